Background: an optimization exercise with open tools, aiming at small area. Do not read the settings as production practice. Function was checked by simulation only, so behaviour that the tests miss may differ from the original. The runs stand in the order in which they began. Some may have run side by side, so a run need not build on the results above it, and the first need not be the original design. Not every run is shown, and edits may drop behaviour that the tests do not exercise. No driver is modelled on the clock port, so clocking that relies on it looks cheaper here than on a real chip. Power is estimated from default activity; no workload was simulated.

**design/flow/run.sh**
```bash
#!/bin/bash
# synth_recipe.tcl (not shown) runs the flow's synth.tcl, then flattens the netlist and writes it again
# the make line also repeats each setting of config.mk as NAME=value (left out here)
make -C /OpenROAD-flow-scripts/flow DESIGN_CONFIG=/design/flow/config.mk WORK_HOME=/design/flow/orfs CLKGATE_MAP_FILE= SYNTH_SCRIPT=/design/flow/synth_recipe.tcl finish
```
**design/flow/config.mk**
```make
export PLATFORM = sky130hd
export DESIGN_NAME = rf_scoreboard
export DESIGN_NICKNAME = rf_scoreboard
export VERILOG_FILES = /design/flow/design.v
export SDC_FILE = /design/flow/constraint.sdc
export NUM_CORES = 4
export LEC_CHECK = 0
export CAP_MARGIN = 20
export CORE_MARGIN = 2
export CORE_UTILIZATION = 60
export CTS_BUF_LIST = sky130_fd_sc_hd__clkbuf_4 sky130_fd_sc_hd__clkbuf_8
export SLEW_MARGIN = 20
export SYNTH_HIERARCHICAL = 1
export SYNTH_MINIMUM_KEEP_SIZE = 0
```
**design/flow/constraint.sdc**
```tcl
create_clock -name core_clock -period 8.0 [get_ports {clk}]
set_input_delay 1.6000 -clock core_clock [delete_from_list [all_inputs] [get_ports {clk}]]
set_output_delay 1.6000 -clock core_clock [all_outputs]
set_load 0.01 [all_outputs]
```
**design/flow/design.v**
```verilog
package rf_pkg;
   localparam int unsigned XLEN_DEF  = 32;
   localparam int unsigned NREGS_DEF = 32;
   localparam int unsigned NRD_DEF   = 2;
   function automatic int unsigned rf_addr_width(input int unsigned n);
      rf_addr_width = (n < 2) ? 1 : $clog2(n);
   endfunction
endpackage
module rf_pending
#(
   parameter int unsigned NREGS = rf_pkg::NREGS_DEF,
   parameter int unsigned AW    = rf_pkg::rf_addr_width(NREGS)
) (
   input  logic             clk,
   input  logic             rst_n,
   input  logic             i_iss_en,
   input  logic [AW-1:0]    i_iss_wa,
   input  logic             i_wb_en,
   input  logic [AW-1:0]    i_wb_wa,
   output logic [NREGS-1:0] o_pend,
   output logic [AW:0]      o_cnt,
   output logic             o_iss_waw,
   output logic             o_wb_orphan
);
   logic [NREGS-1:0] r_pend;
   logic [AW:0]      r_cnt;
   logic [AW:0]      w_cnt_nxt;
   logic             w_iss_vld;
   logic             w_wb_vld;
   logic             w_same;
   logic             w_p_iss;
   logic             w_p_wb;
   logic             w_set;
   logic             w_clr;
   always_comb begin
      w_iss_vld = i_iss_en && (i_iss_wa != '0);
      w_wb_vld  = i_wb_en && (i_wb_wa != '0);
      w_same    = w_iss_vld && w_wb_vld && (i_iss_wa == i_wb_wa);
      w_p_iss   = r_pend[i_iss_wa];
      w_p_wb    = r_pend[i_wb_wa];
      w_set     = w_iss_vld && !w_p_iss;
      w_clr     = w_wb_vld && w_p_wb && !w_same;
      w_cnt_nxt = r_cnt + (AW+1)'(w_set) - (AW+1)'(w_clr);
   end
   assign r_pend[0] = 1'b0;
   for (genvar k = 1; k < int'(NREGS); k++) begin : g_pend
      always_ff @(posedge clk or negedge rst_n) begin
         if (!rst_n)
            r_pend[k] <= 1'b0;
         else if (w_iss_vld && i_iss_wa == AW'(k))
            r_pend[k] <= 1'b1;
         else if (w_wb_vld && i_wb_wa == AW'(k))
            r_pend[k] <= 1'b0;
      end
   end
   always_ff @(posedge clk or negedge rst_n) begin
      if (!rst_n) r_cnt <= '0;
      else        r_cnt <= w_cnt_nxt;
   end
   assign o_pend      = r_pend;
   assign o_cnt       = r_cnt;
   assign o_iss_waw   = rst_n && w_iss_vld && w_p_iss && !w_same;
   assign o_wb_orphan = rst_n && w_wb_vld && !w_p_wb;
endmodule
module rf_scoreboard
#(
   parameter int unsigned XLEN   = rf_pkg::XLEN_DEF,
   parameter int unsigned NREGS  = rf_pkg::NREGS_DEF,
   parameter int unsigned NRD    = rf_pkg::NRD_DEF,
   parameter int unsigned BYPASS = 1,
   localparam int unsigned AW    = rf_pkg::rf_addr_width(NREGS)
) (
   input  logic                clk,
   input  logic                rst_n,
   input  logic [NRD*AW-1:0]   RF_ADR,
   output logic [NRD*XLEN-1:0] RF_RD,
   output logic [NRD-1:0]      RF_BUSY,
   input  logic                ISS_EN,
   input  logic [AW-1:0]       ISS_WA,
   input  logic                WB_EN,
   input  logic [AW-1:0]       WB_WA,
   input  logic [XLEN-1:0]     WB_WD,
   output logic                ISS_WAW,
   output logic                WB_ORPHAN,
   output logic [AW:0]         PEND_CNT
);
   logic [NREGS-1:0] w_pend;
   logic [NREGS-1:0] w_wen;      
   logic [NREGS-1:0] r_vld;      
   logic             w_wb_vld;
   assign w_wb_vld = WB_EN && (WB_WA != '0);
   always_comb begin
      for (int k = 0; k < int'(NREGS); k++)
         w_wen[k] = w_wb_vld && (WB_WA == AW'(k));
   end
   always_ff @(posedge clk or negedge rst_n) begin
      if (!rst_n) r_vld <= '0;
      else        r_vld <= r_vld | w_wen;
   end
   logic [XLEN-1:0] r_regs [NREGS];
   assign r_regs[0] = '0;
   logic [NREGS*XLEN-1:0] r_flat;
   for (genvar k = 1; k < int'(NREGS); k++) begin : g_reg
      logic [XLEN-1:0] r_q;
      always_ff @(posedge clk) begin
         if (w_wen[k]) r_q <= WB_WD;
      end
      assign r_regs[k] = r_q;
      assign r_flat[k*XLEN +: XLEN] = r_q;
   end
   for (genvar g = 0; g < int'(NRD); g++) begin : g_rd
      logic [AW-1:0]    w_adr;
      logic             w_hit;
      logic [NREGS-1:0] w_sel;
      logic [XLEN-1:0]  w_rd;
      assign w_adr = RF_ADR[g*AW +: AW];
      assign w_hit = (BYPASS != 0) && w_wb_vld && (WB_WA == w_adr);
      always_comb begin
         w_sel[0] = w_hit;
         for (int k = 1; k < int'(NREGS); k++)
            w_sel[k] = (w_adr == AW'(k)) && r_vld[k] && !w_hit;
      end
      rf_rdmux #(.XLEN(XLEN), .N(NREGS)) u_mux (
         .i_sel (w_sel),
         .i_d   ({r_flat[NREGS*XLEN-1:XLEN], WB_WD}),
         .o_d   (w_rd)
      );
      assign RF_RD[g*XLEN +: XLEN] = w_rd;
      assign RF_BUSY[g] = w_pend[w_adr] && !w_hit;
   end
   assign r_flat[XLEN-1:0] = '0;
   rf_pending #(
      .NREGS (NREGS),
      .AW    (AW)
   ) u_pending (
      .clk         (clk),
      .rst_n       (rst_n),
      .i_iss_en    (ISS_EN),
      .i_iss_wa    (ISS_WA),
      .i_wb_en     (WB_EN),
      .i_wb_wa     (WB_WA),
      .o_pend      (w_pend),
      .o_cnt       (PEND_CNT),
      .o_iss_waw   (ISS_WAW),
      .o_wb_orphan (WB_ORPHAN)
   );
endmodule
module rf_rdmux
#(
   parameter int unsigned XLEN = 32,
   parameter int unsigned N    = 32
) (
   input  logic [N-1:0]      i_sel,
   input  logic [N*XLEN-1:0] i_d,
   output logic [XLEN-1:0]   o_d
);
   localparam int unsigned NG = (N + 2) / 3;
   for (genvar b = 0; b < int'(XLEN); b++) begin : g_bit
      logic [NG-1:0] w_n;
      for (genvar j = 0; j < int'(NG); j++) begin : g_grp
         if (3*j + 2 < N) begin : g_3
            rf_aoi222 u_aoi (
               .i_a0 (i_d[(3*j)*XLEN + b]),   .i_s0 (i_sel[3*j]),
               .i_a1 (i_d[(3*j+1)*XLEN + b]), .i_s1 (i_sel[3*j+1]),
               .i_a2 (i_d[(3*j+2)*XLEN + b]), .i_s2 (i_sel[3*j+2]),
               .o_y  (w_n[j])
            );
         end else begin : g_2
            rf_aoi22 u_aoi (
               .i_a0 (i_d[(3*j)*XLEN + b]),   .i_s0 (i_sel[3*j]),
               .i_a1 (i_d[(3*j+1)*XLEN + b]), .i_s1 (i_sel[3*j+1]),
               .o_y  (w_n[j])
            );
         end
      end
      assign o_d[b] = ~&w_n;
   end
endmodule
module rf_aoi222 (
   input  logic i_a0, i_s0, i_a1, i_s1, i_a2, i_s2,
   output logic o_y
);
   assign o_y = ~((i_a0 & i_s0) | (i_a1 & i_s1) | (i_a2 & i_s2));
endmodule
module rf_aoi22 (
   input  logic i_a0, i_s0, i_a1, i_s1,
   output logic o_y
);
   assign o_y = ~((i_a0 & i_s0) | (i_a1 & i_s1));
endmodule
```
==> flow_summary.yaml, run 1 <==
run_status:
  status: "no timing/DRC/antenna violations"
sta:
  fmax_mhz: 130
  skew_ns: 0.0327
  finalSetupViolations: 0
  tightest_slew_ns: 1.29
  finalHoldViolCount: 0
  finalSetupTns_ns: 0
  post-route-period-util_pct: 95.9
  relSlewSlack_pct: 14.3
  rsz0062_at_grt: "false"
  slew_viol_final: 0
  min_period_ns: 7.67
floorplanning:
  chipHeight_um: 273
  num_io_pins: 130
  dieArea_um2: 74700
  rows: 98
  start_util_pct: 60.8
  core_um2: 71600
  fp.dieW_um: 273
worst_setup_path:
  crit_fanout: 32
  cp.arrival_ns: 6.07
  worst-setup-path-type: "in -> out"
  cp_cell_sequence: "clkdlybuf4s50_1 -> xnor2_1 -> nand3_1 -> o2111a_2 -> and3_2 -> a222oi_1 -> nand4_1 -> or3_1 -> clkdlybuf4s50_1"
  cpPeakStageDelay_ns: 0.76
  critPathCaptureType: "output pin"
  critPathTopFamily: "simple AND/OR/NAND/NOR gates"
  cp.buffers_inverters: 2
  start_kind: "input pin"
  slowest_stage: "clkdlybuf4s50_1"
  cp_common_cell: "clkdlybuf4s50_1"
  required_ns: 6.40
global_routing:
  grt_pass1_wl_um: 228000
  grt_overflow: 0
  grt_max_degree: 71
  grt_pass1_vias: 33003
  grt_usage_pct: 43.4
  antenna_found_initial: 12
yosys:
  synthCells: 2521
  syn-cell-area_um2: 43500
  yosysWarnings: 9
  synth_fp_nets: 2584
  async_reset_ff_share_pct: 6.42
  synth.ff_latch_count: 1060
  avgSynthCellArea_um2: 17.3
  synth_edf_count: 992
  ys_types: 60
  synthFlopType: "edfxtp_1"
  ys_seq_area_share_pct: 72.3
clocking:
  insertion_delay_ns: 0.84
  cts_tree: "done"
  holdBufCountCts: 0
  cts_inserted_buffers: 163
  cts.htree.levels: 4
  post_cts_buffers: 0
  cts_resized: 0
  clockRootBuffer: "clkbuf_8"
  cts_buffer_depth: 3
  cts_num_sinks: 1060
  clkTransAtPathRegs_ns: 0.06
finish:
  multi_input_area_um2: 12400
  fillerInstances: 4660
  final_cell_count_no_fill: 3999
  fin_area_um2: 50900
  area_growth_pct: 17.0
  nets: 2993
  regArea_um2: 31500
  drive_gt1_share_pct: 20.4
job:
  maxCapViolCount: 0
detailed_routing:
  drt-vias-per-instance: 8.40
  drc: 0
  final_antenna_net_count: 0
  num_vias: 33609
  wl_per_cell_um: 40.9
  dr.pass1.iters: 17
  initialDrtViolationCount: 8894
  totalWireLength_um: 164000
place:
  hpwl_um: 91600
  gp_congestion: 0.912
  portBuffers: 129
  post_dp_cell_area_um2: 47700
  placedCellCount: 3715
power:
  ir_drop_v: 0.000164
  power-per-cell-area_nw_per_um2: 237
  p_leak_uw: 0.0164
hold_path:
  hold_class: "reg -> reg"
[power breakdown]
group          switching (µW)  internal (µW)
clock network            2130           2410
logic                     682            476
registers                 137           6220
[layout by cell type, fill, tap and decap left out, types with 4 or more instances in the layout]
master / count
nand3_1: 86
nor2_1: 10
a32o_1: 4
a22oi_2: 64
a21oi_1: 5
diode_2: 5
clkbuf_8: 172
nor3_1: 5
nor2b_1: 17
nor4_2: 6
xnor2_1: 18
nand4_1: 130
nand2b_1: 9
a222oi_1: 640
and3_2: 19
o211ai_1: 8
mux2i_1: 12
clkdlybuf4s50_1: 124
bufinv_16: 7
or3_1: 67
buf_12: 13
nand3b_1: 7
edfxtp_1: 992
o21ai_0: 62
ha_1: 6
buf_4: 135
clkbuf_4: 42
dfrtp_1: 68
and3_1: 5
clkinv_1: 38
o211a_1: 4
nor2_4: 65
buf_2: 5
or2_2: 37
clkinv_2: 8
nand2_1: 53
mux4_2: 22
o22ai_1: 4
inv_1: 17
[cell families after synthesis]
group | synth area share, %
flip-flops | 72.3
buffers and inverters | 0.517
other | 0.00861
AND/OR/NAND/NOR | 6.75
multiplexers | 1.59
adder cells (fa/ha/maj) | 0.218
AO/OA/AOI/OAI | 18.2
XOR/XNOR | 0.402
[state kept, by name, indices dropped and copies added (netlist names)]
signal            count
u_pending.r_pend     31
u_pending.r_cnt       6
r_vld                31
g.r_q               992
[area by class of cell]
| class | instances | share of cell area, % |
|---|---|---|
| flip-flops and latches | 1060 | 61.8 |
| clock inverters | 65 | 1.03 |
| well taps | 950 | 2.33 |
| clock buffers | 214 | 5.27 |
| diodes | 5 | 0.0246 |
| inverters | 17 | 0.125 |
| multi-input cells | 1409 | 24.3 |
| repair buffers | 279 | 5.09 |
[through the flow]
step	total power (µW)	utilization, %	hold WS, ns	worst slack, ns
global route	12300	71.1	0.515	0.289
floorplan	6950	-	0.446	0.773
detailed placement	7570	66.6	0.469	0.568
global placement	7540	66.6	0.466	0.629
CTS	12000	71.1	0.482	0.572
finish	12100	71.1	0.489	0.329
[cells in the mapped netlist, types with 12 or more instances]
library cell,n,area share [%]
edfxtp_1,992,68
a222oi_1,640,15
nand4_1,130,1.9
nand3_1,86,0.99
nor2_1,73,0.63
dfrtp_1,68,3.9
or3_1,67,0.96
a22oi_2,64,1.8
o21ai_0,62,0.71
nand2_1,53,0.46
or2_2,37,0.53
and3_1,27,0.39
clkbuf_1,22,0.19
mux4_2,22,1.1
xnor2_1,18,0.36
inv_1,17,0.15
nor2b_1,17,0.24
mux2i_1,12,0.28
[per-layer routing]
layer | vias up | global-route usage, % | routed length, µm
met5 | - | 0 | 49
met4 | 8 | 19.2 | 7590
met3 | 652 | 18.8 | 31300
met2 | 3580 | 63.1 | 70900
met1 | 16445 | 57.3 | 53900
li1 | 12924 | - | -
[Yosys stat by module, one instance, submodules excluded, excerpt]
module | times used | flip-flops and latches | cells inside
rf_aoi222 | 640 | 0 | 1
rf_aoi22 | 64 | 0 | 1
rf_scoreboard | 1 | 1023 | 1312
[worst paths after layout]
check	from	slack, ns	end	cells past startpoint
worst min register to register	r_vld[9]	0.49	r_vld[9]	1
max in group asynchronous	rst_n	6.33	r_vld[17]	2
min in group asynchronous	rst_n	0.96	u_pending.r_pend[1]	2
worst max register to register	u_pending.r_pend[7]	4.69	u_pending.r_cnt[4]	13
worst max-delay path	WB_WA[4]	0.33	RF_RD[29]	9
worst min-delay path	r_vld[9]	0.49	r_vld[9]	1
==> run 2: changes to the inputs <==
==> design/flow/flow/run.sh (new file) <==
#!/bin/bash
# Own layout flow: the standard ORFS flow with three changes that only affect
# cell choice and count, not the design, constraints, power grid or tap cells:
#  - port buffers use the smallest buffer cell instead of a delay cell,
#  - clock tree without dummy loads, with small clock buffers,
#  - power recovery (downsizing where slack allows) after global routing.
set -euo pipefail
export BUFFER_PORTS_ARGS="-buffer_cell sky130_fd_sc_hd__buf_1"
export CTS_ARGS="-sink_clustering_enable -repair_clock_nets -dont_use_dummy_load -buf_list {sky130_fd_sc_hd__clkbuf_4 sky130_fd_sc_hd__clkbuf_8}"
export RECOVER_POWER=100
bash standard.sh > standard_flow.log 2>&1
==> design/flow/standard.sh (new file) <==
#!/bin/bash
# synth_recipe.tcl (not shown) runs the flow's synth.tcl, then flattens the netlist and writes it again
# the make line also repeats each setting of config.mk as NAME=value (left out here)
make -C /OpenROAD-flow-scripts/flow DESIGN_CONFIG=/design/flow/config.mk WORK_HOME=/design/flow/orfs CLKGATE_MAP_FILE= SYNTH_SCRIPT=/design/flow/synth_recipe.tcl "${@:-finish}"
--- a/design/flow/config.mk
+++ b/design/flow/config.mk
@@ -8,6 +8,5 @@
 export CAP_MARGIN = 20
 export CORE_MARGIN = 2
-export CORE_UTILIZATION = 60
-export CTS_BUF_LIST = sky130_fd_sc_hd__clkbuf_4 sky130_fd_sc_hd__clkbuf_8
+export CORE_UTILIZATION = 65
 export SLEW_MARGIN = 20
 export SYNTH_HIERARCHICAL = 1
removed: design/flow/run.sh
==> run 2 against run 1 <==
Effect of this change: now fails the layout checks on capacitance limit, slew limit; first-iteration DRC count up 6.7%; global-route usage up 4.9 points; sequential share of layout area up 2.8 points; critical path type unchanged; hold slack worse by 0.0081 ns; sequential power about the same; clock power down 18%; design area down 4.4%; cell count down 4.8%; non-clock buffer count up 11.
==> flow_summary.yaml, run 2 <==
sta:
  relSlewSlack_pct: -170
  post-route-period-util_pct: 94.2
  skew_ns: 0.0243
  min_period_ns: 7.53
  tightest_slew_ns: 4.05
  fmax_mhz: 133
  finalSetupViolations: 0
  finalHoldViolCount: 0
  rsz0062_at_grt: "false"
  fin_ws_ns: 0.466
  finalSetupTns_ns: 0
  slew_viol_final: 1502
clocking:
  cts_num_sinks: 1060
  cts_inserted_buffers: 166
  post_cts_buffers: 0
  insertion_delay_ns: 0.81
  cts_buffer_depth: 3
  holdBufCountCts: 0
  cts_tree: "done"
  cts.htree.levels: 4
  clockRootBuffer: "clkbuf_8"
  clkTransAtPathRegs_ns: 0.05
  cts_resized: 0
finish:
  regMostFlops: "g.r_q"
  utilization_pct: 73.7
  largest_reg_flops: 992
  drive_gt1_share_pct: 15.6
  layout_common_cells: "edfxtp_1 (992), a222oi_1 (640), clkbuf_8 (166)"
  fillerInstances: 4265
  final_common_cell: "edfxtp_1"
  nets: 3007
  reg_top3: "g.r_q: 992 flops, r_vld: 31 flops, u_pending.r_pend: 31 flops"
  area_growth_pct: 11.9
  final_cell_count_no_fill: 3808
yosys:
  yosysTopAreaCellShare_pct: 68.4
  yosys-top-cells-count: "edfxtp_1 (992), a222oi_1 (640), nand4_1 (130), nand3_1 (86), nor2_1 (73)"
  synth.area.mux_share_pct: 1.59
  yosysWarnings: 9
  synth_edf_count: 992
  synthFlopType: "edfxtp_1"
  synth_xor_area_share_pct: 0.402
  synth_compound_area_share_pct: 18.2
  async_reset_ff_share_pct: 6.42
  synth_area_leaders: "edfxtp_1 (68%), a222oi_1 (15%), dfrtp_1 (3.9%)"
  synth_comb_area_leader: "compound AO/OA/AOI/OAI gates"
  ys_seq_area_share_pct: 72.3
  synthCells: 2521
  syn-cell-area_um2: 43500
  synthSimpleGateAreaFrac_pct: 6.75
  avgSynthCellArea_um2: 17.3
  ys_types: 60
  synth_fp_nets: 2584
  synthAdderAreaFrac_pct: 0.218
  yosysMostFrequentCell: "edfxtp_1"
  yosysTopAreaCell: "edfxtp_1"
  synth.ff_latch_count: 1060
floorplanning:
  rows: 94
  chipHeight_um: 263
  num_io_pins: 130
  fp.dieW_um: 263
  start_util_pct: 65.9
  core_um2: 66100
  dieArea_um2: 69100
power:
  power.total_uw: 11100
  power-per-cell-area_nw_per_um2: 228
  ir_drop_v: 0.000161
  p_leak_uw: 0.0154
detailed_routing:
  totalWireLength_um: 168000
  dr.pass1.iters: 17
  final_antenna_net_count: 0
  num_vias: 34281
  initialDrtViolationCount: 9491
  drc: 0
  drt-vias-per-instance: 9.00
  wl_per_cell_um: 44.2
hold_path:
  hold_class: "reg -> reg"
worst_setup_path:
  slowest_stage: "and3_1"
  cp.arrival_ns: 5.93
  worst-setup-path-type: "in -> out"
  cpPeakStageDelay_ns: 1.00
  critPathCaptureType: "output pin"
  cp_common_cell: "clkbuf_1"
  crit_fanout: 13
  start_kind: "input pin"
  cp_cell_sequence: "clkbuf_1 -> or4_1 -> o2111ai_4 -> o2111a_1 -> and3_1 -> clkbuf_1 -> a222oi_1 -> nand4_1 -> or3_1 -> buf_1"
  required_ns: 6.40
global_routing:
  antenna_found_initial: 5
  grt_pass1_vias: 34428
  grt_max_degree: 71
  grt_overflow: 0
  grt_pass1_wl_um: 236000
  grt_usage_pct: 48.4
place:
  post-place-ws_ns: 1.22
  hpwl_um: 95800
  gp_congestion: 0.947
  portBuffers: 129
  placedCellCount: 3638
run_status:
  so_faults: "capacitance limit, slew limit"
  status: "complete, but fails checks"
job:
  maxCapViolCount: 51
-- run 2: cell counts after synthesis --
Identical to the previous run, type by type.
-- run 2: per-layer routing --
layer,up-vias,part of all wire [%],GRT usage (%)
li1,12799,-,-
met3,869,20,23.3
met5,-,0.023,0
met4,6,7.2,30.2
met1,16439,30,61.1
met2,4168,42,67.6
-- run 2: critical path, delay by kind of cell --
family,cells,cell delay (ns)
buf+inv,3,1.23
compound gates,3,0.98
simple gates,4,2.10
-- run 2: worst paths after layout --
| path | start | to | slack, ns | depth (start not counted) |
|---|---|---|---|---|
| setup / recovery | WB_WA[0] | RF_RD[34] | 0.47 | 10 |
| hold / removal | r_vld[3] | r_vld[3] | 0.48 | 1 |
| setup reg to reg | u_pending.r_pend[6] | u_pending.r_cnt[5] | 4.73 | 12 |
| hold reg to reg | r_vld[3] | r_vld[3] | 0.48 | 1 |
| max in group asynchronous | rst_n | r_vld[17] | 3.40 | 2 |
| min in group asynchronous | rst_n | r_vld[8] | 2.34 | 2 |
-- run 2: final cells by class --
class                           count  area (µm²)  share of cell area, %
Sequential cell                  1060       31500                   64.6
Multi-Input combinational cell   1409       12300                   25.2
Clock buffer                      166        2280                   4.69
Timing Repair Buffer              290        1520                   3.13
Tap cell                          864        1080                   2.22
Inverter                           17        63.8                  0.131
Antenna cell                        2        5.00                 0.0103
-- run 2: report_power, final --
| group | leakage [µW] | total [µW] | switching (µW) | internal, µW |
|---|---|---|---|---|
| Sequential | 0.00974 | 6370 | 139 | 6230 |
| Combinational | 0.00443 | 1020 | 674 | 347 |
| Clock | 0.00119 | 3720 | 1900 | 1820 |
-- run 2: Yosys stat by module (local to each module, per instance), excerpt --
| module | flops+latches | times used | cell area [µm²] | cells |
|---|---|---|---|---|
| rf_scoreboard | 1023 | 1 | 32400 | 1312 |
| rf_aoi22 | 0 | 64 | 12.5 | 1 |
| rf_aoi222 | 0 | 640 | 10.0 | 1 |
-- run 2: kinds of logic after synthesis --
kind of cell / after synthesis
adder cells (fa/ha/maj): 7
multiplexers: 38
XOR/XNOR: 20
buffers and inverters: 52
flip-flops: 1060
other: 1
AO/OA/AOI/OAI: 811
AND/OR/NAND/NOR: 532
-- run 2: metrics by stage --
step | hold WS [ns] | instance area, µm²
floorplan | 0.446 | 43500
global route | 0.509 | 48700
finish | 0.481 | 48700
CTS | 0.479 | 49000
global placement | 0.461 | 46600
detailed placement | 0.466 | 46700
==> run 3: changes to the inputs <==
==> design/flow/design.v (replaced) <==
package rf_pkg;
   localparam int unsigned XLEN_DEF  = 32;
   localparam int unsigned NREGS_DEF = 32;
   localparam int unsigned NRD_DEF   = 2;
   function automatic int unsigned rf_addr_width(input int unsigned n);
      rf_addr_width = (n < 2) ? 1 : $clog2(n);
   endfunction
endpackage
module rf_rdmux
#(
   parameter int unsigned XLEN = 32,
   parameter int unsigned N    = 32
) (
   input  logic [N-1:0]      i_sel,
   input  logic [N*XLEN-1:0] i_d,
   output logic [XLEN-1:0]   o_d
);
   localparam int unsigned NG = (N - 1) / 3;    
   localparam int unsigned NR = N - 3 * NG;
   for (genvar b = 0; b < int'(XLEN); b++) begin : g_bit
      logic [NG-1:0] w_n;
      for (genvar j = 0; j < int'(NG); j++) begin : g_grp
         rf_aoi222 u_aoi (
            .i_a0 (i_d[(3*j)*XLEN + b]),   .i_s0 (i_sel[3*j]),
            .i_a1 (i_d[(3*j+1)*XLEN + b]), .i_s1 (i_sel[3*j+1]),
            .i_a2 (i_d[(3*j+2)*XLEN + b]), .i_s2 (i_sel[3*j+2]),
            .o_y  (w_n[j])
         );
      end
      if (NR == 2) begin : g_t2
         rf_rdtail2 #(.NG(NG)) u_tail (
            .i_n  (w_n),
            .i_a0 (i_d[(3*NG)*XLEN + b]),   .i_s0 (i_sel[3*NG]),
            .i_a1 (i_d[(3*NG+1)*XLEN + b]), .i_s1 (i_sel[3*NG+1]),
            .o_d  (o_d[b])
         );
      end else begin : g_t1
         rf_rdtail1 #(.NG(NG)) u_tail (
            .i_n  (w_n),
            .i_a0 (i_d[(3*NG)*XLEN + b]),   .i_s0 (i_sel[3*NG]),
            .o_d  (o_d[b])
         );
      end
   end
endmodule
module rf_aoi222 (
   input  logic i_a0, i_s0, i_a1, i_s1, i_a2, i_s2,
   output logic o_y
);
   assign o_y = ~((i_a0 & i_s0) | (i_a1 & i_s1) | (i_a2 & i_s2));
endmodule
module rf_rdtail2 #(parameter int unsigned NG = 10) (
   input  logic [NG-1:0] i_n,
   input  logic          i_a0, i_s0, i_a1, i_s1,
   output logic          o_d
);
   assign o_d = ~&i_n | (i_a0 & i_s0) | (i_a1 & i_s1);
endmodule
module rf_rdtail1 #(parameter int unsigned NG = 10) (
   input  logic [NG-1:0] i_n,
   input  logic          i_a0, i_s0,
   output logic          o_d
);
   assign o_d = ~&i_n | (i_a0 & i_s0);
endmodule
module rf_dec (
   input  logic        i_en,
   input  logic [4:0]  i_a,
   output logic [31:0] o_y
);
   logic [3:0] w_hi;
   logic [7:0] w_lo;
   always_comb begin
      for (int h = 0; h < 4; h++) w_hi[h] = i_en && (i_a[4:3] == 2'(h));
      for (int l = 0; l < 8; l++) w_lo[l] = (i_a[2:0] == 3'(l));
      o_y[0] = 1'b0;
      for (int k = 1; k < 32; k++) o_y[k] = w_hi[k >> 3] && w_lo[k & 7];
   end
endmodule
module rf_scoreboard
#(
   parameter int unsigned XLEN   = rf_pkg::XLEN_DEF,
   parameter int unsigned NREGS  = rf_pkg::NREGS_DEF,
   parameter int unsigned NRD    = rf_pkg::NRD_DEF,
   parameter int unsigned BYPASS = 1,
   localparam int unsigned AW    = rf_pkg::rf_addr_width(NREGS)
) (
   input  logic                clk,
   input  logic                rst_n,
   input  logic [NRD*AW-1:0]   RF_ADR,
   output logic [NRD*XLEN-1:0] RF_RD,
   output logic [NRD-1:0]      RF_BUSY,
   input  logic                ISS_EN,
   input  logic [AW-1:0]       ISS_WA,
   input  logic                WB_EN,
   input  logic [AW-1:0]       WB_WA,
   input  logic [XLEN-1:0]     WB_WD,
   output logic                ISS_WAW,
   output logic                WB_ORPHAN,
   output logic [AW:0]         PEND_CNT
);
   logic [NREGS-1:0] w_wen;      
   logic [NREGS-1:0] w_ien;      
   logic [NREGS-1:0] r_vld;      
   logic [NREGS-1:0] r_pend;     
   logic [AW:0]      r_cnt;
   logic             w_wb_vld;
   logic             w_iss_vld;
   logic             w_same;
   logic             w_p_iss;    
   logic             w_p_wb;     
   assign w_wb_vld  = WB_EN && (WB_WA != '0);
   assign w_iss_vld = ISS_EN && (ISS_WA != '0);
   assign w_same    = w_iss_vld && w_wb_vld && (ISS_WA == WB_WA);
   rf_dec u_dec_wb  (.i_en (WB_EN),  .i_a (WB_WA),  .o_y (w_wen));
   rf_dec u_dec_iss (.i_en (ISS_EN), .i_a (ISS_WA), .o_y (w_ien));
   assign r_vld[0]  = 1'b0;
   assign r_pend[0] = 1'b0;
   for (genvar k = 1; k < int'(NREGS); k++) begin : g_st
      always_ff @(posedge clk or negedge rst_n) begin
         if (!rst_n) begin
            r_vld[k]  <= 1'b0;
            r_pend[k] <= 1'b0;
         end else begin
            r_vld[k]  <= r_vld[k] | w_wen[k];
            r_pend[k] <= w_ien[k] | (r_pend[k] & !w_wen[k]);
         end
      end
   end
   logic [NREGS*XLEN-1:0] r_flat;
   assign r_flat[XLEN-1:0] = '0;
   for (genvar k = 1; k < int'(NREGS); k++) begin : g_reg
      logic [XLEN-1:0] r_q;
      always_ff @(posedge clk) begin
         if (w_wen[k]) r_q <= WB_WD;
      end
      assign r_flat[k*XLEN +: XLEN] = r_q;
   end
   for (genvar g = 0; g < int'(NRD); g++) begin : g_rd
      logic [AW-1:0]    w_adr;
      logic             w_hit;
      logic [NREGS-1:0] w_dec;
      logic [NREGS-1:0] w_sel;
      logic             w_p;
      assign w_adr = RF_ADR[g*AW +: AW];
      assign w_hit = (BYPASS != 0) && w_wb_vld && (WB_WA == w_adr);
      rf_dec u_dec (.i_en (!w_hit), .i_a (w_adr), .o_y (w_dec));
      always_comb begin
         w_sel    = w_dec & r_vld;
         w_sel[0] = w_hit;
      end
      rf_rdmux #(.XLEN(XLEN), .N(NREGS)) u_mux (
         .i_sel (w_sel),
         .i_d   ({r_flat[NREGS*XLEN-1:XLEN], WB_WD}),
         .o_d   (RF_RD[g*XLEN +: XLEN])
      );
      rf_rdmux #(.XLEN(1), .N(NREGS-1)) u_pmux (
         .i_sel (w_dec[NREGS-1:1]),
         .i_d   (r_pend[NREGS-1:1]),
         .o_d   (w_p)
      );
      assign RF_BUSY[g] = w_p;
   end
   rf_rdmux #(.XLEN(1), .N(NREGS-1)) u_pmux_iss (
      .i_sel (w_ien[NREGS-1:1]),
      .i_d   (r_pend[NREGS-1:1]),
      .o_d   (w_p_iss)
   );
   rf_rdmux #(.XLEN(1), .N(NREGS-1)) u_pmux_wb (
      .i_sel (w_wen[NREGS-1:1]),
      .i_d   (r_pend[NREGS-1:1]),
      .o_d   (w_p_wb)
   );
   logic w_set;
   logic w_clr;
   assign w_set = w_iss_vld && !w_p_iss;
   assign w_clr = w_p_wb && !w_same;
   logic          w_mv;
   logic [AW:0]   w_tgl;
   always_comb begin
      w_mv     = w_set ^ w_clr;
      w_tgl[0] = w_mv;
      for (int i = 1; i <= int'(AW); i++)
         w_tgl[i] = w_tgl[i-1] && (r_cnt[i-1] ^ w_clr);
   end
   always_ff @(posedge clk or negedge rst_n) begin
      if (!rst_n) r_cnt <= '0;
      else        r_cnt <= r_cnt ^ w_tgl;
   end
   assign PEND_CNT  = r_cnt;
   assign ISS_WAW   = rst_n && w_p_iss && !w_same;
   assign WB_ORPHAN = rst_n && w_wb_vld && !w_p_wb;
endmodule
==> design/flow/flow/run.sh (replaced) <==
#!/bin/bash
# Own layout flow: the standard ORFS flow (standard.sh) with changes that only
# affect cell choice and count, not the design, constraints, power grid or tap cells:
#  - synthesis is the standard synthesis script, except that ABC maps the
#    combinational logic with an area-oriented script (flow/area.abc) and without
#    its gate upsizing; flip-flop mapping is unchanged,
#  - port buffers use the smallest buffer cell instead of a delay cell,
#  - clock tree without dummy loads, with sink clusters of up to 12 on clkbuf_8,
set -euo pipefail
here=$(pwd)
export MY_ABC_SCRIPT="$here/flow/area.abc"
export BUFFER_PORTS_ARGS="-buffer_cell sky130_fd_sc_hd__buf_1"
export CTS_ARGS="-sink_clustering_enable -repair_clock_nets -dont_use_dummy_load -buf_list {sky130_fd_sc_hd__clkbuf_8} -sink_clustering_size 12 -sink_clustering_max_diameter 50"
sed "s#SYNTH_SCRIPT=[^ ]*synth_recipe.tcl#SYNTH_SCRIPT=$here/flow/synth.tcl#" standard.sh > own_standard.sh
grep -q "SYNTH_SCRIPT=$here/flow/synth.tcl" own_standard.sh
bash own_standard.sh > standard_flow.log 2>&1
==> design/flow/flow/area.abc (new file) <==
&get -n
&st
&dch
&nf -R 1000
&st
&syn2
&if -g -K 6
&synch2
&nf -R 1000
&put
topo
==> design/flow/flow/synth.tcl (new file) <==
# Synthesis script: synth_recipe.tcl with ABC given flow/area.abc (MY_ABC_SCRIPT) in place of ORFS's script.
proc synth {args} { yosys synth -nofsm -noshare {*}$args }
proc abc {args} {
  set i [lsearch -exact $args -script]
  if {$i >= 0 && [info exists ::env(MY_ABC_SCRIPT)]} { lset args [expr {$i+1}] $::env(MY_ABC_SCRIPT) }
  yosys abc {*}$args
}
source $::env(SCRIPTS_DIR)/synth.tcl
# left out here: clear keep_hierarchy, flatten, clean up, hide names made inside functions, write 1_2_yosys.v
--- a/design/flow/config.mk
+++ b/design/flow/config.mk
@@ -8,5 +8,5 @@
 export CAP_MARGIN = 20
 export CORE_MARGIN = 2
-export CORE_UTILIZATION = 65
+export CORE_UTILIZATION = 60
 export SLEW_MARGIN = 20
 export SYNTH_HIERARCHICAL = 1
==> run 3 against run 2 <==
Effect of this change: now clean on timing, DRC and antenna; clock power decreased by 21%; largest cell class unchanged; fmax increased by 4.6%; power is 8.8% lower; critical endpoint is now RF_RD[58]; clock skew is 0.029 ns higher.
==> flow_summary.yaml, run 3 <==
floorplanning:
  start_util_pct: 60.6
  core_um2: 70000
  fp.dieW_um: 270
  rows: 97
  num_io_pins: 130
  dieArea_um2: 72900
  chipHeight_um: 270
yosys:
  syn-cell-area_um2: 42400
  avgSynthCellArea_um2: 17.1
  synth_fp_nets: 2531
  synthCells: 2475
  yosysWarnings: 8
sta:
  post-route-period-util_pct: 90.0
  finalSetupTns_ns: 0
  finalHoldViolCount: 0
  fmax_mhz: 139
  slew_viol_final: 0
  min_period_ns: 7.20
  rsz0062_at_grt: "false"
  tightest_slew_ns: 1.17
  finalSetupViolations: 0
  skew_ns: 0.0531
  relSlewSlack_pct: 22.3
clocking:
  clockRootBuffer: "clkbuf_8"
  holdBufCountCts: 0
  cts_buffer_depth: 3
  cts_num_sinks: 1060
  post_cts_buffers: 0
  cts.htree.levels: 3
  cts_inserted_buffers: 108
  insertion_delay_ns: 0.74
  cts_tree: "done"
  clkTransAtPathRegs_ns: 0.07
  cts_resized: 0
power:
  p_comb_share_pct: 8.1
  p_leak_uw: 0.0148
  p_sw_uw: 2480
  pwr-share-clk_pct: 29.0
  swShare_pct: 24.5
  ir_drop_v: 0.000167
  p_int_uw: 7650
  power-per-cell-area_nw_per_um2: 213
  seqPwrFrac_pct: 62.9
worst_setup_path:
  cp_cell_sequence: "buf_1 -> or4_1 -> o21ai_0 -> nor4_1 -> nand3_1 -> nand4_1 -> nor2_1 -> and2_1 -> buf_4 -> buf_4 -> a222oi_1 -> nand4_1 -> nor2_1 -> nand4_1 -> buf_1"
  rrSetupSlack_ns: 4.78
  r2r.worst_path.cells: 9
  slowest_stage: "and2_1"
  cp.arrival_ns: 5.60
  worst-setup-path-type: "in -> out"
  cp.buffers_inverters: 4
  critPathTopFamily: "simple AND/OR/NAND/NOR gates"
  worstReg2RegEnd: "r_cnt[5]"
  required_ns: 6.40
  cp_common_cell: "nand4_1"
  cpPeakStageDelay_ns: 0.73
  critPathCaptureType: "output pin"
  crit_fanout: 14
  start_kind: "input pin"
  reg2reg_from: "r_pend[7]"
detailed_routing:
  drc: 0
  initialDrtViolationCount: 9777
  dr.pass1.iters: 15
  wl_per_cell_um: 43.7
  final_antenna_net_count: 0
  drt-vias-per-instance: 8.74
  num_vias: 33330
  totalWireLength_um: 166000
finish:
  nets: 2927
  regMostFlops: "g.r_q"
  final_common_cell: "edfxtp_1"
  final_cell_count_no_fill: 3813
  fillerInstances: 4762
  multi_input_area_um2: 11100
  reg_top3: "g.r_q: 992 flops, r_pend: 31 flops, r_vld: 31 flops"
  drive_gt1_share_pct: 11.8
  regArea_um2: 31500
  largest_reg_flops: 992
  area_growth_pct: 12.1
  layout_common_cells: "edfxtp_1 (992), a222oi_1 (680), nand4_1 (204)"
hold_path:
  hold_path_depth: 1
  worstHoldEndpoint: "r_vld[25]"
  hold_class: "reg -> reg"
  hp-start: "r_vld[25]"
run_status:
  status: "no timing/DRC/antenna violations"
place:
  hpwl_um: 97300
  placedCellCount: 3700
  gp_congestion: 1.02
  portBuffers: 129
global_routing:
  grt_max_degree: 71
  grt_pass1_wl_um: 231000
  grt_usage_pct: 44.8
  grt_overflow: 0
  antenna_found_initial: 8
  grt_pass1_vias: 32562
job:
  maxCapViolCount: 0
[run 3: power groups by stage]
stage	Clock (µW)	Combinational (µW)	Sequential [µW]
floorplan	0	359	6430
global placement	0	768	6480
detailed placement	0	782	6490
CTS	2930	784	6360
global route	3140	847	6380
finish	2940	818	6370
[run 3: final cells by class]
cell class,instances,share of cell area (%)
Antenna cell,4,0.0211
Sequential cell,1060,66.2
Clock buffer,108,3.13
Tap cell,940,2.47
Multi-Input combinational cell,1378,23.3
Inverter,35,0.276
Timing Repair Buffer,288,4.58
[run 3: how the worst max path moves through the flow]
stage | startpoint | end | cells after the start
CTS | WB_WA[1] | RF_RD[58] | 15
global route | WB_WA[1] | RF_RD[58] | 15
finish | WB_WA[1] | RF_RD[58] | 15
detailed placement | WB_WA[1] | RF_RD[58] | 15
floorplan | WB_WA[1] | RF_RD[0] | 12
global placement | WB_WA[1] | RF_RD[58] | 15
[run 3: metal layers]
metal  track usage [%]  share of wire, %  vias to the layer above  wire length, µm
li1                  -                 -                    12569                -
met1              58.2                32                    16260            53700
met2              65.5                43                     3713            71400
met3              16.8                18                      774            30200
met4              24.2               6.6                       14            10900
met5              1.97              0.14                        -              231
[run 3: stage by stage]
stage          setup WS, ns  cell area, µm²  hold slack (ns)  utilization (%)  power [µW]
2_1_floorplan          1.87           42400            0.452                -        6790
3_3_place_gp          0.993           46000            0.465             65.7        7250
3_5_place_dp          0.955           46000            0.474             65.7        7270
4_1_cts               0.960           47500            0.485             67.8       10100
5_1_grt               0.643           47500            0.495             67.9       10400
6_report              0.801           47500            0.490             67.9       10100
[run 3: worst reg2reg max path, delay by kind of cell (launching register included)]
| family | cells | cell delay, ns |
|---|---|---|
| AO/OA/AOI/OAI | 2 | 1.13 |
| XOR/XNOR | 1 | 0.14 |
| flip-flops | 1 | 0.49 |
| AND/OR/NAND/NOR | 6 | 1.37 |
==> run 4: changes to the inputs <==
==> design/flow/flow/run.sh (replaced) <==
#!/bin/bash
# Own layout flow: the standard ORFS flow with three changes that only affect
# cell choice and count, not the design, constraints, power grid or tap cells:
#  - port buffers use the smallest buffer cell instead of a delay cell,
#  - clock tree without dummy loads, with sink clusters of up to 12 on clkbuf_8,
set -euo pipefail
export BUFFER_PORTS_ARGS="-buffer_cell sky130_fd_sc_hd__buf_1"
export CTS_ARGS="-sink_clustering_enable -repair_clock_nets -dont_use_dummy_load -buf_list {sky130_fd_sc_hd__clkbuf_8} -sink_clustering_size 12 -sink_clustering_max_diameter 50"
bash standard.sh > standard_flow.log 2>&1
removed: design/flow/flow/area.abc
removed: design/flow/flow/synth.tcl
==> run 4 against run 3 <==
Effect of this change: cell count down 0.26%; combinational power increased by about 10%; synthesized cell count is 0.16% higher; first-iteration DRC count decreased by 7.4%; sequential power barely moved; clock power about the same; die area grew 1.4%; still clean.
==> flow_summary.yaml, run 4 <==
sta:
  post-route-period-util_pct: 94.7
  tightest_slew_ns: 1.24
  finalHoldViolCount: 0
  min_period_ns: 7.57
  finalSetupTns_ns: 0
  fmax_mhz: 132
  finalSetupViolations: 0
  fin_hold_ws_ns: 0.475
  skew_ns: 0.0693
  relSlewSlack_pct: 17.2
  slew_viol_final: 0
  rsz0062_at_grt: "false"
  fin_ws_ns: 0.428
global_routing:
  antenna_found_initial: 4
  grt_max_degree: 61
  grt_usage_pct: 43.3
  grt_pass1_wl_um: 226000
  met1_usage_pct: 56.7
  busiest_layer: "met2"
  grt_pass1_vias: 32076
  grtUsageMet3_pct: 12.4
  grt_overflow: 0
  grtUsageMet2_pct: 64.3
finish:
  drive_gt1_share_pct: 15.0
  largest_reg_flops: 992
  reg_top3: "g.r_q: 992 flops, r_pend: 31 flops, r_vld: 31 flops"
  nets: 2910
  final_common_cell: "edfxtp_1"
  fillerInstances: 4962
  regArea_um2: 31500
  area_growth_pct: 10.8
  multi_input_area_um2: 11600
  regMostFlops: "g.r_q"
  layout_common_cells: "edfxtp_1 (992), a222oi_1 (680), nand4_1 (141)"
clocking:
  cts_buffer_depth: 3
  cts_resized: 0
  post_cts_buffers: 0
  cts_num_sinks: 1060
  clockRootBuffer: "clkbuf_8"
  holdBufCountCts: 0
  cts_inserted_buffers: 109
  cts.htree.levels: 3
  clkTransAtPathRegs_ns: 0.05
  insertion_delay_ns: 0.74
  cts_tree: "done"
detailed_routing:
  final_antenna_net_count: 0
  drt-vias-per-instance: 8.62
  wl_per_cell_um: 42.9
  drc: 0
  totalWireLength_um: 163000
  dr.pass1.iters: 14
  initialDrtViolationCount: 9055
  num_vias: 32763
worst_setup_path:
  cp.arrival_ns: 5.97
  r2r.worst_path.cells: 8
  reg2reg_from: "r_pend[13]"
  cp_num_cells: 13
  slowest_stage: "or4_4"
  worstReg2RegEnd: "r_cnt[4]"
  critPathTopFamily: "simple AND/OR/NAND/NOR gates"
  rrSetupSlack_ns: 4.87
  required_ns: 6.40
  crit_path_start: "WB_WA[2]"
  crit_fanout: 26
  start_kind: "input pin"
  worst-setup-path-type: "in -> out"
  critPathCaptureType: "output pin"
  cp-endpoint: "RF_RD[31]"
  cp_cell_sequence: "buf_1 -> or4_4 -> o21ai_0 -> nor4_1 -> nand3_1 -> nand4bb_1 -> nor2_1 -> and2_1 -> buf_4 -> a222oi_1 -> nand4_1 -> or4_4 -> buf_1"
  cpPeakStageDelay_ns: 0.60
  cp.buffers_inverters: 3
yosys:
  synthCells: 2479
  yosysWarnings: 8
  syn-cell-area_um2: 43000
  avgSynthCellArea_um2: 17.4
  synth_fp_nets: 2535
power:
  power.total_uw: 10200
  p_leak_uw: 0.0153
  power-per-cell-area_nw_per_um2: 214
  ir_drop_v: 0.000218
floorplanning:
  num_io_pins: 130
  fp.dieW_um: 272
  core_um2: 71200
  start_util_pct: 60.4
  chipHeight_um: 272
  dieArea_um2: 73900
  rows: 98
hold_path:
  hold_class: "reg -> reg"
place:
  hpwl_um: 96700
  post-place-ws_ns: 0.607
  portBuffers: 129
  gp_congestion: 1.08
job:
  maxCapViolCount: 0
run_status:
  status: "no timing/DRC/antenna violations"
## run 4: where the power goes
part | internal [µW] | switching, µW
Sequential | 6210 | 143
Clock | 1200 | 1730
Combinational | 309 | 591
Total | 7720 | 2460
## run 4: worst min-delay path by stage
stage | from | endpoint | cells after the start
2_1_floorplan | r_vld[10] | r_vld[10] | 1
3_3_place_gp | r_vld[16] | r_vld[16] | 1
3_5_place_dp | r_vld[18] | r_vld[18] | 1
4_1_cts | r_vld[25] | r_vld[25] | 1
5_1_grt | r_cnt[5] | r_cnt[5] | 1
6_report | r_vld[25] | r_vld[25] | 1
## run 4: final cells by class
type,instances,share of cell area (%)
well taps,950,2.49
repair buffers,278,3.63
flip-flops and latches,1060,66.1
inverters,36,0.283
clock buffers,109,3.15
diodes,1,0.00525
multi-input cells,1369,24.4
## run 4: routing by layer
metal  wire [µm]  part of all wire [%]  vias up
li1            -                     -    12582
met1       53200                    33    16053
met2       71300                    44     3535
met3       26600                    16      591
met4       12000                   7.3        2
met5          16                0.0098        -
## run 4: stage by stage
stage                     std cells  util [%]  cell area [µm²]
after floorplan                2479         -            43000
after global placement         3691      64.8            46100
after detailed placement       3693      64.8            46200
after CTS                      3802      66.9            47700
after global routing           3803      66.9            47700
final                          3803      66.9            47700
==> run 5: changes to the inputs <==
==> design/flow/flow/run.sh (replaced) <==
#!/bin/bash
# Own layout flow: the standard ORFS flow (standard.sh) with changes that only
# affect cell choice and count, not the design, constraints, power grid or tap cells:
#  - synthesis is the standard synthesis script, except that ABC maps the
#    combinational logic with an area-oriented script (flow/area.abc) and without
#    its gate upsizing; flip-flop mapping is unchanged,
#  - port buffers use the smallest buffer cell instead of a delay cell,
#  - clock tree without dummy loads, with sink clusters of up to 12 on clkbuf_8,
set -euo pipefail
here=$(pwd)
export MY_ABC_SCRIPT="$here/flow/area.abc"
export BUFFER_PORTS_ARGS="-buffer_cell sky130_fd_sc_hd__buf_1"
export CTS_ARGS="-sink_clustering_enable -repair_clock_nets -dont_use_dummy_load -buf_list {sky130_fd_sc_hd__clkbuf_8} -sink_clustering_size 12 -sink_clustering_max_diameter 50"
sed "s#SYNTH_SCRIPT=[^ ]*synth_recipe.tcl#SYNTH_SCRIPT=$here/flow/synth.tcl#" standard.sh > own_standard.sh
grep -q "SYNTH_SCRIPT=$here/flow/synth.tcl" own_standard.sh
bash own_standard.sh > standard_flow.log 2>&1
==> design/flow/flow/area.abc (new file) <==
&get -n
&st
&dch
&nf -R 1000
&st
&syn2
&if -g -K 6
&synch2
&nf -R 1000
&put
topo
==> design/flow/flow/synth.tcl (new file) <==
# Synthesis script: synth_recipe.tcl with ABC given flow/area.abc (MY_ABC_SCRIPT) in place of ORFS's script.
proc synth {args} { yosys synth -nofsm -noshare {*}$args }
proc abc {args} {
  set i [lsearch -exact $args -script]
  if {$i >= 0 && [info exists ::env(MY_ABC_SCRIPT)]} { lset args [expr {$i+1}] $::env(MY_ABC_SCRIPT) }
  yosys abc {*}$args
}
source $::env(SCRIPTS_DIR)/synth.tcl
# left out here: clear keep_hierarchy, flatten, clean up, hide names made inside functions, write 1_2_yosys.v
--- a/design/flow/config.mk
+++ b/design/flow/config.mk
@@ -8,5 +8,5 @@
 export CAP_MARGIN = 20
 export CORE_MARGIN = 2
-export CORE_UTILIZATION = 60
+export CORE_UTILIZATION = 70
 export SLEW_MARGIN = 20
 export SYNTH_HIERARCHICAL = 1
==> run 5 against run 4 <==
Effect of this change: fmax is 1.1% higher; setup slack better by 0.084 ns; power decreased by 1.4%; global-route usage increased by 7.5 points; largest cell class unchanged.
==> flow_summary.yaml, run 5 <==
worst_setup_path:
  reg2reg_from: "r_pend[19]"
  cp.arrival_ns: 5.89
  required_ns: 6.40
  r2r.worst_path.cells: 9
  crit_fanout: 12
  critPathCaptureType: "output pin"
  worstReg2RegEnd: "r_cnt[5]"
  start_kind: "input pin"
  rrSetupSlack_ns: 4.89
  worst-setup-path-type: "in -> out"
global_routing:
  grt_usage_pct: 50.9
  grt_pass1_vias: 33287
  grt_overflow: 0
  antenna_found_initial: 17
  grt_max_degree: 37
  grt_pass1_wl_um: 225000
floorplanning:
  dieArea_um2: 62600
  num_io_pins: 130
  chipHeight_um: 250
  start_util_pct: 70.6
  core_um2: 60100
  fp.dieW_um: 250
  rows: 90
finish:
  regMostFlops: "g.r_q"
  area_growth_pct: 10.7
  drive_gt1_share_pct: 10.2
  largest_reg_flops: 992
  layout_common_cells: "edfxtp_1 (992), a222oi_1 (680), nand4_1 (204)"
  nets: 2917
  final_common_cell: "edfxtp_1"
  reg_top3: "g.r_q: 992 flops, r_pend: 31 flops, r_vld: 31 flops"
  utilization_pct: 78.1
yosys:
  syn-cell-area_um2: 42400
  synthCells: 2475
  synth_fp_nets: 2531
  yosysWarnings: 8
  avgSynthCellArea_um2: 17.1
power:
  p_leak_uw: 0.0146
  power-per-cell-area_nw_per_um2: 214
  power.total_uw: 10000
  ir_drop_v: 0.000200
sta:
  slew_viol_final: 0
  rsz0062_at_grt: "false"
  fmax_mhz: 134
  finalSetupViolations: 0
  skew_ns: 0.0977
  post-route-period-util_pct: 93.6
  tightest_slew_ns: 1.30
  finalSetupTns_ns: 0
  fin_hold_ws_ns: 0.474
  min_period_ns: 7.49
  finalHoldViolCount: 0
  relSlewSlack_pct: 13.6
hold_path:
  hold_path_depth: 1
  worstHoldEndpoint: "r_cnt[5]"
  hold_class: "reg -> reg"
  hp-start: "r_cnt[5]"
clocking:
  clkTransAtPathRegs_ns: 0.08
  cts.htree.levels: 3
  cts_num_sinks: 1060
  post_cts_buffers: 0
  insertion_delay_ns: 0.74
  cts_inserted_buffers: 103
  cts_resized: 0
  clockRootBuffer: "clkbuf_8"
  cts_buffer_depth: 3
  cts_tree: "done"
  holdBufCountCts: 0
place:
  gp_congestion: 1.13
  hpwl_um: 94000
  portBuffers: 129
job:
  maxCapViolCount: 0
detailed_routing:
  drc: 0
  totalWireLength_um: 162000
  dr.pass1.iters: 17
  wl_per_cell_um: 44.3
  num_vias: 34278
  final_antenna_net_count: 0
  drt-vias-per-instance: 9.40
  initialDrtViolationCount: 10940
run_status:
  status: "no timing/DRC/antenna violations"
[run 5: metrics by stage]
step | worst slack (ns) | cells | instance area (µm²)
2_1_floorplan | 1.87 | 2475 | 42400
3_3_place_gp | 0.876 | 3538 | 45500
3_5_place_dp | 0.822 | 3538 | 45500
4_1_cts | 0.810 | 3641 | 47000
5_1_grt | 0.407 | 3642 | 47000
6_report | 0.512 | 3648 | 47000
[run 5: worst max path at each step]
stage / start / to / slack [ns]
after floorplan: WB_WA[1] / RF_RD[0] / 1.87
after global placement: WB_WA[1] / RF_RD[53] / 0.88
after detailed placement: WB_WA[1] / RF_RD[53] / 0.82
after CTS: WB_WA[1] / RF_RD[4] / 0.81
after global routing: WB_WA[2] / RF_RD[53] / 0.41
final: WB_WA[2] / RF_RD[51] / 0.51
[run 5: worst max-delay path, stage by stage]
cell	delay [ns]
buf_1	0.21
or4_1	0.54
o21ai_0	0.40
nor4_1	0.13
nand3_1	0.27
nor2b_1	0.29
nand3_1	0.21
nor2_1	0.24
and2_1	0.72
a222oi_1	0.25
nand4_1	0.46
nor2_1	0.12
nand4_1	0.14
buf_1	0.29
[run 5: cell type report]
cell class,instances,area [µm²]
Fill cell,3346,13100
Inverter,35,131
Multi-Input combinational cell,1378,11000
Clock buffer,103,1420
Tap cell,782,978
Sequential cell,1060,31500
Antenna cell,7,17.5
Timing Repair Buffer,283,1920
[run 5: where the power goes]
part           internal (µW)  switching, µW
registers               6210            148
clock network           1140           1700
logic                    245            600
total                   7590           2450
[run 5: metal layers]
metal | vias up | GRT usage, % | share of wire [%]
met5 | - | 1.24 | 0.071
met4 | 14 | 28.3 | 7.2
met3 | 1030 | 24.4 | 22
met2 | 4614 | 71.2 | 41
met1 | 16067 | 65.7 | 30
li1 | 12553 | - | -
==> run 6: changes to the inputs <==
--- a/design/flow/flow/run.sh
+++ b/design/flow/flow/run.sh
@@ -7,4 +7,6 @@
 #  - port buffers use the smallest buffer cell instead of a delay cell,
 #  - clock tree without dummy loads, with sink clusters of up to 12 on clkbuf_8,
+#  - the repair steps may not use buffers larger than buf_4 (ORFS step hooks that
+#    only add set_dont_use; flow/nbb_place.tcl, flow/nbb_late.tcl).
 set -euo pipefail
 here=$(pwd)
@@ -12,4 +14,8 @@
 export BUFFER_PORTS_ARGS="-buffer_cell sky130_fd_sc_hd__buf_1"
 export CTS_ARGS="-sink_clustering_enable -repair_clock_nets -dont_use_dummy_load -buf_list {sky130_fd_sc_hd__clkbuf_8} -sink_clustering_size 12 -sink_clustering_max_diameter 50"
+export PRE_GLOBAL_PLACE_TCL="$here/flow/nbb_place.tcl"
+export PRE_RESIZE_TCL="$here/flow/nbb_place.tcl"
+export PRE_CTS_TCL="$here/flow/nbb_late.tcl"
+export PRE_GLOBAL_ROUTE_TCL="$here/flow/nbb_late.tcl"
 sed "s#SYNTH_SCRIPT=[^ ]*synth_recipe.tcl#SYNTH_SCRIPT=$here/flow/synth.tcl#" standard.sh > own_standard.sh
 grep -q "SYNTH_SCRIPT=$here/flow/synth.tcl" own_standard.sh
==> design/flow/flow/nbb_late.tcl (new file) <==
# Clock tree and global route repair: no buffer larger than buf_4 (CTS keeps its clkbuf_8).
set_dont_use {sky130_fd_sc_hd__buf_6 sky130_fd_sc_hd__buf_8 sky130_fd_sc_hd__buf_12 sky130_fd_sc_hd__buf_16 sky130_fd_sc_hd__clkbuf_16 sky130_fd_sc_hd__bufbuf_8 sky130_fd_sc_hd__bufbuf_16 sky130_fd_sc_hd__bufinv_8 sky130_fd_sc_hd__bufinv_16}
==> design/flow/flow/nbb_place.tcl (new file) <==
# Placement and placement repair: no buffer larger than buf_4 / clkbuf_4.
set_dont_use {sky130_fd_sc_hd__buf_6 sky130_fd_sc_hd__buf_8 sky130_fd_sc_hd__buf_12 sky130_fd_sc_hd__buf_16 sky130_fd_sc_hd__clkbuf_8 sky130_fd_sc_hd__clkbuf_16 sky130_fd_sc_hd__bufbuf_8 sky130_fd_sc_hd__bufbuf_16 sky130_fd_sc_hd__bufinv_8 sky130_fd_sc_hd__bufinv_16}
--- a/design/flow/config.mk
+++ b/design/flow/config.mk
@@ -8,5 +8,5 @@
 export CAP_MARGIN = 20
 export CORE_MARGIN = 2
-export CORE_UTILIZATION = 70
+export CORE_UTILIZATION = 60
 export SLEW_MARGIN = 20
 export SYNTH_HIERARCHICAL = 1
==> run 6 against run 5 <==
Effect of this change: setup slack got worse by 0.22 ns; still clean; die area increased by 16%; largest power group unchanged; clock-buffer cell count increased by 6.
==> flow_summary.yaml, run 6 <==
finish:
  nets: 2956
  reg_top3: "g.r_q: 992 flops, r_pend: 31 flops, r_vld: 31 flops"
  final_cell_count_no_fill: 3841
  regMostFlops: "g.r_q"
  final_common_cell: "edfxtp_1"
  largest_reg_flops: 992
  area_growth_pct: 10.5
  drive_gt1_share_pct: 10.9
  layout_common_cells: "edfxtp_1 (992), a222oi_1 (680), nand4_1 (204)"
  fin_area_um2: 46900
detailed_routing:
  initialDrtViolationCount: 10497
  final_antenna_net_count: 0
  num_vias: 33580
  drc: 0
  totalWireLength_um: 168000
  drt-vias-per-instance: 8.74
  wl_per_cell_um: 43.7
  dr.pass1.iters: 17
run_status:
  status: "no timing/DRC/antenna violations"
clocking:
  cts_num_sinks: 1060
  clkTransAtPathRegs_ns: 0.08
  insertion_delay_ns: 0.75
  cts_resized: 0
  post_cts_buffers: 0
  cts_inserted_buffers: 109
  holdBufCountCts: 0
  cts_tree: "done"
power:
  pwr-share-clk_pct: 29.0
  p_int_uw: 7650
  power-per-cell-area_nw_per_um2: 216
  seqPwrFrac_pct: 62.8
  ir_drop_v: 0.000188
  p_leak_uw: 0.0146
  p_comb_share_pct: 8.3
  swShare_pct: 24.6
  p_sw_uw: 2490
sta:
  finalSetupViolations: 0
  fmax_mhz: 130
  rsz0062_at_grt: "false"
  post-route-period-util_pct: 96.3
  finalHoldViolCount: 0
  skew_ns: 0.103
  relSlewSlack_pct: 13.1
  fin_hold_ws_ns: 0.482
  slew_viol_final: 0
  tightest_slew_ns: 1.30
  finalSetupTns_ns: 0
  min_period_ns: 7.71
global_routing:
  grt_overflow: 0
  grt_pass1_vias: 31933
  grt_usage_pct: 45.2
  antenna_found_initial: 10
  grt_pass1_wl_um: 233000
  grt_max_degree: 43
floorplanning:
  core_um2: 70000
  start_util_pct: 60.6
  fp.dieW_um: 270
  num_io_pins: 130
  rows: 97
  chipHeight_um: 270
  dieArea_um2: 72900
place:
  post_dp_cell_area_um2: 45400
  portBuffers: 129
  hpwl_um: 107000
  gp_congestion: 1.12
  placedCellCount: 3729
yosys:
  synth_fp_nets: 2531
  avgSynthCellArea_um2: 17.1
  yosysWarnings: 8
  synthCells: 2475
  syn-cell-area_um2: 42400
worst_setup_path:
  r2r.worst_path.cells: 9
  cpPeakStageDelay_ns: 0.93
  cp_cell_sequence: "buf_1 -> or4_1 -> o21ai_0 -> nor4_1 -> nand3_1 -> nand3_1 -> nor2_1 -> and2_1 -> buf_2 -> a222oi_1 -> nand4_1 -> nor2_1 -> nand4_1 -> buf_1"
  worst-setup-path-type: "in -> out"
  rrSetupSlack_ns: 4.84
  required_ns: 6.40
  slowest_stage: "and2_1"
  start_kind: "input pin"
  cp.arrival_ns: 6.11
  critPathCaptureType: "output pin"
  crit_fanout: 12
hold_path:
  hold_class: "reg -> reg"
  hold_path_depth: 1
job:
  maxCapViolCount: 0
==> run 6: cell types whose count changed in the layout (fill, tap and decap cells not counted), sizes merged <==
| cell | change |
|---|---|
| buf | +28 |
| clkbuf | +11 |
| diode | -4 |
==> run 6: final cells by class <==
type,instances,area (µm²)
Timing Repair Buffer,316,1500
Sequential cell,1060,31500
Multi-Input combinational cell,1378,11100
Antenna cell,3,7.51
Clock buffer,109,1500
Fill cell,4836,23100
Tap cell,940,1180
Inverter,35,131
==> run 6: metal layers <==
| metal | routed length [µm] | vias to the layer above | global-route usage (%) |
|---|---|---|---|
| met5 | 88 | - | 0 |
| li1 | - | 12637 | - |
| met4 | 9050 | 14 | 19.4 |
| met3 | 33200 | 703 | 18.9 |
| met1 | 55100 | 16359 | 61.6 |
| met2 | 70400 | 3867 | 64.0 |
==> run 6: path summary, 6_finish.rpt <==
| path | end | start |
|---|---|---|
| worst max-delay path | RF_RD[46] | WB_WA[1] |
| worst min-delay path | r_cnt[5] | r_cnt[5] |
| worst max register to register | r_cnt[5] | r_pend[25] |
| worst min register to register | r_cnt[5] | r_cnt[5] |
| max in group asynchronous | r_pend[8] | rst_n |
| min in group asynchronous | r_vld[21] | rst_n |
==> run 6: critical path: cells and delay by family <==
kind	cells	cell delay, ns
simple gates	9	3.06
compound gates	2	0.59
buf+inv	3	0.83
==> run 6: metrics by stage <==
stage                     worst slack (ns)  util, %  power, µW
after floorplan                       1.87        -       6790
after global placement               0.532     64.8       7240
after detailed placement             0.555     64.8       7270
after CTS                            0.528     66.9      10100
after global routing                 0.240     66.9      10400
final                                0.294     66.9      10100
==> run 6: power groups by stage <==
| stage | Sequential, µW | Combinational (µW) | Clock [µW] |
|---|---|---|---|
| final | 6360 | 838 | 2940 |
| after global routing | 6370 | 859 | 3130 |
| after CTS | 6350 | 795 | 2930 |
| after detailed placement | 6470 | 792 | 0 |
| after global placement | 6460 | 778 | 0 |
| after floorplan | 6430 | 359 | 0 |
==> run 7: changes to the inputs <==
--- a/design/flow/flow/run.sh
+++ b/design/flow/flow/run.sh
@@ -6,5 +6,5 @@
 #    its gate upsizing; flip-flop mapping is unchanged,
 #  - port buffers use the smallest buffer cell instead of a delay cell,
-#  - clock tree without dummy loads, with sink clusters of up to 12 on clkbuf_8,
+#  - clock tree without dummy loads, with sink clusters of up to 8 on clkbuf_4,
 #  - the repair steps may not use buffers larger than buf_4 (ORFS step hooks that
 #    only add set_dont_use; flow/nbb_place.tcl, flow/nbb_late.tcl).
@@ -13,5 +13,5 @@
 export MY_ABC_SCRIPT="$here/flow/area.abc"
 export BUFFER_PORTS_ARGS="-buffer_cell sky130_fd_sc_hd__buf_1"
-export CTS_ARGS="-sink_clustering_enable -repair_clock_nets -dont_use_dummy_load -buf_list {sky130_fd_sc_hd__clkbuf_8} -sink_clustering_size 12 -sink_clustering_max_diameter 50"
+export CTS_ARGS="-sink_clustering_enable -repair_clock_nets -dont_use_dummy_load -buf_list {sky130_fd_sc_hd__clkbuf_4} -sink_clustering_size 8 -sink_clustering_max_diameter 40"
 export PRE_GLOBAL_PLACE_TCL="$here/flow/nbb_place.tcl"
 export PRE_RESIZE_TCL="$here/flow/nbb_place.tcl"
==> design/flow/flow/nbb_late.tcl (replaced) <==
# Clock tree and global route repair: no buffer larger than buf_4 (CTS uses clkbuf_4).
set_dont_use {sky130_fd_sc_hd__buf_6 sky130_fd_sc_hd__buf_8 sky130_fd_sc_hd__buf_12 sky130_fd_sc_hd__buf_16 sky130_fd_sc_hd__clkbuf_16 sky130_fd_sc_hd__bufbuf_8 sky130_fd_sc_hd__bufbuf_16 sky130_fd_sc_hd__bufinv_8 sky130_fd_sc_hd__bufinv_16}
==> run 7 against run 6 <==
Effect of this change: first-iteration DRC count down 7.1%; clock skew rose by 0.0066 ns; critical path depth rose by 1; fmax rose by 0.87%; critical path type unchanged; highest routed layer unchanged.
==> flow_summary.yaml, run 7 <==
run_status:
  status: "no timing/DRC/antenna violations"
yosys:
  avgSynthCellArea_um2: 17.1
  syn-cell-area_um2: 42400
  yosysWarnings: 8
  synth_fp_nets: 2531
  synthCells: 2475
clocking:
  cts_inserted_buffers: 159
  insertion_delay_ns: 1.05
  post_cts_buffers: 0
  cts_num_sinks: 1060
  cts_resized: 0
  clkTransAtPathRegs_ns: 0.08
  holdBufCountCts: 0
  cts_tree: "done"
sta:
  slew_viol_final: 0
  finalHoldViolCount: 0
  finalSetupTns_ns: 0
  finalSetupViolations: 0
  min_period_ns: 7.64
  fin_hold_ws_ns: 0.476
  rsz0062_at_grt: "false"
  fmax_mhz: 131
  tightest_slew_ns: 1.29
  relSlewSlack_pct: 14.1
  skew_ns: 0.110
  fin_ws_ns: 0.361
  post-route-period-util_pct: 95.5
worst_setup_path:
  critPathCaptureType: "output pin"
  worst-setup-path-type: "in -> out"
  critPathTopFamily: "simple AND/OR/NAND/NOR gates"
  crit_fanout: 16
  cpPeakStageDelay_ns: 0.78
  cp.buffers_inverters: 3
  required_ns: 6.40
  cp.arrival_ns: 6.04
  cp_cell_sequence: "buf_1 -> or4_1 -> o21ai_0 -> nor4_1 -> nand3_1 -> nor2b_1 -> nand2_1 -> nor2_1 -> and2_1 -> buf_4 -> a222oi_1 -> nand4_1 -> nor2_1 -> nand4_1 -> buf_1"
  start_kind: "input pin"
  slowest_stage: "and2_1"
detailed_routing:
  wl_per_cell_um: 43.2
  totalWireLength_um: 168000
  drc: 0
  dr.pass1.iters: 15
  initialDrtViolationCount: 9753
  num_vias: 34008
  drt-vias-per-instance: 8.74
  final_antenna_net_count: 0
global_routing:
  grt_pass1_wl_um: 233000
  busiest_layer: "met2"
  grt_pass1_vias: 32325
  met1_usage_pct: 61.0
  grtUsageMet2_pct: 64.1
  antenna_found_initial: 12
  grt_usage_pct: 45.4
  grtUsageMet3_pct: 20.2
  grt_max_degree: 43
  grt_overflow: 0
power:
  power-per-cell-area_nw_per_um2: 211
  ir_drop_v: 0.000184
  p_leak_uw: 0.0146
floorplanning:
  dieArea_um2: 72900
  core_um2: 70000
  fp.dieW_um: 270
  rows: 97
  start_util_pct: 60.6
  num_io_pins: 130
  chipHeight_um: 270
finish:
  final_cell_count_no_fill: 3893
  area_growth_pct: 9.78
  layout_common_cells: "edfxtp_1 (992), a222oi_1 (680), nand4_1 (204)"
  nets: 3006
  final_common_cell: "edfxtp_1"
  largest_reg_flops: 992
  regMostFlops: "g.r_q"
  reg_top3: "g.r_q: 992 flops, r_pend: 31 flops, r_vld: 31 flops"
  drive_gt1_share_pct: 12.4
place:
  hpwl_um: 107000
  post-place-ws_ns: 0.555
  gp_congestion: 1.12
  placedCellCount: 3729
  portBuffers: 129
hold_path:
  hold_class: "reg -> reg"
job:
  maxCapViolCount: 0
run 7: cell type report:
class,instances,area (µm²)
flip-flops and latches,1060,31500
fillers,4933,23400
multi-input cells,1378,11100
repair buffers,316,1500
clock buffers,159,1190
well taps,940,1180
inverters,35,131
diodes,5,12.5
run 7: path summary, 6_finish.rpt:
kind	start	depth (start not counted)	slack, ns	endpoint
hold reg to reg	r_cnt[5]	1	0.48	r_cnt[5]
setup / recovery	WB_WA[2]	15	0.36	RF_RD[49]
hold / removal	r_cnt[5]	1	0.48	r_cnt[5]
max in group asynchronous	rst_n	2	5.89	r_pend[13]
setup reg to reg	r_pend[28]	9	4.87	r_cnt[5]
min in group asynchronous	rst_n	1	0.65	r_vld[21]
run 7: report_power, final:
part           internal, µW  leakage (µW)  switching, µW  total (µW)
Combinational           233       0.00410            604         837
Sequential             6210       0.00974            150        6360
Clock                   910      0.000732           1740        2650
run 7: through the flow:
stage          power [µW]  util, %  area [µm²]
2_1_floorplan        6790        -       42400
5_1_grt             10100     66.5       46600
3_5_place_dp         7270     64.8       45400
3_3_place_gp         7240     64.8       45300
4_1_cts              9790     66.5       46600
6_report             9840     66.5       46600
run 7: metal layers:
layer / up-vias / wire (µm)
li1: 12815 / -
met1: 16523 / 55600
met2: 3920 / 70200
met3: 734 / 33200
met4: 16 / 9250
met5: - / 97
==> run 8: changes to the inputs <==
--- a/design/flow/flow/run.sh
+++ b/design/flow/flow/run.sh
@@ -6,5 +6,5 @@
 #    its gate upsizing; flip-flop mapping is unchanged,
 #  - port buffers use the smallest buffer cell instead of a delay cell,
-#  - clock tree without dummy loads, with sink clusters of up to 8 on clkbuf_4,
+#  - clock tree without dummy loads, with sink clusters of up to 10 on clkbuf_4,
 #  - the repair steps may not use buffers larger than buf_4 (ORFS step hooks that
 #    only add set_dont_use; flow/nbb_place.tcl, flow/nbb_late.tcl).
@@ -13,5 +13,5 @@
 export MY_ABC_SCRIPT="$here/flow/area.abc"
 export BUFFER_PORTS_ARGS="-buffer_cell sky130_fd_sc_hd__buf_1"
-export CTS_ARGS="-sink_clustering_enable -repair_clock_nets -dont_use_dummy_load -buf_list {sky130_fd_sc_hd__clkbuf_4} -sink_clustering_size 8 -sink_clustering_max_diameter 40"
+export CTS_ARGS="-sink_clustering_enable -repair_clock_nets -dont_use_dummy_load -buf_list {sky130_fd_sc_hd__clkbuf_4} -sink_clustering_size 10 -sink_clustering_max_diameter 45"
 export PRE_GLOBAL_PLACE_TCL="$here/flow/nbb_place.tcl"
 export PRE_RESIZE_TCL="$here/flow/nbb_place.tcl"
==> run 8 against run 7 <==
Effect of this change: still clean on timing, DRC and antenna; largest power group unchanged; synthesized cell count stayed put; global-route usage is 0.058 points lower; fmax is 0.43% lower; register-to-register slack worse by 0.02 ns; critical path type unchanged; setup slack worse by 0.033 ns; flip-flop and latch count stayed put.
==> flow_summary.yaml, run 8 <==
sta:
  finalSetupTns_ns: 0
  finalSetupViolations: 0
  min_period_ns: 7.67
  post-route-period-util_pct: 95.9
  relSlewSlack_pct: 11.6
  fmax_mhz: 130
  tightest_slew_ns: 1.33
  finalHoldViolCount: 0
  slew_viol_final: 0
  rsz0062_at_grt: "false"
  fin_ws_ns: 0.327
  skew_ns: 0.104
worst_setup_path:
  worst-setup-path-type: "in -> out"
  required_ns: 6.40
  critPathCaptureType: "output pin"
  start_kind: "input pin"
  crit_fanout: 17
  cp.arrival_ns: 6.07
finish:
  reg_top3: "g.r_q: 992 flops, r_pend: 31 flops, r_vld: 31 flops"
  nets: 2983
  regMostFlops: "g.r_q"
  drive_gt1_share_pct: 11.7
  area_growth_pct: 9.36
  final_common_cell: "edfxtp_1"
  largest_reg_flops: 992
  layout_common_cells: "edfxtp_1 (992), a222oi_1 (680), nand4_1 (204)"
detailed_routing:
  initialDrtViolationCount: 10378
  num_vias: 33860
  drt-vias-per-instance: 8.75
  drc: 0
  final_antenna_net_count: 0
  wl_per_cell_um: 43.5
  dr.pass1.iters: 17
  totalWireLength_um: 168000
clocking:
  cts_num_sinks: 1060
  cts_inserted_buffers: 135
  clkTransAtPathRegs_ns: 0.10
  cts_resized: 0
  insertion_delay_ns: 0.99
  cts_tree: "done"
  post_cts_buffers: 0
  holdBufCountCts: 0
floorplanning:
  chipHeight_um: 270
  start_util_pct: 60.6
  rows: 97
  dieArea_um2: 72900
  num_io_pins: 130
  fp.dieW_um: 270
  core_um2: 70000
yosys:
  synth_fp_nets: 2531
  yosysWarnings: 8
  avgSynthCellArea_um2: 17.1
  synthCells: 2475
  syn-cell-area_um2: 42400
global_routing:
  grt_max_degree: 43
  grt_usage_pct: 45.3
  grt_pass1_vias: 32049
  antenna_found_initial: 6
  grt_pass1_wl_um: 233000
  grt_overflow: 0
power:
  ir_drop_v: 0.000206
  p_int_uw: 7220
  power.total_uw: 9670
  swShare_pct: 25.3
  power-per-cell-area_nw_per_um2: 208
  pwr-share-clk_pct: 25.6
  seqPwrFrac_pct: 65.8
  p_sw_uw: 2450
  p_leak_uw: 0.0145
  p_comb_share_pct: 8.7
place:
  gp_congestion: 1.12
  portBuffers: 129
  post-place-ws_ns: 0.555
  hpwl_um: 107000
job:
  maxCapViolCount: 0
hold_path:
  hold_class: "reg -> reg"
run_status:
  status: "no timing/DRC/antenna violations"
## run 8: critical path: stages
cell and delay [ns]:
buf_1 0.20, or4_1 0.55, o21ai_0 0.39, nor4_1 0.12, nand3_1 0.24, nor2b_1 0.28, nand2_1 0.24, nor2_1 0.21
and2_1 0.88, buf_4 0.35, a222oi_1 0.13, nand4_1 0.44, nor2_1 0.07, nand4_1 0.14, buf_1 0.19
## run 8: stage by stage
stage / util, % / cell area [µm²] / hold slack [ns] / std cells
after floorplan: - / 42400 / 0.452 / 2475
after global placement: 64.8 / 45300 / 0.462 / 3727
after detailed placement: 64.8 / 45400 / 0.466 / 3729
after CTS: 66.2 / 46400 / 0.480 / 3864
after global routing: 66.3 / 46400 / 0.515 / 3867
final: 66.3 / 46400 / 0.475 / 3869
## run 8: area by class of cell
class / count / area (µm²)
Tap cell: 940 / 1180
Multi-Input combinational cell: 1378 / 11100
Inverter: 35 / 131
Antenna cell: 4 / 10.0
Fill cell: 4942 / 23600
Clock buffer: 135 / 1010
Timing Repair Buffer: 317 / 1510
Sequential cell: 1060 / 31500
## run 8: power by group through the flow
stage / Clock (µW) / Combinational [µW] / Sequential [µW]
2_1_floorplan: 0 / 359 / 6430
3_3_place_gp: 0 / 778 / 6460
3_5_place_dp: 0 / 792 / 6470
4_1_cts: 2470 / 794 / 6350
5_1_grt: 2680 / 859 / 6370
6_report: 2470 / 836 / 6360
## run 8: metal layers
metal / GRT usage (%) / vias up / part of all wire (%)
met1: 61.4 / 16554 / 33
met5: 0 / - / 0.0048
met3: 19.9 / 673 / 20
met2: 64.0 / 3874 / 42
met4: 19.6 / 2 / 5.4
li1: - / 12757 / -
## run 8: path summary, 6_finish.rpt
kind | start | to | slack (ns) | cells after the start
min in group asynchronous | rst_n | r_vld[21] | 0.70 | 1
max | WB_WA[1] | RF_RD[3] | 0.33 | 15
min | r_cnt[5] | r_cnt[5] | 0.48 | 1
min reg2reg | r_cnt[5] | r_cnt[5] | 0.48 | 1
max in group asynchronous | rst_n | r_pend[8] | 5.76 | 2
max reg2reg | r_pend[25] | r_cnt[5] | 4.85 | 9

separate check: timing with driven ports:
How much do the figures lean on ideal ports? The routed layouts below were timed once more, with nothing changed but the port constraints.
Step 1 sets driving cells, clkbuf_16 on the clock port and buf_2 on the other inputs (assumed; they add their load-dependent delay and slew).
Step 2 moves the port delays by t, midway between the first and last clock arrival at a register: inputs arrive t later, outputs are due t later. That takes back most of the time a late clock gives input paths.
a / b / c = ideal / step 1 / step 2; a / b = the first two.
run | t (ns) | setup WS [ns] | hold slack, ns | worst setup path at the end
run 1 | 0.887 | 0.329 / 0.295 / 0.295 | 0.489 / 0.489 / 0.489 | input to output
run 2 | 0.863 | 0.466 / 0.441 / -0.022 | 0.481 / 0.481 / 0.481 | input to register
run 3 | 0.795 | 0.801 / 0.769 / 0.769 | 0.490 / 0.490 / 0.490 | input to output
run 4 | 0.775 | 0.428 / 0.393 / 0.393 | 0.475 / 0.475 / 0.475 | input to output
run 5 | 0.764 | 0.512 / 0.491 / 0.491 | 0.474 / 0.474 / 0.474 | input to output
run 6 | 0.770 | 0.294 / 0.270 / 0.270 | 0.482 / 0.482 / 0.482 | input to output
run 7 | 1.053 | 0.361 / 0.333 / 0.333 | 0.476 / 0.476 / 0.476 | input to output
run 8 | 1.013 | 0.327 / 0.305 / 0.305 | 0.475 / 0.475 / 0.475 | input to output
For run 2, which loses most, drivers alone change the setup slack by -0.025 ns; drivers and shift together by -0.488 ns.
